Source: an optimization exercise on an open RTL-to-GDS flow (aim: small area). Production flows keep margins and buffers that such runs may drop. Function was checked by simulation only, so behaviour that the tests miss may differ from the original. The runs stand in the order in which they began. Some may have run side by side, so a run need not build on the results above it, and the first need not be the original design. Not every run is shown, and edits may drop behaviour that the tests do not exercise. Power and IR drop assume default switching activity.

## flow/config.mk

```make
export PLATFORM = sky130hd
export DESIGN_NAME = mmcm_drp_responder
export DESIGN_NICKNAME = mmcm_drp_responder
export VERILOG_FILES = /design/flow/design.v
export SDC_FILE = /design/flow/constraint.sdc
export NUM_CORES = 4
export LEC_CHECK = 0
export CAP_MARGIN = 20
export CORE_MARGIN = 2
export CORE_UTILIZATION = 40
export SLEW_MARGIN = 20
```

## flow/constraint.sdc

```tcl
create_clock -name core_clock -period 10.0 [get_ports {clk}]
set_input_delay 2.0000 -clock core_clock [delete_from_list [all_inputs] [get_ports {clk}]]
set_output_delay 2.0000 -clock core_clock [all_outputs]
set_load 0.01 [all_outputs]
```

## flow/design.v

```verilog
`default_nettype none
package mmcm_drp_pkg;
   localparam int DRP_ADDR_W = 7;
   localparam int DRP_DATA_W = 16;
   typedef enum logic [1:0] {
      IDLE = 2'd0,
      BUSY = 2'd1,
      ACK  = 2'd2
   } drp_state_t;
   localparam logic [DRP_ADDR_W-1:0] CLKOUT0_REG1  = 7'h08;
   localparam logic [DRP_ADDR_W-1:0] CLKOUT0_REG2  = 7'h09;
   localparam logic [DRP_ADDR_W-1:0] DIVCLK        = 7'h16;
   localparam logic [DRP_ADDR_W-1:0] CLKFBOUT_REG1 = 7'h14;
   localparam logic [DRP_ADDR_W-1:0] POWER         = 7'h28;
endpackage
`default_nettype wire
`default_nettype none
module mmcm_drp_lock_model #(
   parameter int LOCK_DELAY = 64
) (
   input  logic clk,
   input  logic reset_n,
   input  logic rst_mmcm,
   output logic locked
);
   localparam int CW = $clog2(LOCK_DELAY);
   logic [CW-1:0] cnt;
   always_ff @(posedge clk or negedge reset_n) begin
      if (!reset_n) begin
         cnt    <= '0;
         locked <= 1'b0;
      end else if (rst_mmcm) begin
         cnt    <= '0;
         locked <= 1'b0;
      end else begin
         cnt    <= cnt + CW'(1);
         if (cnt == CW'(LOCK_DELAY - 1)) locked <= 1'b1;
      end
   end
endmodule
`default_nettype wire
`default_nettype none
module mmcm_drp_responder #(
   parameter int              RD_LATENCY = 3,
   parameter int              WR_LATENCY = 3,
   parameter int              LOCK_DELAY = 64,
   parameter logic [15:0]     INIT_WORD  = 16'h0
) (
   input  logic                  clk,
   input  logic                  reset_n,
   input  logic                  den,
   input  logic                  dwe,
   input  logic [mmcm_drp_pkg::DRP_ADDR_W-1:0] daddr,
   input  logic [mmcm_drp_pkg::DRP_DATA_W-1:0] din,
   output logic [mmcm_drp_pkg::DRP_DATA_W-1:0] dout,
   output logic                  drdy,
   input  logic                  rst_mmcm,
   output logic                  locked,
   output logic                  proto_err
);
   localparam int AW    = mmcm_drp_pkg::DRP_ADDR_W;
   localparam int DW    = mmcm_drp_pkg::DRP_DATA_W;
   localparam int WORDS = 2**AW;
   localparam int PORTS = WORDS / 4;
   logic            den_q;
   logic            busy1, busy2;
   logic            dwe_l;
   logic [AW-1:0]   addr_l;
   logic [DW-1:0]   din_l;
   logic            idle, den_rise, accept, held_change;
   assign idle        = ~(busy1 | busy2 | drdy);
   assign den_rise    = den & ~den_q;
   assign accept      = idle & den_rise;
   assign held_change = (busy1 | busy2) & den & den_q & ((dwe != dwe_l) || (daddr != addr_l));
   always_ff @(posedge clk or negedge reset_n) begin
      if (!reset_n) begin
         den_q     <= 1'b0;
         busy1     <= 1'b0;
         busy2     <= 1'b0;
         drdy      <= 1'b0;
         proto_err <= 1'b0;
      end else begin
         den_q <= den;
         busy1 <= accept;
         busy2 <= busy1;
         drdy  <= busy2;
         if ((den_rise & ~idle) | held_change) proto_err <= 1'b1;
      end
   end
   always_ff @(posedge clk) begin
      if (accept) begin
         dwe_l  <= dwe;
         addr_l <= daddr;
         din_l  <= din;
      end
   end
   logic [AW-1:0]   rot;
   logic [AW-1:0]   a_cur, pos;
   logic            hit, wr_go;
   logic [PORTS-1:0] psel;
   logic [DW-1:0]   src;
   always_ff @(posedge clk or negedge reset_n) begin
      if (!reset_n) rot <= '0;
      else          rot <= rot + AW'(1);
   end
   assign a_cur = idle ? daddr : addr_l;
   assign pos   = a_cur + rot;
   assign hit   = (pos[1:0] == 2'd0);
   assign wr_go = hit & (idle ? (den_rise & dwe) : dwe_l);
   assign src   = idle ? din : din_l;
   always_comb begin
      for (int j = 0; j < PORTS; j++) psel[j] = (pos[AW-1:2] == (AW-2)'(j));
   end
   logic [DW-1:0]    slot [WORDS];
   logic [WORDS-1:0] vld;
   for (genvar k = 0; k < WORDS; k++) begin : g_slot
      localparam int PREV = (k + WORDS - 1) % WORDS;
      if (k % 4 == 1) begin : g_port
         logic wr_here;
         assign wr_here = wr_go & psel[k/4];
         always_ff @(posedge clk) slot[k] <= wr_here ? src : slot[PREV];
         always_ff @(posedge clk or negedge reset_n) begin
            if (!reset_n) vld[k] <= 1'b0;
            else          vld[k] <= vld[PREV] | wr_here;
         end
      end else begin : g_pass
         always_ff @(posedge clk) slot[k] <= slot[PREV];
         always_ff @(posedge clk or negedge reset_n) begin
            if (!reset_n) vld[k] <= 1'b0;
            else          vld[k] <= vld[PREV];
         end
      end
   end
   logic [DW:0] tap, cap, word;
   always_comb begin
      tap = '0;
      for (int j = 0; j < PORTS; j++) tap = tap | ({vld[4*j], slot[4*j]} & {(DW+1){psel[j]}});
   end
   always_ff @(posedge clk) begin
      if (hit) cap <= tap;
   end
   assign word = hit ? tap : cap;
   assign dout = (drdy & ~dwe_l & word[DW]) ? word[DW-1:0] : '0;
   mmcm_drp_lock_model #(
      .LOCK_DELAY (LOCK_DELAY)
   ) u_lock (
      .clk      (clk),
      .reset_n  (reset_n),
      .rst_mmcm (rst_mmcm),
      .locked   (locked)
   );
endmodule
`default_nettype wire
```

## flow/run.sh

```bash
#!/bin/bash
# synth_recipe.tcl (not shown) runs the flow's synth.tcl, then flattens the netlist and writes it again
# the make line also repeats each setting of config.mk as NAME=value (left out here)
make -C /OpenROAD-flow-scripts/flow DESIGN_CONFIG=/design/flow/config.mk WORK_HOME=/design/flow/orfs CLKGATE_MAP_FILE= SYNTH_SCRIPT=/design/flow/synth_recipe.tcl finish
```

==> summary.txt, run 1 <==
CELLS AND AREA
-----------------------------------------------------------------------------------------------
Count of nets after finishing                                                              4757
End-of-flow core utilization                                                              0.476
Share of final-layout standard cells stronger than drive strength 1                       0.135
Layout Cells excl Fill                                                                     6802
Layout Area Growth over Synthesis                                                         18.4%

CLOCK NETWORK
-----------------------------------------------------------------------------------------------
Number of gates resized after CTS                                                             0
Clock input transition at the sequential cells of the worst setup and hold paths        0.06 ns
Post-CTS setup buffer count                                                                   0
Post-cts hold buffer count                                                                    0
Cts bufs inserted                                                                           197
Total number of H-tree levels                                                                 4
Clock tree from TritonCTS                                                                  done
Clock latency reported for the late side of the worst-skew pair                         0.85 ns
Clock tree root buffer cell                                                        sky130_fd_sc_hd__clkbuf_16
CTS Sinks                                                                                  2236
CTS max path bufs                                                                             3

DIE
-----------------------------------------------------------------------------------------------
Die area                                                                             0.149 mm^2
Vert. Die Dim                                                                            386 um
Chip Width                                                                               386 um
Number of placement rows                                                                    140
CORE AREA                                                                            0.145 mm^2
Starting utilization of the core area                                                     0.402
IO Pins                                                                                      47

PLACEMENT
-----------------------------------------------------------------------------------------------
RD Place Congestion                                                                        1.01
Count of port buffers added during placement                                                 46
Placed Cells incl. Taps                                                                    6437
Hpwl dp                                                                               131000 um

WORST SETUP PATH
-----------------------------------------------------------------------------------------------
Critical path peak fanout                                                                     9
Crit Reg-Reg Startpoint                                                            busy2$_DFF_PN0_
Critical path data arrival time                                                         7.84 ns
WP data required                                                                        8.00 ns
Type of the worst setup path                                                       input port to output pin
Internal reg-to-reg setup slack                                                         3.98 ns
Capturing element type of the critical path                                          output pin
Endpoint of the worst register-to-register path                                    slot[45][15]$_DFF_P_
Kind of start point of the critical path                                             input port
Worst-case reg-to-reg path depth                                                             15

LOGIC SYNTHESIS
-----------------------------------------------------------------------------------------------
Async set or reset register ratio after synthesis                                        0.0657
Number of storage elements in the synthesis netlist                                        2236
Most used flip-flop cell after synthesis                                           sky130_fd_sc_hd__dfxtp_1
Syn avg cell area                                                                     12.9 um^2
Share of the yosys chip area belonging to registers                                       0.784
Number of flops mapped to enable cells by yosys                                              24
Synth unique cells                                                                           90
Synthesis Warnings                                                                            3
Synthesized instance count                                                                 4537
Area of the mapped netlist                                                          0.0583 mm^2
Synthesized Nets                                                                           4575

GLOBAL ROUTE
-----------------------------------------------------------------------------------------------
Met1 track demand over resource in global routing                                         0.356
Met3 GRT Util                                                                            0.0570
Maximum number of pins on one net before global-route repair                                 86
Remaining global-route overflow                                                               0
Antenna violations before repair                                                             10
Vias in the first global route                                                            33900
Wire length of the first global-routing pass                                          262000 um
Met2 global-route usage                                                                   0.376
GRT Resource Usage Total                                                                  0.254
Global routing's busiest layer                                                             met2

TIMING
-----------------------------------------------------------------------------------------------
RSZ-0062 raised after global routing                                                      false
Worst slew slack as a fraction of its limit                                               0.132
Maximum operating frequency                                                             102 MHz
Minimum clock period                                                                    9.84 ns
Actual slew at the worst max-slew pin                                                   1.29 ns
Setup TNS                                                                                  0 ns
Share of the clock period used by the worst path                                          0.984
Setup Viol. Count Final                                                                       0
Final number of hold-violating endpoints                                                      0
Clock skew                                                                            0.0499 ns
Slew Viols, Final                                                                             0

ROUTING
-----------------------------------------------------------------------------------------------
Final ANT Viol Nets                                                                           0
DRC errors left                                                                               0
Total Wirelength                                                                      191000 um
Via/cell ratio                                                                             5.23
Post-detailed-route wirelength per cell                                                 28.1 um
Routed via count                                                                          35600
DRC violation total after the first TritonRoute iteration                                  3951
Number of optimization iterations in the first detailed-route pass                            9

HOLD PATH
-----------------------------------------------------------------------------------------------
Hold path endpoint                                                                 slot[75][10]$_DFF_P_
Worst hold path depth                                                                         0
Type of the most critical hold path                                                flop to flop
Startpoint of the tightest hold check path                                         slot[74][10]$_DFF_P_

POWER
-----------------------------------------------------------------------------------------------
Power per cell area                                                                 275 mW/mm^2
Max IR drop VDD                                                                        0.168 mV
Leakage component of the power                                                          27.0 nW

JOB
-----------------------------------------------------------------------------------------------
Max-Cap Viols                                                                                 0

STATUS
-----------------------------------------------------------------------------------------------
Run status                                                             timing/DRC/antenna clean

==> critical path: stages <==
cell and delay (ns):
sky130_fd_sc_hd__clkdlybuf4s50_1 0.46, sky130_fd_sc_hd__mux2_2 0.32, sky130_fd_sc_hd__ha_1 0.44, sky130_fd_sc_hd__a21oi_2 0.52
sky130_fd_sc_hd__nand4b_1 0.55, sky130_fd_sc_hd__a311oi_4 1.10, sky130_fd_sc_hd__a22o_1 0.29, sky130_fd_sc_hd__a21oi_1 0.08
sky130_fd_sc_hd__a31oi_1 0.33, sky130_fd_sc_hd__o31ai_4 0.27, sky130_fd_sc_hd__a311oi_1 0.75, sky130_fd_sc_hd__clkdlybuf4s50_1 0.68
==> cells by family after synthesis <==
group,count (synthesis),synth area share
AO/OA/AOI/OAI,989,0.107
flip-flops,2236,0.784
buffers and inverters,272,0.0195
XOR/XNOR,19,0.00298
multiplexers,74,0.0134
adder cells (fa/ha/maj),10,0.00227
AND/OR/NAND/NOR,937,0.0708
==> flip-flops by register name, summed over array words and instances, names as in the netlist <==
| signal | flops |
|---|---|
| slot | 2048 |
| cap | 17 |
| addr_l | 7 |
| u_lock.cnt | 6 |
| din_l | 16 |
| busy2 | 1 |
| proto_err | 1 |
| vld | 128 |
| dwe_l | 1 |
| den_q | 1 |
| u_lock.locked | 1 |
| busy1 | 1 |
| rot | 7 |
| drdy | 1 |
==> metrics by stage <==
step                hold WS [ns]  power (mW)  setup slack [ns]  instance area [um^2]
detailed placement         0.312        11.2             0.449                 62100
global placement           0.310        11.2             0.393                 62000
finish                     0.302        19.0             0.165                 69100
global route               0.296        19.5             0.115                 69000
floorplan                  0.310        10.4              2.57                 58300
CTS                        0.297        19.0             0.425                 69000
==> where the power goes <==
part	switching [mW]	leakage [nW]	internal, mW	total, mW
Combinational	1.02	4.73	0.403	1.42
Sequential	0.255	18.9	9.43	9.69
Clock	3.39	3.40	4.50	7.88
==> layout by cell type (no fill, tap or decap), types with 11 or more instances in the layout <==
cell,Yosys,routed
sky130_fd_sc_hd__a2111oi_0,13,12
sky130_fd_sc_hd__clkbuf_1,183,35
sky130_fd_sc_hd__clkdlybuf4s50_1,0,45
sky130_fd_sc_hd__a22o_1,22,22
sky130_fd_sc_hd__mux2i_1,49,33
sky130_fd_sc_hd__a21o_1,18,18
sky130_fd_sc_hd__nand3_1,82,80
sky130_fd_sc_hd__and3_1,22,21
sky130_fd_sc_hd__nand4_1,21,21
sky130_fd_sc_hd__clkbuf_8,0,47
sky130_fd_sc_hd__nor4_1,11,11
sky130_fd_sc_hd__nand2_2,2,20
sky130_fd_sc_hd__a221oi_1,28,27
sky130_fd_sc_hd__nand2b_1,28,28
sky130_fd_sc_hd__nor3_1,30,27
sky130_fd_sc_hd__o221ai_1,12,12
sky130_fd_sc_hd__nand2_1,479,458
sky130_fd_sc_hd__mux2_2,24,24
sky130_fd_sc_hd__nor2_1,208,199
sky130_fd_sc_hd__dfxtp_1,2065,2065
sky130_fd_sc_hd__bufinv_16,0,16
sky130_fd_sc_hd__a22oi_1,47,47
sky130_fd_sc_hd__clkinv_2,0,30
sky130_fd_sc_hd__a21oi_1,228,226
sky130_fd_sc_hd__buf_4,4,191
sky130_fd_sc_hd__o211ai_1,19,19
sky130_fd_sc_hd__o2111ai_1,16,16
sky130_fd_sc_hd__clkbuf_16,0,200
sky130_fd_sc_hd__a211oi_1,18,18
sky130_fd_sc_hd__edfxtp_1,24,24
sky130_fd_sc_hd__o21ai_0,416,416
sky130_fd_sc_hd__dfrtp_1,147,147
sky130_fd_sc_hd__a222oi_1,13,13
sky130_fd_sc_hd__a31oi_1,25,25
==> Yosys cell counts, types with 24 or more instances <==
library cell / number / area [um^2]
sky130_fd_sc_hd__a31oi_1: 25 / 156
sky130_fd_sc_hd__mux2i_1: 49 / 490
sky130_fd_sc_hd__a221oi_1: 28 / 245
sky130_fd_sc_hd__mux2_2: 24 / 270
sky130_fd_sc_hd__o21ai_0: 416 / 2080
sky130_fd_sc_hd__clkbuf_1: 183 / 687
sky130_fd_sc_hd__nand3_1: 82 / 410
sky130_fd_sc_hd__a21oi_1: 228 / 1140
sky130_fd_sc_hd__a22oi_1: 47 / 353
sky130_fd_sc_hd__nand2b_1: 28 / 175
sky130_fd_sc_hd__buf_2: 60 / 300
sky130_fd_sc_hd__nor3_1: 30 / 150
sky130_fd_sc_hd__dfxtp_1: 2065 / 41300
sky130_fd_sc_hd__edfxtp_1: 24 / 721
sky130_fd_sc_hd__dfrtp_1: 147 / 3680
sky130_fd_sc_hd__nor2_1: 208 / 781
sky130_fd_sc_hd__nand2_1: 479 / 1800
==> layer usage <==
layer  wire, um  vias up
li1           -    15800
met1      85500    17600
met2      81000     1681
met3      15600      464
met4       8670        4
met5         32        -
==> worst max-delay path by stage <==
| stage | from | end | slack (ns) | depth (start not counted) |
|---|---|---|---|---|
| floorplan | daddr[0] | dout[13] | 2.57 | 15 |
| global placement | daddr[2] | dout[15] | 0.39 | 14 |
| detailed placement | daddr[0] | dout[11] | 0.45 | 15 |
| CTS | daddr[0] | dout[11] | 0.42 | 15 |
| global route | daddr[3] | dout[11] | 0.12 | 14 |
| finish | daddr[2] | dout[14] | 0.16 | 12 |
==> area by class of cell <==
cell class,count,area [um^2]
fillers,12800,76200
flip-flops and latches,2236,45700
multi-input cells,2029,11900
clock buffers,282,5780
well taps,1917,2400
repair buffers,246,2050
clock inverters,81,1180
inverters,9,33.8
diodes,2,5.00
==> run 2: changes to the inputs <==
--- a/flow/design.v
+++ b/flow/design.v
@@ -66,4 +66,6 @@
    logic            busy1, busy2;
    logic            dwe_l;
+   logic            zero_l;
+   logic            cleared;
    logic [AW-1:0]   addr_l;
    logic [DW-1:0]   din_l;
@@ -91,13 +93,14 @@
       if (accept) begin
          dwe_l  <= dwe;
+         zero_l <= dwe | ~cleared;
          addr_l <= daddr;
          din_l  <= din;
       end
    end
-   logic [AW-1:0]   rot;
-   logic [AW-1:0]   a_cur, pos;
-   logic            hit, wr_go;
+   logic [AW-1:0]    rot;
+   logic [AW-1:0]    a_cur, pos;
+   logic             hit, wr_go;
    logic [PORTS-1:0] psel;
-   logic [DW-1:0]   src;
+   logic [DW-1:0]    src, src_n;
    always_ff @(posedge clk or negedge reset_n) begin
       if (!reset_n) rot <= '0;
@@ -107,39 +110,68 @@
    assign pos   = a_cur + rot;
    assign hit   = (pos[1:0] == 2'd0);
-   assign wr_go = hit & (idle ? (den_rise & dwe) : dwe_l);
+   assign wr_go = idle ? (den_rise & dwe) : dwe_l;
    assign src   = idle ? din : din_l;
+   assign src_n = ~src;
    always_comb begin
-      for (int j = 0; j < PORTS; j++) psel[j] = (pos[AW-1:2] == (AW-2)'(j));
+      for (int j = 0; j < PORTS; j++) psel[j] = hit && (pos[AW-1:2] == (AW-2)'(j));
+   end
+   always_ff @(posedge clk or negedge reset_n) begin
+      if (!reset_n)              cleared <= 1'b0;
+      else if (rot[1:0] == 2'd3) cleared <= 1'b1;
    end
    logic [DW-1:0]    slot [WORDS];
-   logic [WORDS-1:0] vld;
    for (genvar k = 0; k < WORDS; k++) begin : g_slot
       localparam int PREV = (k + WORDS - 1) % WORDS;
       if (k % 4 == 1) begin : g_port
-         logic wr_here;
+         logic          wr_here, keep;
+         logic [DW-1:0] d;
          assign wr_here = wr_go & psel[k/4];
-         always_ff @(posedge clk) slot[k] <= wr_here ? src : slot[PREV];
-         always_ff @(posedge clk or negedge reset_n) begin
-            if (!reset_n) vld[k] <= 1'b0;
-            else          vld[k] <= vld[PREV] | wr_here;
+         assign keep    = cleared & ~wr_here;
+         for (genvar b = 0; b < DW; b++) begin : g_bit
+            if ((k / 4) % 2 == 0) begin : g_inv
+               mmcm_drp_aoi22 u_gate (.a1(src[b]), .a2(wr_here), .b1(slot[PREV][b]), .b2(keep),
+                                      .y(d[b]));
+            end else begin : g_true
+               mmcm_drp_oai22 u_gate (.a1(src_n[b]), .a2(~wr_here), .b1(slot[PREV][b]),
+                                      .b2(~keep), .y(d[b]));
+            end
          end
+         always_ff @(posedge clk) slot[k] <= d;
       end else begin : g_pass
          always_ff @(posedge clk) slot[k] <= slot[PREV];
-         always_ff @(posedge clk or negedge reset_n) begin
-            if (!reset_n) vld[k] <= 1'b0;
-            else          vld[k] <= vld[PREV];
-         end
-      end
-   end
-   logic [DW:0] tap, cap, word;
-   always_comb begin
-      tap = '0;
-      for (int j = 0; j < PORTS; j++) tap = tap | ({vld[4*j], slot[4*j]} & {(DW+1){psel[j]}});
-   end
-   always_ff @(posedge clk) begin
-      if (hit) cap <= tap;
-   end
-   assign word = hit ? tap : cap;
-   assign dout = (drdy & ~dwe_l & word[DW]) ? word[DW-1:0] : '0;
+      end
+   end
+   logic [DW-1:0] tap, cap;
+   for (genvar b = 0; b < DW; b++) begin : g_tap
+      logic [5:0] lo;    
+      logic [7:0] hi;    
+      logic       lo_a, lo_b, t1, t2;
+      for (genvar g = 0; g < 4; g++) begin : g_t3
+         mmcm_drp_aoi222 u_gate (
+            .a1(psel[6*g]),     .a2(slot[24*g][b]),
+            .b1(psel[6*g + 2]), .b2(slot[24*g + 8][b]),
+            .c1(psel[6*g + 4]), .c2(slot[24*g + 16][b]),
+            .y(lo[g]));
+      end
+      for (genvar g = 0; g < 2; g++) begin : g_t2
+         mmcm_drp_aoi22 u_gate (
+            .a1(psel[24 + 4*g]), .a2(slot[96 + 16*g][b]),
+            .b1(psel[26 + 4*g]), .b2(slot[104 + 16*g][b]),
+            .y(lo[4 + g]));
+      end
+      for (genvar g = 0; g < 8; g++) begin : g_i2
+         mmcm_drp_oai22 u_gate (
+            .a1(~psel[4*g + 1]), .a2(slot[16*g + 4][b]),
+            .b1(~psel[4*g + 3]), .b2(slot[16*g + 12][b]),
+            .y(hi[g]));
+      end
+      mmcm_drp_nor4  u_na (.a(hi[0]), .b(hi[1]), .c(hi[2]), .d(hi[3]), .y(lo_a));
+      mmcm_drp_nor4  u_nb (.a(hi[4]), .b(hi[5]), .c(hi[6]), .d(hi[7]), .y(lo_b));
+      mmcm_drp_nand4 u_t1 (.a(lo_a), .b(lo_b), .c(lo[0]), .d(lo[1]), .y(t1));
+      mmcm_drp_nand4 u_t2 (.a(lo[2]), .b(lo[3]), .c(lo[4]), .d(lo[5]), .y(t2));
+      assign tap[b] = t1 | t2;
+   end
+   always_ff @(posedge clk) cap <= tap | (cap & {DW{~idle}});
+   assign dout = (drdy & ~zero_l) ? (tap | cap) : '0;
    mmcm_drp_lock_model #(
       .LOCK_DELAY (LOCK_DELAY)
@@ -151,3 +183,33 @@
    );
 endmodule
+module mmcm_drp_aoi22 (
+   input  logic a1, a2, b1, b2,
+   output logic y
+);
+   assign y = ~((a1 & a2) | (b1 & b2));
+endmodule
+module mmcm_drp_oai22 (
+   input  logic a1, a2, b1, b2,
+   output logic y
+);
+   assign y = ~((a1 | a2) & (b1 | b2));
+endmodule
+module mmcm_drp_aoi222 (
+   input  logic a1, a2, b1, b2, c1, c2,
+   output logic y
+);
+   assign y = ~((a1 & a2) | (b1 & b2) | (c1 & c2));
+endmodule
+module mmcm_drp_nor4 (
+   input  logic a, b, c, d,
+   output logic y
+);
+   assign y = ~(a | b | c | d);
+endmodule
+module mmcm_drp_nand4 (
+   input  logic a, b, c, d,
+   output logic y
+);
+   assign y = ~(a & b & c & d);
+endmodule
 `default_nettype wire
==> flow/flow/run.sh (new file) <==
#!/bin/bash
# The standard synthesis, then every combinational cell set to its smallest drive strength
# (the placer's repair steps size up what needs it), then the standard layout with clock tree
# synthesis told not to add dummy loads and to use mid-sized clock buffers with larger sink
# clusters. Each step's output goes to a log of its own here; ORFS's logs stay in orfs/logs.
set -euo pipefail
R=orfs/results/$FLOW_PLATFORM/mmcm_drp_responder/base
bash standard.sh synth > standard_synth.log 2>&1
python3 flow/downsize.py "$FLOW_HOME/platforms/$FLOW_PLATFORM/lib/sky130_fd_sc_hd__tt_025C_1v80.lib" \
  $R/1_2_yosys.v > downsize.log 2>&1
rm -f $R/1_synth.odb $R/1_synth.sdc
bash standard.sh \
  "CTS_ARGS=-sink_clustering_enable -repair_clock_nets -buf_list sky130_fd_sc_hd__clkbuf_8 -sink_clustering_size 16 -sink_clustering_max_diameter 45 -dont_use_dummy_load" \
  finish > standard.log 2>&1
==> flow/flow/downsize.py (new file) <==
#!/usr/bin/env python3
"""Set every combinational cell in a synthesized netlist to the smallest-area variant of its
kind (same name up to the drive-strength suffix, same pins). Registers are left as they are.
The placer's repair steps size cells back up where slew, capacitance or timing need it.
usage: downsize.py LIBERTY NETLIST"""
import re, sys

lib, net = sys.argv[1], sys.argv[2]
area, pins, seq = {}, {}, set()
cur = None
for line in open(lib):
    m = re.match(r'\s*cell\s*\(\s*"?(\w+)"?\s*\)', line)
    if m:
        cur = m.group(1); pins[cur] = set(); continue
    if cur is None:
        continue
    m = re.match(r'\s*area\s*:\s*([\d.]+)', line)
    if m and cur not in area:
        area[cur] = float(m.group(1))
    m = re.match(r'\s*pin\s*\(\s*"?(\w+)"?\s*\)', line)
    if m:
        pins[cur].add(m.group(1))
    if re.match(r'\s*(ff|latch|statetable)\s*\(', line):
        seq.add(cur)

def base(c):
    m = re.match(r'(sky130_fd_sc_hd__\w+?)_(\d+)$', c)
    return m.group(1) if m else None

best = {}
for c in area:
    b = base(c)
    if b is None or c in seq or 'lpflow' in c or 'probe' in c:
        continue
    if b not in best or area[c] < area[best[b]] or (area[c] == area[best[b]] and c < best[b]):
        best[b] = c

text = open(net).read()
count = 0
def sub(m):
    global count
    c = m.group(1)
    b = base(c)
    if b is None or c in seq or b not in best:
        return m.group(0)
    n = best[b]
    if n != c and pins.get(n) == pins.get(c):
        count += 1
        return n + m.group(2)
    return m.group(0)
text = re.sub(r'\b(sky130_fd_sc_hd__\w+)(\s+\S+\s*\()', sub, text)
open(net, 'w').write(text)
print(f"downsize: {count} cells set to their smallest variant")
==> flow/standard.sh (new file) <==
#!/bin/bash
# synth_recipe.tcl (not shown) runs the flow's synth.tcl, then flattens the netlist and writes it again
# the make line also repeats each setting of config.mk as NAME=value (left out here)
make -C /OpenROAD-flow-scripts/flow DESIGN_CONFIG=/design/flow/config.mk WORK_HOME=/design/flow/orfs CLKGATE_MAP_FILE= SYNTH_SCRIPT=/design/flow/synth_recipe.tcl "${@:-finish}"
--- a/flow/config.mk
+++ b/flow/config.mk
@@ -8,4 +8,6 @@
 export CAP_MARGIN = 20
 export CORE_MARGIN = 2
-export CORE_UTILIZATION = 40
+export CORE_UTILIZATION = 75
+export PLACE_DENSITY = 0.8
 export SLEW_MARGIN = 20
+export SYNTH_HIERARCHICAL = 1
removed: flow/run.sh
==> run 2 against run 1 <==
Against the previous run: setup slack improved by 0.12 ns; die area fell by 54%; sequential share of layout area rose by 11 points; total power fell by 30%; clock skew rose by 0.033 ns; register-to-register slack got worse by 0.14 ns; critical path type unchanged; critical endpoint is now dout[15].
==> summary.txt, run 2 <==
STATUS
-----------------------------------------------------------------------------------------------
Run status                                                             timing/DRC/antenna clean

GLOBAL ROUTE
-----------------------------------------------------------------------------------------------
Maximum number of pins on one net before global-route repair                                 35   -59%
Vias in the first global route                                                            29600   -12%
Remaining global-route overflow                                                               0   unchanged
Antenna violations before repair                                                              5   -5
Wire length of the first global-routing pass                                          196000 um   -25%
GRT Resource Usage Total                                                                  0.393   +0.140

WORST SETUP PATH
-----------------------------------------------------------------------------------------------
Crit path max-delay family                                                         simple AND/OR/NAND/NOR gates
Kind of start point of the critical path                                             input port
Internal reg-to-reg setup slack                                                         3.84 ns   -0.14 ns
Cell Chain, Critical Path                                                          clkdlybuf4s50_1, nand2_1, nand2_1, ha_1, fa_1, a21o_1, a21oi_1, a211oi_1, or3_1, nand3_1, o22ai_1, nor4_1, nand4_1, nor3_1, nor2_1, clkdlybuf4s50_1
Worst-case reg-to-reg path depth                                                             14   -1
Number of buffer and inverter stages on the critical path                                     2   unchanged
Endpoint of the worst register-to-register path                                    cap[15]$_DFF_P_
Type of the worst setup path                                                       input port to output pin
WP data required                                                                        8.00 ns   about the same
Master of the slowest instance on the critical path                                sky130_fd_sc_hd__nor4_1
Crit Reg-Reg Startpoint                                                            busy2$_DFF_PN0_
Critical path data arrival time                                                         7.72 ns   -0.12 ns
Capturing element type of the critical path                                          output pin
Critical path peak fanout                                                                    12   +3
Critical path's largest stage delay                                                     0.95 ns   -0.15 ns

LOGIC SYNTHESIS
-----------------------------------------------------------------------------------------------
Synthesized Nets                                                                           3293   -28%
Synthesized instance count                                                                 3255   -28%
Synthesis Warnings                                                                           10   +7
Area of the mapped netlist                                                          0.0503 mm^2   -14%
Syn avg cell area                                                                     15.5 um^2   +20%

POWER
-----------------------------------------------------------------------------------------------
Max IR drop VDD                                                                        0.208 mV   +24%
Power per cell area                                                                 240 mW/mm^2   -13%
Total power                                                                             13.3 mW   -30%
Leakage component of the power                                                          20.9 nW   -23%

ROUTING
-----------------------------------------------------------------------------------------------
DRC errors left                                                                               0   unchanged
Post-detailed-route wirelength per cell                                                 31.5 um   +12%
Number of optimization iterations in the first detailed-route pass                            9   unchanged
Final ANT Viol Nets                                                                           0   unchanged
Total Wirelength                                                                      138000 um   -28%
Via/cell ratio                                                                             6.75   +29%
Routed via count                                                                          29500   -17%
DRC violation total after the first TritonRoute iteration                                  4332   +9.6%

CELLS AND AREA
-----------------------------------------------------------------------------------------------
Share of final-layout standard cells stronger than drive strength 1                      0.0907   -0.0443
Most common cell after layout, fill and taps aside                                 sky130_fd_sc_hd__dfxtp_1
Registers with the most flip-flops                                                 slot x2048, cap x16, din_l x16
Most flop-heavy register                                                                   slot
Layout Area Growth over Synthesis                                                         9.66%
Count of nets after finishing                                                              3546   -25%
Filler cell count in the final layout                                                      3225   -75%
Largest register FFs                                                                       2048   unchanged
Most frequent cells in the layout                                                  sky130_fd_sc_hd__dfxtp_1, sky130_fd_sc_hd__o22ai_1, sky130_fd_sc_hd__a22oi_1, sky130_fd_sc_hd__clkbuf_8, sky130_fd_sc_hd__buf_4

CLOCK NETWORK
-----------------------------------------------------------------------------------------------
Clock latency reported for the late side of the worst-skew pair                         0.84 ns   about the same
Clock tree root buffer cell                                                        sky130_fd_sc_hd__clkbuf_8
Post-cts hold buffer count                                                                    0   unchanged
Clock input transition at the sequential cells of the worst setup and hold paths        0.09 ns   +0.03 ns
Number of gates resized after CTS                                                             0   unchanged
CTS Sinks                                                                                  2109   -5.7%
Post-CTS setup buffer count                                                                   0   unchanged
Total number of H-tree levels                                                                 4   unchanged
CTS max path bufs                                                                             3   unchanged
Clock tree from TritonCTS                                                                  done
Cts bufs inserted                                                                           156   -21%

TIMING
-----------------------------------------------------------------------------------------------
Actual slew at the worst max-slew pin                                                   1.28 ns   -0.00598 ns
Setup Viol. Count Final                                                                       0   unchanged
Final critical-path setup slack                                                        0.285 ns   +0.120 ns
Slew Viols, Final                                                                             0   unchanged
Clock skew                                                                            0.0825 ns   +0.0326 ns
Maximum operating frequency                                                             103 MHz   +1.2%
Share of the clock period used by the worst path                                          0.972   -0.0120
RSZ-0062 raised after global routing                                                      false
Final number of hold-violating endpoints                                                      0   unchanged
Worst slew slack as a fraction of its limit                                               0.141   +0.00837
Setup TNS                                                                                  0 ns   unchanged
Minimum clock period                                                                    9.72 ns   -0.120 ns

DIE
-----------------------------------------------------------------------------------------------
Vert. Die Dim                                                                            263 um   -32%
Die area                                                                            0.0692 mm^2   -54%
CORE AREA                                                                           0.0661 mm^2   -54%
Chip Width                                                                               263 um   -32%
IO Pins                                                                                      47   unchanged
Number of placement rows                                                                     94   -33%
Starting utilization of the core area                                                     0.761   +0.360

PLACEMENT
-----------------------------------------------------------------------------------------------
Count of port buffers added during placement                                                 46   unchanged
Hpwl dp                                                                                89700 um   -32%
Worst setup timing slack at the placement stage                                        0.574 ns   +0.124 ns
RD Place Congestion                                                                        1.04   +2.2%

JOB
-----------------------------------------------------------------------------------------------
Max-Cap Viols                                                                                 0   unchanged

HOLD PATH
-----------------------------------------------------------------------------------------------
Worst hold path depth                                                                         0   unchanged
Startpoint of the tightest hold check path                                         slot[57][1]$_DFF_P_
Hold path endpoint                                                                 slot[58][1]$_DFF_P_
Type of the most critical hold path                                                flop to flop

-- run 2: cell type report --
cell class,instances,area (um^2),area share
Antenna cell,3,7.51,0.000136
Clock buffer,156,2150,0.0389
Inverter,17,63.8,0.00116
Multi-Input combinational cell,1094,8160,0.148
Sequential cell,2109,42600,0.772
Tap cell,864,1080,0.0196
Timing Repair Buffer,130,1140,0.0206
-- run 2: how the worst max path moves through the flow --
stage / start / to / slack (ns) / cells past startpoint
after floorplan: daddr[4] / dout[0] / 2.70 / 15
after global placement: daddr[0] / dout[7] / 0.53 / 15
after detailed placement: daddr[0] / dout[11] / 0.57 / 17
after CTS: daddr[0] / dout[11] / 0.54 / 17
after global routing: daddr[0] / dout[15] / 0.22 / 16
final: daddr[0] / dout[15] / 0.28 / 16
-- run 2: power by group --
group / total, mW / internal, mW / switching [mW]
logic: 0.506 / 0.120 / 0.386
clock network: 3.80 / 1.40 / 2.40
registers: 8.94 / 8.78 / 0.163
total: 13.3 / 10.3 / 2.95
-- run 2: metrics by stage --
stage | utilization | std cells | instance area, um^2 | hold WS [ns]
after detailed placement | 0.801 | 4210 | 52900 | 0.312
after floorplan | - | 3255 | 50300 | 0.310
final | 0.835 | 4373 | 55200 | 0.280
after CTS | 0.834 | 4366 | 55100 | 0.279
after global routing | 0.835 | 4371 | 55200 | 0.270
after global placement | 0.799 | 4205 | 52800 | 0.309
-- run 2: per-layer routing --
layer	share of wire	GRT usage	wire length [um]	vias to the layer above
li1	-	-	-	12400
met1	0.37	0.509	51400	14400
met2	0.44	0.600	61100	2195
met3	0.11	0.0899	15300	592
met4	0.073	0.262	10000	0
met5	0	0	0	-
==> run 3: changes to the inputs <==
--- a/flow/design.v
+++ b/flow/design.v
@@ -69,5 +69,5 @@
    logic            cleared;
    logic [AW-1:0]   addr_l;
-   logic [DW-1:0]   din_l;
+   logic [DW-1:0]   hold;
    logic            idle, den_rise, accept, held_change;
    assign idle        = ~(busy1 | busy2 | drdy);
@@ -95,11 +95,10 @@
          zero_l <= dwe | ~cleared;
          addr_l <= daddr;
-         din_l  <= din;
       end
    end
    logic [AW-1:0]    rot;
    logic [AW-1:0]    a_cur, pos;
-   logic             hit, wr_go;
-   logic [PORTS-1:0] psel;
+   logic             hit, wr_go, rd_go;
+   logic [PORTS-1:0] psel_w, psel_r;
    logic [DW-1:0]    src, src_n;
    always_ff @(posedge clk or negedge reset_n) begin
@@ -111,8 +110,12 @@
    assign hit   = (pos[1:0] == 2'd0);
    assign wr_go = idle ? (den_rise & dwe) : dwe_l;
-   assign src   = idle ? din : din_l;
+   assign rd_go = idle ? ~dwe : ~dwe_l;
+   assign src   = idle ? din : hold;
    assign src_n = ~src;
    always_comb begin
-      for (int j = 0; j < PORTS; j++) psel[j] = hit && (pos[AW-1:2] == (AW-2)'(j));
+      for (int j = 0; j < PORTS; j++) begin
+         psel_w[j] = wr_go && hit && (pos[AW-1:2] == (AW-2)'(j));
+         psel_r[j] = rd_go && hit && (pos[AW-1:2] == (AW-2)'(j));
+      end
    end
    always_ff @(posedge clk or negedge reset_n) begin
@@ -126,5 +129,5 @@
          logic          wr_here, keep;
          logic [DW-1:0] d;
-         assign wr_here = wr_go & psel[k/4];
+         assign wr_here = psel_w[k/4];
          assign keep    = cleared & ~wr_here;
          for (genvar b = 0; b < DW; b++) begin : g_bit
@@ -142,5 +145,5 @@
       end
    end
-   logic [DW-1:0] tap, cap;
+   logic [DW-1:0] tap;
    for (genvar b = 0; b < DW; b++) begin : g_tap
       logic [5:0] lo;    
@@ -149,19 +152,19 @@
       for (genvar g = 0; g < 4; g++) begin : g_t3
          mmcm_drp_aoi222 u_gate (
-            .a1(psel[6*g]),     .a2(slot[24*g][b]),
-            .b1(psel[6*g + 2]), .b2(slot[24*g + 8][b]),
-            .c1(psel[6*g + 4]), .c2(slot[24*g + 16][b]),
+            .a1(psel_r[6*g]),     .a2(slot[24*g][b]),
+            .b1(psel_r[6*g + 2]), .b2(slot[24*g + 8][b]),
+            .c1(psel_r[6*g + 4]), .c2(slot[24*g + 16][b]),
             .y(lo[g]));
       end
       for (genvar g = 0; g < 2; g++) begin : g_t2
          mmcm_drp_aoi22 u_gate (
-            .a1(psel[24 + 4*g]), .a2(slot[96 + 16*g][b]),
-            .b1(psel[26 + 4*g]), .b2(slot[104 + 16*g][b]),
+            .a1(psel_r[24 + 4*g]), .a2(slot[96 + 16*g][b]),
+            .b1(psel_r[26 + 4*g]), .b2(slot[104 + 16*g][b]),
             .y(lo[4 + g]));
       end
       for (genvar g = 0; g < 8; g++) begin : g_i2
          mmcm_drp_oai22 u_gate (
-            .a1(~psel[4*g + 1]), .a2(slot[16*g + 4][b]),
-            .b1(~psel[4*g + 3]), .b2(slot[16*g + 12][b]),
+            .a1(~psel_r[4*g + 1]), .a2(slot[16*g + 4][b]),
+            .b1(~psel_r[4*g + 3]), .b2(slot[16*g + 12][b]),
             .y(hi[g]));
       end
@@ -172,6 +175,9 @@
       assign tap[b] = t1 | t2;
    end
-   always_ff @(posedge clk) cap <= tap | (cap & {DW{~idle}});
-   assign dout = (drdy & ~zero_l) ? (tap | cap) : '0;
+   always_ff @(posedge clk) begin
+      if (idle & dwe) hold <= din;
+      else            hold <= tap | (hold & {DW{~idle}});
+   end
+   assign dout = (drdy & ~zero_l) ? (tap | hold) : '0;
    mmcm_drp_lock_model #(
       .LOCK_DELAY (LOCK_DELAY)
--- a/flow/flow/run.sh
+++ b/flow/flow/run.sh
@@ -3,5 +3,5 @@
 # (the placer's repair steps size up what needs it), then the standard layout with clock tree
 # synthesis told not to add dummy loads and to use mid-sized clock buffers with larger sink
-# clusters. Each step's output goes to a log of its own here; ORFS's logs stay in orfs/logs.
+# clusters, and the port buffers made with the smallest buffer. Each step's output goes to a log of its own here; ORFS's logs stay in orfs/logs.
 set -euo pipefail
 R=orfs/results/$FLOW_PLATFORM/mmcm_drp_responder/base
@@ -12,3 +12,4 @@
 bash standard.sh \
   "CTS_ARGS=-sink_clustering_enable -repair_clock_nets -buf_list sky130_fd_sc_hd__clkbuf_8 -sink_clustering_size 16 -sink_clustering_max_diameter 45 -dont_use_dummy_load" \
+  "BUFFER_PORTS_ARGS=-buffer_cell sky130_fd_sc_hd__buf_1" \
   finish > standard.log 2>&1
--- a/flow/config.mk
+++ b/flow/config.mk
@@ -8,5 +8,5 @@
 export CAP_MARGIN = 20
 export CORE_MARGIN = 2
-export CORE_UTILIZATION = 75
+export CORE_UTILIZATION = 72
 export PLACE_DENSITY = 0.8
 export SLEW_MARGIN = 20
==> run 3 against run 2 <==
Against the previous run: worst hold slack lost 0.023 ns; synthesized cell count is 0.58% higher; utilization shrank 3.6 points; sequential share of layout area fell by 0.31 points; still clean; register-to-register slack got worse by 0.37 ns; area after synthesis decreased by 0.78%; die area is 3.3% higher; clock-buffer cell count is 2 higher; largest power group unchanged; combinational power is 28% higher; highest routed layer is now met5; sequential power barely moved; design area shrank 0.72%; clock skew is 0.018 ns higher.
==> summary.txt, run 3 <==
DIE
-----------------------------------------------------------------------------------------------
Die area                                                                            0.0715 mm^2   +3.3%
Starting utilization of the core area                                                     0.728   -0.0333
Chip Width                                                                               267 um   +1.6%
IO Pins                                                                                      47   unchanged
Vert. Die Dim                                                                            267 um   +1.6%
Number of placement rows                                                                     96   +2.1%
CORE AREA                                                                           0.0686 mm^2   +3.8%

WORST SETUP PATH
-----------------------------------------------------------------------------------------------
Critical path data arrival time                                                         7.71 ns   about the same
Type of the worst setup path                                                       input port to output pin
Critical path peak fanout                                                                    20   +8
Internal reg-to-reg setup slack                                                         3.47 ns   -0.37 ns
Capturing element type of the critical path                                          output pin
WP data required                                                                        8.00 ns   about the same
Kind of start point of the critical path                                             input port

TIMING
-----------------------------------------------------------------------------------------------
Share of the clock period used by the worst path                                          0.971   about the same
Actual slew at the worst max-slew pin                                                   1.33 ns   +0.0486 ns
Setup TNS                                                                                  0 ns   unchanged
Maximum operating frequency                                                             103 MHz   about the same
RSZ-0062 raised after global routing                                                      false
Setup Viol. Count Final                                                                       0   unchanged
Slew Viols, Final                                                                             0   unchanged
Clock skew                                                                             0.100 ns   +0.0178 ns
Worst slew slack as a fraction of its limit                                               0.103   -0.0378
Minimum clock period                                                                    9.71 ns   -0.00652 ns
Final number of hold-violating endpoints                                                      0   unchanged

GLOBAL ROUTE
-----------------------------------------------------------------------------------------------
Vias in the first global route                                                            30400   +2.7%
Met2 global-route usage                                                                   0.651   +0.0508
Maximum number of pins on one net before global-route repair                                 39   +11%
Met3 GRT Util                                                                             0.125   +0.0348
GRT Resource Usage Total                                                                  0.446   +0.0521
Global routing's busiest layer                                                             met2
Remaining global-route overflow                                                               0   unchanged
Wire length of the first global-routing pass                                          221000 um   +13%
Met1 track demand over resource in global routing                                         0.557   +0.0480
Antenna violations before repair                                                              5   unchanged

CELLS AND AREA
-----------------------------------------------------------------------------------------------
Filler cell count in the final layout                                                      3473   +7.7%
Post-route cell area                                                                0.0548 mm^2   -0.72%
Area taken by multi-input logic gates                                              0.00826 mm^2   +1.3%
Most frequent cells in the layout                                                  sky130_fd_sc_hd__dfxtp_1, sky130_fd_sc_hd__o22ai_1, sky130_fd_sc_hd__a22oi_1, sky130_fd_sc_hd__clkbuf_8, sky130_fd_sc_hd__buf_4
Largest register FFs                                                                       2048   unchanged
Most common cell after layout, fill and taps aside                                 sky130_fd_sc_hd__dfxtp_1
Registers with the most flip-flops                                                 slot x2048, hold x16
Most flop-heavy register                                                                   slot
Storage cell area                                                                   0.0421 mm^2   -1.1%
Layout Area Growth over Synthesis                                                         9.72%   about the same
Share of final-layout standard cells stronger than drive strength 1                      0.0951   +0.00439
Count of nets after finishing                                                              3584   +1.1%

POWER
-----------------------------------------------------------------------------------------------
Max IR drop VDD                                                                        0.189 mV   -9.3%
Power per cell area                                                                 245 mW/mm^2   +2.1%
Leakage component of the power                                                          20.6 nW   -1.7%

ROUTING
-----------------------------------------------------------------------------------------------
Routed via count                                                                          30800   +4.4%
Number of optimization iterations in the first detailed-route pass                           13   +4
Total Wirelength                                                                      159000 um   +15%
Post-detailed-route wirelength per cell                                                 35.5 um   +13%
Final ANT Viol Nets                                                                           0   unchanged
Via/cell ratio                                                                             6.88   +2.0%
DRC errors left                                                                               0   unchanged
DRC violation total after the first TritonRoute iteration                                  5488   +27%

PLACEMENT
-----------------------------------------------------------------------------------------------
Hpwl dp                                                                               104000 um   +16%
Placed Instance Area                                                                0.0525 mm^2   -0.87%
RD Place Congestion                                                                        1.05   +1.2%
Count of port buffers added during placement                                                 46   unchanged

CLOCK NETWORK
-----------------------------------------------------------------------------------------------
Clock tree from TritonCTS                                                                  done
Cts bufs inserted                                                                           158   +1.3%
CTS Sinks                                                                                  2093   -0.76%
CTS max path bufs                                                                             3   unchanged
Clock latency reported for the late side of the worst-skew pair                         0.88 ns   +0.04 ns
Clock tree root buffer cell                                                        sky130_fd_sc_hd__clkbuf_8
Clock input transition at the sequential cells of the worst setup and hold paths        0.09 ns   about the same
Total number of H-tree levels                                                                 4   unchanged
Number of gates resized after CTS                                                             0   unchanged
Post-CTS setup buffer count                                                                   0   unchanged
Post-cts hold buffer count                                                                    0   unchanged

LOGIC SYNTHESIS
-----------------------------------------------------------------------------------------------
Synthesis Warnings                                                                           10   unchanged
Synthesized instance count                                                                 3274   +0.58%
Synthesized Nets                                                                           3312   +0.58%
Area of the mapped netlist                                                          0.0499 mm^2   -0.78%
Syn avg cell area                                                                     15.2 um^2   -1.4%

HOLD PATH
-----------------------------------------------------------------------------------------------
Type of the most critical hold path                                                flop to flop

STATUS
-----------------------------------------------------------------------------------------------
Run status                                                             timing/DRC/antenna clean

JOB
-----------------------------------------------------------------------------------------------
Max-Cap Viols                                                                                 0   unchanged

[run 3: metal layers]
layer	vias up	wire length (um)
met5	-	38
met4	6	15300
met3	790	19100
met2	2689	68000
met1	14900	56500
li1	12400	-
[run 3: worst paths after layout]
check                                     startpoint                       to  cells after the start
worst max-delay path                        daddr[0]                  dout[9]                     16
worst min-delay path            slot[117][0]$_DFF_P_     slot[118][0]$_DFF_P_                      0
worst max register to register       busy2$_DFF_PN0_         hold[15]$_DFF_P_                     15
worst min register to register  slot[117][0]$_DFF_P_     slot[118][0]$_DFF_P_                      0
max in group asynchronous                    reset_n    proto_err$_DFFE_PN0P_                      1
min in group asynchronous                    reset_n  u_lock.cnt[1]$_DFF_PN0_                      1
[run 3: layout make-up]
class                           instances  share of cell area
Clock buffer                          158              0.0397
Inverter                               18             0.00123
Sequential cell                      2093               0.768
Antenna cell                            2           0.0000914
Multi-Input combinational cell       1128               0.151
Tap cell                              931              0.0213
Timing Repair Buffer                  147              0.0183
[run 3: power breakdown]
group | leakage [nW] | switching, mW | internal (mW)
sequential | 17.0 | 0.206 | 8.71
clock | 1.14 | 2.45 | 1.42
combinational | 2.41 | 0.517 | 0.132
[run 3: critical path: stages]
cell                      delay (ns)
sky130_fd_sc_hd__buf_1          0.12
sky130_fd_sc_hd__mux2_1         0.33
sky130_fd_sc_hd__ha_1           0.24
sky130_fd_sc_hd__fa_1           0.42
sky130_fd_sc_hd__nand3_1        0.14
sky130_fd_sc_hd__and2_0         0.50
sky130_fd_sc_hd__o21ai_0        0.46
sky130_fd_sc_hd__xor2_4         0.40
sky130_fd_sc_hd__nand3_1        0.17
sky130_fd_sc_hd__buf_4          0.41
sky130_fd_sc_hd__o22ai_1        0.19
sky130_fd_sc_hd__nor4_1         0.96
sky130_fd_sc_hd__nand4_1        0.67
sky130_fd_sc_hd__nor3_1         0.42
sky130_fd_sc_hd__nor2_1         0.07
sky130_fd_sc_hd__buf_1          0.17
[run 3: through the flow]
| step | cells | hold slack, ns | utilization | setup WS, ns | power (mW) |
|---|---|---|---|---|---|
| 2_1_floorplan | 3274 | 0.310 | - | 2.56 | 9.25 |
| 3_3_place_gp | 4307 | 0.310 | 0.764 | 0.541 | 9.65 |
| 3_5_place_dp | 4312 | 0.312 | 0.765 | 0.537 | 9.69 |
| 4_1_cts | 4470 | 0.254 | 0.797 | 0.464 | 13.4 |
| 5_1_grt | 4476 | 0.255 | 0.799 | 0.332 | 13.7 |
| 6_report | 4477 | 0.257 | 0.799 | 0.291 | 13.4 |
==> run 4: changes to the inputs <==
--- a/flow/config.mk
+++ b/flow/config.mk
@@ -8,6 +8,6 @@
 export CAP_MARGIN = 20
 export CORE_MARGIN = 2
-export CORE_UTILIZATION = 72
-export PLACE_DENSITY = 0.8
+export CORE_UTILIZATION = 85
+export PLACE_DENSITY = 0.9
 export SLEW_MARGIN = 20
 export SYNTH_HIERARCHICAL = 1
==> run 4 against run 3 <==
Against the previous run: the run now fails in 5_1_grt; synthesized cell count unchanged; area after synthesis unchanged.
==> summary.txt, run 4 <==
STATUS
---------------------------------------------------------------------------
Run status                                                     did not finish
Failing step                                                        5_1_grt
First error                                                    [ERROR GRT-0232] Routing congestion too high. Check the congestion heatmap in the GUI.

PLACEMENT
---------------------------------------------------------------------------
Count of port buffers added during placement                             46   unchanged
Worst setup timing slack at the placement stage                    0.670 ns   +0.133 ns
RD Place Congestion                                                    1.06   +1.1%
Hpwl dp                                                            99300 um   -4.8%

CLOCK NETWORK
---------------------------------------------------------------------------
Number of gates resized after CTS                                         0   unchanged
Clock tree root buffer cell                                    sky130_fd_sc_hd__clkbuf_8
Total number of H-tree levels                                             4   unchanged
Post-CTS setup buffer count                                               0   unchanged
CTS max path bufs                                                         3   unchanged
Post-cts hold buffer count                                                0   unchanged
Cts bufs inserted                                                       154   -2.5%

GLOBAL ROUTE
---------------------------------------------------------------------------
Maximum number of pins on one net before global-route repair             39
GRT Resource Usage Total                                              0.736
Remaining global-route overflow                                          86

LOGIC SYNTHESIS
---------------------------------------------------------------------------
Synthesized instance count                                             3274   unchanged
Synthesis Warnings                                                       10   unchanged
Area of the mapped netlist                                      0.0499 mm^2   unchanged
Syn avg cell area                                                 15.2 um^2   unchanged
Synthesized Nets                                                       3312   unchanged

DIE
---------------------------------------------------------------------------
Vert. Die Dim                                                        246 um   -7.8%
IO Pins                                                                  47   unchanged
Starting utilization of the core area                                 0.862   +0.134
Chip Width                                                           246 um   -7.8%
Number of placement rows                                                 88   -8.3%

run 4: worst min path at each step:
stage,end,slack [ns],cells past startpoint
CTS,slot[2][13]$_DFF_P_,0.30,0
detailed placement,slot[108][1]$_DFF_P_,0.31,0
global placement,slot[122][0]$_DFF_P_,0.31,0
floorplan,slot[0][0]$_DFF_P_,0.31,0
run 4: through the flow:
step                total power [mW]   util  cell area, um^2  instances  hold WS, ns
floorplan                       9.25      -            49900       3274        0.310
global placement                9.55  0.896            51900       4119        0.310
detailed placement              9.64  0.898            52000       4122        0.312
CTS                             13.4  0.934            54100       4276        0.302
run 4: power by group through the flow:
stage / combinational [mW] / sequential [mW] / clock, mW
3_3_place_gp: 0.508 / 9.05 / 0
4_1_cts: 0.598 / 8.92 / 3.88
3_5_place_dp: 0.558 / 9.08 / 0
2_1_floorplan: 0.267 / 8.98 / 0
run 4: routing by layer:
| layer | global-route usage | GRT overflow |
|---|---|---|
| met5 | 0.250 | 0 |
| met4 | 0.719 | 39 |
| met3 | 0.567 | 0 |
| met2 | 0.916 | 46 |
| met1 | 0.742 | 1 |
==> run 5: changes to the inputs <==
--- a/flow/design.v
+++ b/flow/design.v
@@ -66,5 +66,4 @@
    logic            busy1, busy2;
    logic            dwe_l;
-   logic            zero_l;
    logic            cleared;
    logic [AW-1:0]   addr_l;
@@ -93,5 +92,4 @@
       if (accept) begin
          dwe_l  <= dwe;
-         zero_l <= dwe | ~cleared;
          addr_l <= daddr;
       end
@@ -110,5 +108,5 @@
    assign hit   = (pos[1:0] == 2'd0);
    assign wr_go = idle ? (den_rise & dwe) : dwe_l;
-   assign rd_go = idle ? ~dwe : ~dwe_l;
+   assign rd_go = cleared & (idle ? ~dwe : ~dwe_l);
    assign src   = idle ? din : hold;
    assign src_n = ~src;
@@ -179,5 +177,5 @@
       else            hold <= tap | (hold & {DW{~idle}});
    end
-   assign dout = (drdy & ~zero_l) ? (tap | hold) : '0;
+   assign dout = (drdy & ~dwe_l) ? (tap | hold) : '0;
    mmcm_drp_lock_model #(
       .LOCK_DELAY (LOCK_DELAY)
--- a/flow/config.mk
+++ b/flow/config.mk
@@ -8,6 +8,6 @@
 export CAP_MARGIN = 20
 export CORE_MARGIN = 2
-export CORE_UTILIZATION = 85
-export PLACE_DENSITY = 0.9
+export CORE_UTILIZATION = 72
+export PLACE_DENSITY = 0.8
 export SLEW_MARGIN = 20
 export SYNTH_HIERARCHICAL = 1
==> run 5 against run 4 <==
Against the previous run: the layout now fails its checks (negative setup slack); area after synthesis shrank 0.11%; synthesized cell count shrank 0.15%.
==> summary.txt, run 5 <==
CELLS AND AREA
-----------------------------------------------------------------------------------------------
Layout Cells excl Fill                                                                     4469
Most flop-heavy register                                                                   slot
Most common cell after layout, fill and taps aside                                 sky130_fd_sc_hd__dfxtp_1
Layout Area Growth over Synthesis                                                         9.08%
Filler cell count in the final layout                                                      3774
Registers with the most flip-flops                                                 slot x2048, hold x16
Area taken by multi-input logic gates                                              0.00800 mm^2
Share of final-layout standard cells stronger than drive strength 1                      0.0899
Most frequent cells in the layout                                                  sky130_fd_sc_hd__dfxtp_1, sky130_fd_sc_hd__o22ai_1, sky130_fd_sc_hd__a22oi_1, sky130_fd_sc_hd__clkbuf_8, sky130_fd_sc_hd__buf_4
Storage cell area                                                                   0.0421 mm^2
Largest register FFs                                                                       2048
Count of nets after finishing                                                              3576

WORST SETUP PATH
-----------------------------------------------------------------------------------------------
WP data required                                                                        8.00 ns
Kind of start point of the critical path                                             input port
Master of the slowest instance on the critical path                                sky130_fd_sc_hd__nor4_1
Critical path data arrival time                                                         8.09 ns
Cell repeated most along the worst path                                            sky130_fd_sc_hd__buf_1
Cell Chain, Critical Path                                                          buf_1, mux2_1, ha_1, fa_1, a211o_1, nand2_1, o2bb2ai_1, xnor2_2, buf_4, nand3_1, o22ai_1, nor4_1, nand4_1, nor3_1, nor2_1, buf_1
Capturing element type of the critical path                                          output pin
Critical path peak fanout                                                                    48
Type of the worst setup path                                                       input port to output pin
Number of buffer and inverter stages on the critical path                                     3
Crit path max-delay family                                                         simple AND/OR/NAND/NOR gates
Critical path's largest stage delay                                                     1.10 ns

TIMING
-----------------------------------------------------------------------------------------------
Actual slew at the worst max-slew pin                                                   1.29 ns
RSZ-0062 raised after global routing                                                      false
Clock skew                                                                             0.112 ns
Share of the clock period used by the worst path                                           1.01
Minimum clock period                                                                   10.09 ns
Worst slew slack as a fraction of its limit                                               0.140
Maximum operating frequency                                                            99.1 MHz
Slew Viols, Final                                                                             0
Final critical-path setup slack                                                      -0.0932 ns
Final number of hold-violating endpoints                                                      0
Setup Viol. Count Final                                                                       1

DIE
-----------------------------------------------------------------------------------------------
Vert. Die Dim                                                                            267 um   +8.5%
Die area                                                                            0.0714 mm^2
Chip Width                                                                               267 um   +8.5%
Starting utilization of the core area                                                     0.727   -0.135
CORE AREA                                                                           0.0686 mm^2
Number of placement rows                                                                     96   +9.1%
IO Pins                                                                                      47   unchanged

CLOCK NETWORK
-----------------------------------------------------------------------------------------------
Clock latency reported for the late side of the worst-skew pair                         0.87 ns
Total number of H-tree levels                                                                 4   unchanged
CTS Sinks                                                                                  2092
Clock tree from TritonCTS                                                                  done
Post-cts hold buffer count                                                                    0   unchanged
Cts bufs inserted                                                                           156   +1.3%
Clock tree root buffer cell                                                        sky130_fd_sc_hd__clkbuf_8
Clock input transition at the sequential cells of the worst setup and hold paths        0.09 ns
Number of gates resized after CTS                                                             0   unchanged
CTS max path bufs                                                                             3   unchanged
Post-CTS setup buffer count                                                                   0   unchanged

POWER
-----------------------------------------------------------------------------------------------
Leakage component of the power                                                          20.4 nW
Psw                                                                                     3.11 mW
Proportion of power drawn by the clock network                                            0.285
Max IR drop VDD                                                                        0.211 mV
Share of total power in sequential cells                                                  0.666
Share of power burned in combinational logic                                              0.049
Switching share of total power                                                            0.233
Power per cell area                                                                 245 mW/mm^2
Internal cell power                                                                     10.2 mW

PLACEMENT
-----------------------------------------------------------------------------------------------
Worst setup timing slack at the placement stage                                        0.283 ns   -0.387 ns
Hpwl dp                                                                                99100 um   -0.29%
Placed Cells incl. Taps                                                                    4308   +4.5%
RD Place Congestion                                                                        1.09   +2.7%
Count of port buffers added during placement                                                 46   unchanged

ROUTING
-----------------------------------------------------------------------------------------------
Via/cell ratio                                                                             6.70
Post-detailed-route wirelength per cell                                                 32.9 um
Total Wirelength                                                                      147000 um
Routed via count                                                                          30000
Final ANT Viol Nets                                                                           0
DRC violation total after the first TritonRoute iteration                                  5546
Number of optimization iterations in the first detailed-route pass                           14
DRC errors left                                                                               0

STATUS
-----------------------------------------------------------------------------------------------
Layout check failures                                                              negative setup slack
Run status                                                                         finished with violations

GLOBAL ROUTE
-----------------------------------------------------------------------------------------------
Met3 GRT Util                                                                             0.132
Met2 global-route usage                                                                   0.562
Antenna violations before repair                                                              6
Global routing's busiest layer                                                             met1
Maximum number of pins on one net before global-route repair                                 49
Wire length of the first global-routing pass                                          203000 um
Vias in the first global route                                                            28200
Met1 track demand over resource in global routing                                         0.577
GRT Resource Usage Total                                                                  0.409
Remaining global-route overflow                                                               0

HOLD PATH
-----------------------------------------------------------------------------------------------
Type of the most critical hold path                                                flop to flop

LOGIC SYNTHESIS
-----------------------------------------------------------------------------------------------
Syn avg cell area                                                                     15.3 um^2   about the same
Synthesized Nets                                                                           3307   -0.15%
Area of the mapped netlist                                                          0.0499 mm^2   -0.11%
Synthesis Warnings                                                                           10   unchanged
Synthesized instance count                                                                 3269   -0.15%

JOB
-----------------------------------------------------------------------------------------------
Max-Cap Viols                                                                                 0

[run 5: power by group through the flow]
stage                     Sequential (mW)  Combinational, mW  Clock (mW)
after floorplan                      8.96              0.260           0
after global placement               9.04              0.573           0
after detailed placement             9.05              0.596           0
after CTS                            8.87              0.602        3.79
after global routing                 8.90              0.648        4.10
final                                8.88              0.652        3.80
[run 5: metal layers]
layer / part of all wire / routed length, um
met5: 0.00088 / 130
met4: 0.058 / 8510
met2: 0.41 / 60000
met3: 0.14 / 20900
met1: 0.39 / 57600
[run 5: final timing paths]
kind	startpoint	to	slack [ns]	cells after the start
worst max-delay path	daddr[0]	dout[11]	-0.09	16
worst min-delay path	slot[107][0]$_DFF_P_	slot[108][0]$_DFF_P_	0.28	0
worst max register to register	busy2$_DFF_PN0_	hold[11]$_DFF_P_	3.32	15
worst min register to register	slot[107][0]$_DFF_P_	slot[108][0]$_DFF_P_	0.28	0
max in group asynchronous	reset_n	drdy$_DFF_PN0_	8.45	1
min in group asynchronous	reset_n	rot[0]$_DFF_PN0_	1.14	1
[run 5: area by class of cell]
| type | instances | area share |
|---|---|---|
| inverters | 17 | 0.00117 |
| well taps | 931 | 0.0214 |
| repair buffers | 141 | 0.0174 |
| diodes | 2 | 0.0000920 |
| clock buffers | 156 | 0.0395 |
| flip-flops and latches | 2092 | 0.773 |
| multi-input cells | 1130 | 0.147 |
[run 5: worst reg2reg max path: stages (launching register included)]
cell and delay, ns:
sky130_fd_sc_hd__dfrtp_1 0.44, sky130_fd_sc_hd__nor3_2 0.50, sky130_fd_sc_hd__mux2_1 0.38, sky130_fd_sc_hd__ha_1 0.21, sky130_fd_sc_hd__fa_1 0.45, sky130_fd_sc_hd__a211o_1 0.36, sky130_fd_sc_hd__nand2_1 0.09, sky130_fd_sc_hd__o2bb2ai_1 0.34
sky130_fd_sc_hd__xnor2_2 0.14, sky130_fd_sc_hd__buf_4 0.35, sky130_fd_sc_hd__nand3_1 0.88, sky130_fd_sc_hd__o22ai_1 0.41, sky130_fd_sc_hd__nor4_1 1.10, sky130_fd_sc_hd__nand4_1 0.66, sky130_fd_sc_hd__nor2_1 0.24, sky130_fd_sc_hd__a21oi_1 0.08
[run 5: per-stage QoR]
stage          utilization  hold slack, ns  power, mW  setup TNS [ns]  instance area, um^2
3_3_place_gp         0.760           0.310       9.61               0                52100
6_report             0.793           0.281       13.3         -0.0932                54400
2_1_floorplan            -           0.310       9.21               0                49900
3_5_place_dp         0.761           0.312       9.65               0                52200
5_1_grt              0.793           0.265       13.6               0                54400
4_1_cts              0.792           0.265       13.3               0                54300
==> run 6: changes to the inputs <==
--- a/flow/config.mk
+++ b/flow/config.mk
@@ -10,4 +10,5 @@
 export CORE_UTILIZATION = 72
 export PLACE_DENSITY = 0.8
+export SETUP_SLACK_MARGIN = 0.4
 export SLEW_MARGIN = 20
 export SYNTH_HIERARCHICAL = 1
==> run 6 against run 5 <==
Against the previous run: now clean on timing, DRC and antenna; setup slack better by 0.55 ns; final cell count hardly changed; fmax is 5.8% higher; sequential power hardly changed; first-iteration DRC count is 4.9% lower; critical path type unchanged; critical endpoint is now dout[12].
==> summary.txt, run 6 <==
TIMING
-----------------------------------------------------------------------------------------------
Slew Viols, Final                                                                             0   unchanged
Final Hold Slack                                                                       0.272 ns   -0.00856 ns
Minimum clock period                                                                    9.54 ns   -0.551 ns
Share of the clock period used by the worst path                                          0.954   -0.0551
Setup Viol. Count Final                                                                       0   -1
Final critical-path setup slack                                                        0.458 ns   +0.551 ns
Clock skew                                                                             0.104 ns   -0.00765 ns
Maximum operating frequency                                                             105 MHz   +5.8%
Actual slew at the worst max-slew pin                                                   1.25 ns   -0.0352 ns
Worst slew slack as a fraction of its limit                                               0.159   +0.0192
RSZ-0062 raised after global routing                                                      false
Final number of hold-violating endpoints                                                      0   unchanged
Setup TNS                                                                                  0 ns   +0.0932 ns

CLOCK NETWORK
-----------------------------------------------------------------------------------------------
CTS max path bufs                                                                             3   unchanged
Cts bufs inserted                                                                           156   unchanged
Clock latency reported for the late side of the worst-skew pair                         0.86 ns   about the same
Post-CTS setup buffer count                                                                   0   unchanged
Clock input transition at the sequential cells of the worst setup and hold paths        0.09 ns   about the same
Clock tree root buffer cell                                                        sky130_fd_sc_hd__clkbuf_8
CTS Sinks                                                                                  2092   unchanged
Clock tree from TritonCTS                                                                  done
Post-cts hold buffer count                                                                    0   unchanged
Total number of H-tree levels                                                                 4   unchanged

DIE
-----------------------------------------------------------------------------------------------
Chip Width                                                                               267 um   unchanged
IO Pins                                                                                      47   unchanged
Starting utilization of the core area                                                     0.727   unchanged
Vert. Die Dim                                                                            267 um   unchanged
CORE AREA                                                                           0.0686 mm^2   unchanged
Number of placement rows                                                                     96   unchanged
Die area                                                                            0.0714 mm^2   unchanged

CELLS AND AREA
-----------------------------------------------------------------------------------------------
Storage cell area                                                                   0.0421 mm^2   unchanged
Registers with the most flip-flops                                                 slot x2048, hold x16
Most frequent cells in the layout                                                  sky130_fd_sc_hd__dfxtp_1, sky130_fd_sc_hd__o22ai_1, sky130_fd_sc_hd__a22oi_1, sky130_fd_sc_hd__clkbuf_8, sky130_fd_sc_hd__buf_4
Filler cell count in the final layout                                                      3772   -0.053%
Most flop-heavy register                                                                   slot
Post-route cell area                                                                0.0544 mm^2   about the same
Most common cell after layout, fill and taps aside                                 sky130_fd_sc_hd__dfxtp_1
Area taken by multi-input logic gates                                              0.00802 mm^2   +0.20%
Largest register FFs                                                                       2048   unchanged
Layout Area Growth over Synthesis                                                         9.06%   about the same
Count of nets after finishing                                                              3575   -0.028%
Share of final-layout standard cells stronger than drive strength 1                      0.0905   +0.000591

ROUTING
-----------------------------------------------------------------------------------------------
Via/cell ratio                                                                             6.65   -0.77%
Number of optimization iterations in the first detailed-route pass                           12   -2
Post-detailed-route wirelength per cell                                                 32.8 um   -0.39%
Final ANT Viol Nets                                                                           0   unchanged
DRC violation total after the first TritonRoute iteration                                  5273   -4.9%
Routed via count                                                                          29700   -0.79%
DRC errors left                                                                               0   unchanged
Total Wirelength                                                                      146000 um   -0.41%

HOLD PATH
-----------------------------------------------------------------------------------------------
Type of the most critical hold path                                                flop to flop

PLACEMENT
-----------------------------------------------------------------------------------------------
RD Place Congestion                                                                        1.09   unchanged
Worst setup timing slack at the placement stage                                        0.283 ns   unchanged
Count of port buffers added during placement                                                 46   unchanged
Hpwl dp                                                                                99100 um   unchanged
Placed Instance Area                                                                0.0522 mm^2   unchanged

LOGIC SYNTHESIS
-----------------------------------------------------------------------------------------------
Synthesized Nets                                                                           3307   unchanged
Syn avg cell area                                                                     15.3 um^2   unchanged
Synthesis Warnings                                                                           10   unchanged
Area of the mapped netlist                                                          0.0499 mm^2   unchanged
Synthesized instance count                                                                 3269   unchanged

WORST SETUP PATH
-----------------------------------------------------------------------------------------------
Type of the worst setup path                                                       input port to output pin
Capturing element type of the critical path                                          output pin
Kind of start point of the critical path                                             input port
Master of the slowest instance on the critical path                                sky130_fd_sc_hd__nor4_1
Crit path max-delay family                                                         simple AND/OR/NAND/NOR gates
WP data required                                                                        8.00 ns   about the same
Cell Chain, Critical Path                                                          buf_1, mux2_1, ha_1, fa_1, a211o_1, nand2_1, o2bb2ai_1, xnor2_2, buf_4, nand3_1, o22ai_1, nor4_1, nand4_1, nor3_1, nor2_1, buf_1
Number of buffer and inverter stages on the critical path                                     3   unchanged
Critical path data arrival time                                                         7.54 ns   -0.55 ns
Critical path's largest stage delay                                                     0.89 ns   -0.21 ns
Critical path peak fanout                                                                    48   unchanged
Cell repeated most along the worst path                                            sky130_fd_sc_hd__buf_1

GLOBAL ROUTE
-----------------------------------------------------------------------------------------------
Wire length of the first global-routing pass                                          203000 um   +0.15%
Vias in the first global route                                                            28300   +0.11%
Remaining global-route overflow                                                               0   unchanged
Antenna violations before repair                                                              7   +1
GRT Resource Usage Total                                                                  0.409   +0.000470
Maximum number of pins on one net before global-route repair                                 49   unchanged

JOB
-----------------------------------------------------------------------------------------------
Max-Cap Viols                                                                                 0   unchanged

POWER
-----------------------------------------------------------------------------------------------
Max IR drop VDD                                                                        0.208 mV   -1.3%
Power per cell area                                                                 245 mW/mm^2   -0.11%
Leakage component of the power                                                          20.4 nW   about the same

STATUS
-----------------------------------------------------------------------------------------------
Run status                                                             timing/DRC/antenna clean

run 6: per-stage QoR:
| step | instances | util | power [mW] |
|---|---|---|---|
| after global routing | 4467 | 0.793 | 13.6 |
| after CTS | 4464 | 0.792 | 13.3 |
| after floorplan | 3269 | - | 9.21 |
| after detailed placement | 4308 | 0.761 | 9.65 |
| final | 4468 | 0.793 | 13.3 |
| after global placement | 4307 | 0.760 | 9.61 |
run 6: layer usage:
layer  global-route usage  share of wire
met1                0.576           0.39
met2                0.559           0.40
met3                0.135           0.14
met4                0.223          0.061
met5               0.0180         0.0021
run 6: repair_timing:
item,4_1_cts,5_1_grt
gates resized for setup,2,2
setup endpoints to repair,2,3
cloned,0,0
run 6: where the power goes:
part / internal, mW / switching, mW / leakage (nW)
combinational: 0.131 / 0.517 / 2.29
sequential: 8.69 / 0.189 / 17.0
clock: 1.40 / 2.39 / 1.12
run 6: final cells by class:
| type | count | area share |
|---|---|---|
| Clock buffer | 156 | 0.0395 |
| Antenna cell | 2 | 0.0000920 |
| Timing Repair Buffer | 140 | 0.0169 |
| Multi-Input combinational cell | 1130 | 0.147 |
| Sequential cell | 2092 | 0.773 |
| Inverter | 17 | 0.00117 |
| Tap cell | 931 | 0.0214 |
run 6: worst paths after layout:
kind,start,to,slack [ns],depth (start not counted)
max,daddr[0],dout[12],0.46,16
min,slot[107][0]$_DFF_P_,slot[108][0]$_DFF_P_,0.27,0
max reg2reg,busy2$_DFF_PN0_,hold[12]$_DFF_P_,3.93,15
min reg2reg,slot[107][0]$_DFF_P_,slot[108][0]$_DFF_P_,0.27,0
max in group asynchronous,reset_n,drdy$_DFF_PN0_,8.45,1
min in group asynchronous,reset_n,rot[0]$_DFF_PN0_,1.15,1
==> run 7: changes to the inputs <==
--- a/flow/config.mk
+++ b/flow/config.mk
@@ -8,6 +8,6 @@
 export CAP_MARGIN = 20
 export CORE_MARGIN = 2
-export CORE_UTILIZATION = 72
-export PLACE_DENSITY = 0.8
+export CORE_UTILIZATION = 65
+export PLACE_DENSITY = 0.75
 export SETUP_SLACK_MARGIN = 0.4
 export SLEW_MARGIN = 20
==> run 7 against run 6 <==
Against the previous run: still clean; routed wire length decreased by 1.3%; first-iteration DRC count is 8.5% lower; non-clock buffer count up 5; utilization is 7.4 points lower; area after synthesis did not move; worst hold slack got worse by 0.014 ns; via count fell by 0.92%; largest cell class unchanged; largest power group unchanged; highest routed layer unchanged.
==> summary.txt, run 7 <==
GLOBAL ROUTE
-----------------------------------------------------------------------------------------------
GRT Resource Usage Total                                                                  0.366   -0.0435
Antenna violations before repair                                                              4   -3
Maximum number of pins on one net before global-route repair                                 38   -22%
Wire length of the first global-routing pass                                          201000 um   -0.77%
Remaining global-route overflow                                                               0   unchanged
Vias in the first global route                                                            28100   -0.54%

TIMING
-----------------------------------------------------------------------------------------------
Share of the clock period used by the worst path                                          0.955   about the same
Setup Viol. Count Final                                                                       0   unchanged
Setup TNS                                                                                  0 ns   unchanged
Final number of hold-violating endpoints                                                      0   unchanged
RSZ-0062 raised after global routing                                                      false
Worst slew slack as a fraction of its limit                                               0.197   +0.0382
Slew Viols, Final                                                                             0   unchanged
Minimum clock period                                                                    9.55 ns   +0.00908 ns
Maximum operating frequency                                                             105 MHz   about the same
Actual slew at the worst max-slew pin                                                   1.20 ns   -0.0570 ns
Clock skew                                                                            0.0731 ns   -0.0308 ns

ROUTING
-----------------------------------------------------------------------------------------------
Total Wirelength                                                                      145000 um   -1.3%
Final ANT Viol Nets                                                                           0   unchanged
DRC violation total after the first TritonRoute iteration                                  4827   -8.5%
Number of optimization iterations in the first detailed-route pass                           10   -2
Routed via count                                                                          29500   -0.92%
Via/cell ratio                                                                             6.44   -3.2%
DRC errors left                                                                               0   unchanged
Post-detailed-route wirelength per cell                                                 31.6 um   -3.6%

DIE
-----------------------------------------------------------------------------------------------
Number of placement rows                                                                    101   +5.2%
Chip Width                                                                               281 um   +5.2%
IO Pins                                                                                      47   unchanged
Starting utilization of the core area                                                     0.657   -0.0705
CORE AREA                                                                           0.0759 mm^2   +11%
Vert. Die Dim                                                                            281 um   +5.2%
Die area                                                                            0.0789 mm^2   +11%

LOGIC SYNTHESIS
-----------------------------------------------------------------------------------------------
Area of the mapped netlist                                                          0.0499 mm^2   unchanged
Syn avg cell area                                                                     15.3 um^2   unchanged
Synthesis Warnings                                                                           10   unchanged
Synthesized Nets                                                                           3307   unchanged
Synthesized instance count                                                                 3269   unchanged

POWER
-----------------------------------------------------------------------------------------------
Leakage component of the power                                                          20.5 nW   +0.26%
Power per cell area                                                                 243 mW/mm^2   -0.68%
Max IR drop VDD                                                                        0.183 mV   -12%

CLOCK NETWORK
-----------------------------------------------------------------------------------------------
Cts bufs inserted                                                                           158   +1.3%
CTS Sinks                                                                                  2092   unchanged
Total number of H-tree levels                                                                 4   unchanged
Post-cts hold buffer count                                                                    0   unchanged
Clock input transition at the sequential cells of the worst setup and hold paths        0.09 ns   about the same
Post-CTS setup buffer count                                                                   0   unchanged
Clock tree root buffer cell                                                        sky130_fd_sc_hd__clkbuf_8
CTS max path bufs                                                                             3   unchanged
Number of gates resized after CTS                                                             0   -2
Clock latency reported for the late side of the worst-skew pair                         0.85 ns   about the same
Clock tree from TritonCTS                                                                  done

CELLS AND AREA
-----------------------------------------------------------------------------------------------
Filler cell count in the final layout                                                      4870   +29%
Most common cell after layout, fill and taps aside                                 sky130_fd_sc_hd__dfxtp_1
Most flop-heavy register                                                                   slot
Largest register FFs                                                                       2048   unchanged
Layout Cells excl Fill                                                                     4575   +2.4%
Registers with the most flip-flops                                                 slot x2048, hold x16
Count of nets after finishing                                                              3582   +0.20%
Most frequent cells in the layout                                                  sky130_fd_sc_hd__dfxtp_1, sky130_fd_sc_hd__o22ai_1, sky130_fd_sc_hd__a22oi_1, sky130_fd_sc_hd__clkbuf_8, sky130_fd_sc_hd__buf_4
Share of final-layout standard cells stronger than drive strength 1                      0.0918   +0.00123
Layout Area Growth over Synthesis                                                         9.46%
Post-route cell area                                                                0.0546 mm^2   +0.37%

PLACEMENT
-----------------------------------------------------------------------------------------------
Placed Cells incl. Taps                                                                    4413   +2.4%
Hpwl dp                                                                                98200 um   -0.88%
Placed Instance Area                                                                0.0524 mm^2   +0.41%
Count of port buffers added during placement                                                 46   unchanged
RD Place Congestion                                                                        1.07   -2.0%

WORST SETUP PATH
-----------------------------------------------------------------------------------------------
Kind of start point of the critical path                                             input port
WP data required                                                                        8.00 ns   about the same
Crit Reg-Reg Startpoint                                                            busy2$_DFF_PN0_
Internal reg-to-reg setup slack                                                         3.68 ns   -0.25 ns
Number of logic stages on the critical path including buffering                              16   unchanged
Worst setup path endpoint                                                               dout[3]
Startpoint of the most critical setup path                                             daddr[0]
Critical path data arrival time                                                         7.55 ns   about the same
Type of the worst setup path                                                       input port to output pin
Crit path max-delay family                                                         simple AND/OR/NAND/NOR gates
Cell repeated most along the worst path                                            sky130_fd_sc_hd__buf_1
Critical path's largest stage delay                                                     0.79 ns   -0.10 ns
Cell Chain, Critical Path                                                          buf_1, mux2_1, ha_1, fa_1, a211o_1, nand2_1, o2bb2ai_1, xnor2_2, buf_4, nand3_1, o22ai_1, nor4_1, nand4_1, nor3_1, nor2_1, buf_1
Worst-case reg-to-reg path depth                                                             15   unchanged
Master of the slowest instance on the critical path                                sky130_fd_sc_hd__nand3_1
Critical path peak fanout                                                                    27   -44%
Capturing element type of the critical path                                          output pin
Number of buffer and inverter stages on the critical path                                     3   unchanged
Endpoint of the worst register-to-register path                                    hold[3]$_DFF_P_

JOB
-----------------------------------------------------------------------------------------------
Max-Cap Viols                                                                                 0   unchanged

HOLD PATH
-----------------------------------------------------------------------------------------------
Type of the most critical hold path                                                flop to flop
Worst hold path depth                                                                         0   unchanged

STATUS
-----------------------------------------------------------------------------------------------
Run status                                                             timing/DRC/antenna clean

run 7: cell type report:
cell class	count	area (um^2)	area share
repair buffers	145	922	0.0169
well taps	1030	1290	0.0236
inverters	17	63.8	0.00117
flip-flops and latches	2092	42100	0.771
diodes	3	7.51	0.000138
multi-input cells	1130	8070	0.148
clock buffers	158	2170	0.0398
run 7: worst min-delay path by stage:
| stage | start | end | slack (ns) |
|---|---|---|---|
| 2_1_floorplan | slot[127][0]$_DFF_P_ | slot[0][0]$_DFF_P_ | 0.31 |
| 3_3_place_gp | slot[33][13]$_DFF_P_ | slot[34][13]$_DFF_P_ | 0.31 |
| 3_5_place_dp | slot[107][2]$_DFF_P_ | slot[108][2]$_DFF_P_ | 0.31 |
| 4_1_cts | slot[26][5]$_DFF_P_ | slot[27][5]$_DFF_P_ | 0.26 |
| 5_1_grt | slot[26][5]$_DFF_P_ | slot[27][5]$_DFF_P_ | 0.26 |
| 6_report | slot[26][8]$_DFF_P_ | slot[27][8]$_DFF_P_ | 0.26 |
run 7: routing by layer:
metal | part of all wire | GRT usage | vias to the layer above
met5 | 0.00057 | 0 | -
met4 | 0.056 | 0.186 | 6
met3 | 0.13 | 0.114 | 440
met2 | 0.42 | 0.515 | 2055
met1 | 0.40 | 0.510 | 14600
li1 | - | - | 12400
run 7: per-stage QoR:
step | worst slack, ns | total power [mW] | util | hold slack (ns)
floorplan | 2.29 | 9.21 | - | 0.310
global placement | 0.717 | 9.61 | 0.688 | 0.309
detailed placement | 0.750 | 9.63 | 0.690 | 0.312
CTS | 0.745 | 13.3 | 0.718 | 0.261
global route | 0.412 | 13.6 | 0.719 | 0.263
finish | 0.449 | 13.3 | 0.719 | 0.259
run 7: power breakdown:
group          internal [mW]  leakage [nW]  total [mW]  switching [mW]
sequential              8.69          17.0        8.86           0.172
clock                   1.42          1.14        3.79            2.38
combinational          0.126          2.33       0.623           0.497
==> run 8: changes to the inputs <==
--- a/flow/flow/run.sh
+++ b/flow/flow/run.sh
@@ -11,5 +11,5 @@
 rm -f $R/1_synth.odb $R/1_synth.sdc
 bash standard.sh \
-  "CTS_ARGS=-sink_clustering_enable -repair_clock_nets -buf_list sky130_fd_sc_hd__clkbuf_8 -sink_clustering_size 16 -sink_clustering_max_diameter 45 -dont_use_dummy_load" \
+  "CTS_ARGS=-sink_clustering_enable -repair_clock_nets -buf_list sky130_fd_sc_hd__clkbuf_8 -sink_clustering_size 18 -sink_clustering_max_diameter 48 -dont_use_dummy_load" \
   "BUFFER_PORTS_ARGS=-buffer_cell sky130_fd_sc_hd__buf_1" \
   finish > standard.log 2>&1
--- a/flow/config.mk
+++ b/flow/config.mk
@@ -8,6 +8,6 @@
 export CAP_MARGIN = 20
 export CORE_MARGIN = 2
-export CORE_UTILIZATION = 65
-export PLACE_DENSITY = 0.75
+export CORE_UTILIZATION = 72
+export PLACE_DENSITY = 0.8
 export SETUP_SLACK_MARGIN = 0.4
 export SLEW_MARGIN = 20
==> run 8 against run 7 <==
Against the previous run: still clean on timing, DRC and antenna; critical endpoint is now dout[12]; largest cell class unchanged; setup slack improved by 0.031 ns; largest power group unchanged; first-iteration DRC count up 2.3%; routed wire length is 0.55% higher.
==> summary.txt, run 8 <==
POWER
-----------------------------------------------------------------------------------------------
Power per cell area                                                                 243 mW/mm^2   about the same
Internal cell power                                                                     10.1 mW   -1.0%
Leakage component of the power                                                          20.4 nW   -0.65%
Max IR drop VDD                                                                        0.236 mV   +29%
Total power                                                                             13.2 mW   -0.58%
Proportion of power drawn by the clock network                                            0.278   -0.008
Share of power burned in combinational logic                                              0.049   +0.002
Share of total power in sequential cells                                                  0.673   +0.006
Switching share of total power                                                            0.233   +0.00329
Psw                                                                                     3.07 mW   +0.84%

GLOBAL ROUTE
-----------------------------------------------------------------------------------------------
GRT Resource Usage Total                                                                  0.405   +0.0390
Remaining global-route overflow                                                               0   unchanged
Maximum number of pins on one net before global-route repair                                 49   +29%
Antenna violations before repair                                                              3   -1
Wire length of the first global-routing pass                                          201000 um   -0.37%
Vias in the first global route                                                            27900   -0.54%

WORST SETUP PATH
-----------------------------------------------------------------------------------------------
Master of the slowest instance on the critical path                                sky130_fd_sc_hd__nor4_1
Number of buffer and inverter stages on the critical path                                     3   unchanged
Crit path max-delay family                                                         simple AND/OR/NAND/NOR gates
WP data required                                                                        8.00 ns   about the same
Capturing element type of the critical path                                          output pin
Kind of start point of the critical path                                             input port
Critical path data arrival time                                                         7.52 ns   -0.03 ns
Cell Chain, Critical Path                                                          buf_1, mux2_1, ha_1, fa_1, a211o_1, nand2_1, o2bb2ai_1, xnor2_2, buf_4, nand3_1, o22ai_1, nor4_1, nand4_1, nor3_1, nor2_1, buf_1
Type of the worst setup path                                                       input port to output pin
Critical path peak fanout                                                                    48   +78%
Cell repeated most along the worst path                                            sky130_fd_sc_hd__buf_1
Critical path's largest stage delay                                                     0.87 ns   +0.08 ns

PLACEMENT
-----------------------------------------------------------------------------------------------
RD Place Congestion                                                                        1.09   +2.0%
Worst setup timing slack at the placement stage                                        0.283 ns   -0.467 ns
Count of port buffers added during placement                                                 46   unchanged
Hpwl dp                                                                                99100 um   +0.89%
Placed Cells incl. Taps                                                                    4308   -2.4%
Placed Instance Area                                                                0.0522 mm^2   -0.41%

DIE
-----------------------------------------------------------------------------------------------
Vert. Die Dim                                                                            267 um   -4.9%
Chip Width                                                                               267 um   -4.9%
Die area                                                                            0.0714 mm^2   -9.6%
Starting utilization of the core area                                                     0.727   +0.0705
CORE AREA                                                                           0.0686 mm^2   -9.7%
Number of placement rows                                                                     96   -5.0%
IO Pins                                                                                      47   unchanged

HOLD PATH
-----------------------------------------------------------------------------------------------
Type of the most critical hold path                                                flop to flop

TIMING
-----------------------------------------------------------------------------------------------
Share of the clock period used by the worst path                                          0.952   -0.00308
Clock skew                                                                            0.0810 ns   +0.00791 ns
Slew Viols, Final                                                                             0   unchanged
RSZ-0062 raised after global routing                                                      false
Final number of hold-violating endpoints                                                      0   unchanged
Final Hold Slack                                                                       0.276 ns   +0.0178 ns
Maximum operating frequency                                                             105 MHz   +0.32%
Worst slew slack as a fraction of its limit                                               0.143   -0.0545
Minimum clock period                                                                    9.52 ns   -0.0308 ns
Setup Viol. Count Final                                                                       0   unchanged
Setup TNS                                                                                  0 ns   unchanged
Final critical-path setup slack                                                        0.480 ns   +0.0308 ns
Actual slew at the worst max-slew pin                                                   1.28 ns   +0.0877 ns

CLOCK NETWORK
-----------------------------------------------------------------------------------------------
Clock tree from TritonCTS                                                                  done
Clock tree root buffer cell                                                        sky130_fd_sc_hd__clkbuf_8
Total number of H-tree levels                                                                 4   unchanged
Cts bufs inserted                                                                           145   -8.2%
Clock input transition at the sequential cells of the worst setup and hold paths        0.10 ns   about the same
CTS max path bufs                                                                             3   unchanged
Clock latency reported for the late side of the worst-skew pair                         0.85 ns   about the same
Post-CTS setup buffer count                                                                   0   unchanged
CTS Sinks                                                                                  2092   unchanged
Post-cts hold buffer count                                                                    0   unchanged

CELLS AND AREA
-----------------------------------------------------------------------------------------------
Share of final-layout standard cells stronger than drive strength 1                      0.0874   -0.00433
Most common cell after layout, fill and taps aside                                 sky130_fd_sc_hd__dfxtp_1
Layout Area Growth over Synthesis                                                         8.74%
End-of-flow core utilization                                                              0.791   +0.0719
Largest register FFs                                                                       2048   unchanged
Most frequent cells in the layout                                                  sky130_fd_sc_hd__dfxtp_1, sky130_fd_sc_hd__o22ai_1, sky130_fd_sc_hd__a22oi_1, sky130_fd_sc_hd__clkbuf_8, sky130_fd_sc_hd__buf_4
Registers with the most flip-flops                                                 slot x2048, hold x16
Filler cell count in the final layout                                                      3779   -22%
Most flop-heavy register                                                                   slot
Count of nets after finishing                                                              3563   -0.53%
Post-route cell area                                                                0.0542 mm^2   -0.66%
Layout Cells excl Fill                                                                     4455   -2.6%

LOGIC SYNTHESIS
-----------------------------------------------------------------------------------------------
Synthesis Warnings                                                                           10   unchanged
Syn avg cell area                                                                     15.3 um^2   unchanged
Synthesized Nets                                                                           3307   unchanged
Area of the mapped netlist                                                          0.0499 mm^2   unchanged
Synthesized instance count                                                                 3269   unchanged

ROUTING
-----------------------------------------------------------------------------------------------
Routed via count                                                                          29500   +0.34%
DRC violation total after the first TritonRoute iteration                                  4939   +2.3%
Via/cell ratio                                                                             6.63   +3.0%
DRC errors left                                                                               0   unchanged
Total Wirelength                                                                      145000 um   +0.55%
Post-detailed-route wirelength per cell                                                 32.6 um   +3.3%
Final ANT Viol Nets                                                                           0   unchanged
Number of optimization iterations in the first detailed-route pass                           15   +5

JOB
-----------------------------------------------------------------------------------------------
Max-Cap Viols                                                                                 0   unchanged

STATUS
-----------------------------------------------------------------------------------------------
Run status                                                             timing/DRC/antenna clean

-- run 8: worst paths after layout --
path,end,slack (ns),startpoint,depth (start not counted)
worst max-delay path,dout[12],0.48,daddr[0],16
worst min-delay path,slot[114][0]$_DFF_P_,0.28,slot[113][0]$_DFF_P_,0
worst max register to register,hold[1]$_DFF_P_,3.85,busy2$_DFF_PN0_,15
worst min register to register,slot[114][0]$_DFF_P_,0.28,slot[113][0]$_DFF_P_,0
max in group asynchronous,rot[4]$_DFF_PN0_,8.46,reset_n,1
min in group asynchronous,cleared$_DFFE_PN0P_,1.13,reset_n,1
-- run 8: timing repair --
item	4_1_cts	5_1_grt
endpoints found under the hold margin	0	0
resized for setup	1	3
setup endpoints to repair	1	4
-- run 8: layout make-up --
class                      count  area (um^2)  area share
timing repair buffer         139          912      0.0168
multi-input combinational   1130         8020       0.148
antenna                        1         2.50   0.0000462
clock buffer                 145         2000      0.0368
inverter                      17         63.8     0.00118
tap                          931         1160      0.0215
sequential                  2092        42100       0.776
-- run 8: metal layers --
metal	GRT usage	vias to the layer above	wire length [um]
li1	-	12400	-
met1	0.572	14500	57300
met2	0.553	2203	59300
met3	0.140	445	20700
met4	0.207	6	8020
met5	0.00970	-	121
-- run 8: power by group through the flow --
stage               registers (mW)  clock network [mW]  logic, mW
floorplan                     8.96                   0      0.260
global placement              9.04                   0      0.573
detailed placement            9.05                   0      0.596
CTS                           8.87                3.66      0.601
global route                  8.90                3.96      0.645
finish                        8.88                3.67      0.648
-- run 8: worst reg2reg max path, cell delays in order, from the launching register on --
cell                        delay (ns)
sky130_fd_sc_hd__dfrtp_1          0.44
sky130_fd_sc_hd__nor3_2           0.49
sky130_fd_sc_hd__mux2_1           0.38
sky130_fd_sc_hd__ha_1             0.21
sky130_fd_sc_hd__fa_1             0.45
sky130_fd_sc_hd__a211o_1          0.36
sky130_fd_sc_hd__nand2_1          0.09
sky130_fd_sc_hd__o2bb2ai_1        0.34
sky130_fd_sc_hd__xnor2_2          0.14
sky130_fd_sc_hd__buf_4            0.35
sky130_fd_sc_hd__nand3_1          0.65
sky130_fd_sc_hd__o22ai_1          0.23
sky130_fd_sc_hd__nor4_1           0.95
sky130_fd_sc_hd__nand4_1          0.63
sky130_fd_sc_hd__nor2_1           0.26
sky130_fd_sc_hd__a21oi_1          0.09
==> run 9: changes to the inputs <==
--- a/flow/flow/run.sh
+++ b/flow/flow/run.sh
@@ -11,5 +11,5 @@
 rm -f $R/1_synth.odb $R/1_synth.sdc
 bash standard.sh \
-  "CTS_ARGS=-sink_clustering_enable -repair_clock_nets -buf_list sky130_fd_sc_hd__clkbuf_8 -sink_clustering_size 18 -sink_clustering_max_diameter 48 -dont_use_dummy_load" \
+  "CTS_ARGS=-sink_clustering_enable -repair_clock_nets -buf_list sky130_fd_sc_hd__clkbuf_8 -sink_clustering_size 16 -sink_clustering_max_diameter 45 -dont_use_dummy_load" \
   "BUFFER_PORTS_ARGS=-buffer_cell sky130_fd_sc_hd__buf_1" \
   finish > standard.log 2>&1
--- a/flow/config.mk
+++ b/flow/config.mk
@@ -6,9 +6,9 @@
 export NUM_CORES = 4
 export LEC_CHECK = 0
-export CAP_MARGIN = 20
+export CAP_MARGIN = 5
 export CORE_MARGIN = 2
 export CORE_UTILIZATION = 72
 export PLACE_DENSITY = 0.8
 export SETUP_SLACK_MARGIN = 0.4
-export SLEW_MARGIN = 20
+export SLEW_MARGIN = 5
 export SYNTH_HIERARCHICAL = 1
==> run 9 against run 8 <==
Against the previous run: the layout now fails its checks (max-capacitance violations, max-slew violations); first-iteration DRC count up 8.6%; critical path depth down 1; non-clock buffer count down 1; fmax down 0.23%; synthesized cell count unchanged; sequential cell count unchanged; utilization up 0.15 points; critical endpoint unchanged; combinational power down 2%; critical path type unchanged; sequential share of layout area down 0.15 points.
==> summary.txt, run 9 <==
CLOCK NETWORK
-----------------------------------------------------------------------------------------------
Total number of H-tree levels                                                                 4   unchanged
Clock tree from TritonCTS                                                                  done
Cts bufs inserted                                                                           157   +8.3%
Clock latency reported for the late side of the worst-skew pair                         0.86 ns   about the same
Post-CTS setup buffer count                                                                   0   unchanged
Post-cts hold buffer count                                                                    0   unchanged
CTS max path bufs                                                                             3   unchanged
Clock tree root buffer cell                                                        sky130_fd_sc_hd__clkbuf_8
CTS Sinks                                                                                  2092   unchanged
Number of gates resized after CTS                                                             3   +2
Clock input transition at the sequential cells of the worst setup and hold paths        0.09 ns   about the same

POWER
-----------------------------------------------------------------------------------------------
Power per cell area                                                                 245 mW/mm^2   +0.54%
Leakage component of the power                                                          20.4 nW   +0.26%
Share of power burned in combinational logic                                              0.048   about the same
Total power                                                                             13.3 mW   +0.74%
Psw                                                                                     3.07 mW   +0.14%
Proportion of power drawn by the clock network                                            0.285   +0.007
Internal cell power                                                                     10.2 mW   +0.92%
Max IR drop VDD                                                                        0.238 mV   +0.85%
Share of total power in sequential cells                                                  0.668   -0.005
Switching share of total power                                                            0.231   -0.00138

JOB
-----------------------------------------------------------------------------------------------
Max-Cap Viols                                                                                 1   +1

ROUTING
-----------------------------------------------------------------------------------------------
Total Wirelength                                                                      145000 um   about the same
Number of optimization iterations in the first detailed-route pass                           11   -4
Routed via count                                                                          29800   +0.85%
DRC errors left                                                                               0   unchanged
Via/cell ratio                                                                             6.67   +0.56%
Final ANT Viol Nets                                                                           0   unchanged
Post-detailed-route wirelength per cell                                                 32.5 um   -0.30%
DRC violation total after the first TritonRoute iteration                                  5366   +8.6%

CELLS AND AREA
-----------------------------------------------------------------------------------------------
Storage cell area                                                                   0.0421 mm^2   unchanged
Layout Area Growth over Synthesis                                                         8.95%
Most common cell after layout, fill and taps aside                                 sky130_fd_sc_hd__dfxtp_1
End-of-flow core utilization                                                              0.792   +0.00155
Registers with the most flip-flops                                                 slot x2048, hold x16
Share of final-layout standard cells stronger than drive strength 1                      0.0894   +0.00199
Area taken by multi-input logic gates                                              0.00800 mm^2   -0.23%
Largest register FFs                                                                       2048   unchanged
Most flop-heavy register                                                                   slot
Filler cell count in the final layout                                                      3852   +1.9%
Layout Cells excl Fill                                                                     4468   +0.29%
Count of nets after finishing                                                              3574   +0.31%
Most frequent cells in the layout                                                  sky130_fd_sc_hd__dfxtp_1, sky130_fd_sc_hd__o22ai_1, sky130_fd_sc_hd__a22oi_1, sky130_fd_sc_hd__clkbuf_8, sky130_fd_sc_hd__buf_4

GLOBAL ROUTE
-----------------------------------------------------------------------------------------------
Maximum number of pins on one net before global-route repair                                 49   unchanged
Antenna violations before repair                                                              4   +1
Remaining global-route overflow                                                               0   unchanged
Vias in the first global route                                                            28200   +0.90%
GRT Resource Usage Total                                                                  0.406   +0.00130
Wire length of the first global-routing pass                                          201000 um   +0.38%

TIMING
-----------------------------------------------------------------------------------------------
Setup Viol. Count Final                                                                       0   unchanged
Actual slew at the worst max-slew pin                                                   1.53 ns   +0.250 ns
Clock skew                                                                             0.104 ns   +0.0228 ns
Slew Viols, Final                                                                            17   +17
RSZ-0062 raised after global routing                                                      false
Share of the clock period used by the worst path                                          0.954   +0.00218
Minimum clock period                                                                    9.54 ns   +0.0218 ns
Final critical-path setup slack                                                        0.458 ns   -0.0218 ns
Setup TNS                                                                                  0 ns   unchanged
Worst slew slack as a fraction of its limit                                             -0.0286   -0.171
Final number of hold-violating endpoints                                                      0   unchanged
Maximum operating frequency                                                             105 MHz   -0.23%

LOGIC SYNTHESIS
-----------------------------------------------------------------------------------------------
Synthesis Warnings                                                                           10   unchanged
Area of the mapped netlist                                                          0.0499 mm^2   unchanged
Syn avg cell area                                                                     15.3 um^2   unchanged
Synthesized Nets                                                                           3307   unchanged
Synthesized instance count                                                                 3269   unchanged

DIE
-----------------------------------------------------------------------------------------------
Die area                                                                            0.0714 mm^2   unchanged
Chip Width                                                                               267 um   unchanged
CORE AREA                                                                           0.0686 mm^2   unchanged
Vert. Die Dim                                                                            267 um   unchanged
IO Pins                                                                                      47   unchanged
Number of placement rows                                                                     96   unchanged
Starting utilization of the core area                                                     0.727   unchanged

WORST SETUP PATH
-----------------------------------------------------------------------------------------------
Capturing element type of the critical path                                          output pin
Type of the worst setup path                                                       input port to output pin
WP data required                                                                        8.00 ns   about the same
Critical path peak fanout                                                                    16   -67%
Critical path data arrival time                                                         7.54 ns   +0.02 ns
Kind of start point of the critical path                                             input port

PLACEMENT
-----------------------------------------------------------------------------------------------
Worst setup timing slack at the placement stage                                        0.200 ns   -0.0827 ns
RD Place Congestion                                                                        1.09   unchanged
Hpwl dp                                                                                99000 um   about the same
Count of port buffers added during placement                                                 46   unchanged
Placed Cells incl. Taps                                                                    4308   unchanged

STATUS
-----------------------------------------------------------------------------------------------
Layout check failures                                                              max-capacitance violations, max-slew violations
Run status                                                                         finished with violations

HOLD PATH
-----------------------------------------------------------------------------------------------
Type of the most critical hold path                                                flop to flop

## run 9: cell type report
cell class / count / share of cell area
diodes: 3 / 0.000138
clock buffers: 157 / 0.0398
inverters: 17 / 0.00117
multi-input cells: 1130 / 0.147
flip-flops and latches: 2092 / 0.774
well taps: 931 / 0.0214
repair buffers: 138 / 0.0160
## run 9: path summary, 6_finish.rpt
kind	startpoint	to	slack, ns	cells past startpoint
max	daddr[0]	dout[12]	0.46	15
max reg2reg	busy2$_DFF_PN0_	hold[1]$_DFF_P_	3.82	14
min in group asynchronous	reset_n	rot[0]$_DFF_PN0_	1.38	1
min	slot[3][7]$_DFF_P_	slot[4][7]$_DFF_P_	0.28	0
max in group asynchronous	reset_n	rot[4]$_DFF_PN0_	7.92	1
min reg2reg	slot[3][7]$_DFF_P_	slot[4][7]$_DFF_P_	0.28	0
## run 9: per-layer routing
layer,vias up,wire [um],global-route usage
li1,12400,-,-
met1,14600,57200,0.570
met2,2294,59700,0.571
met3,491,20600,0.138
met4,6,7760,0.187
met5,-,63,0
## run 9: stage by stage
stage,hold slack [ns],area (um^2)
finish,0.278,54300
detailed placement,0.312,52100
global route,0.290,54300
CTS,0.275,54300
floorplan,0.310,49900
global placement,0.310,52100
## run 9: power groups by stage
| stage | sequential, mW | combinational (mW) | clock (mW) |
|---|---|---|---|
| 2_1_floorplan | 8.96 | 0.260 | 0 |
| 3_3_place_gp | 9.04 | 0.573 | 0 |
| 3_5_place_dp | 9.05 | 0.589 | 0 |
| 4_1_cts | 8.87 | 0.593 | 3.79 |
| 5_1_grt | 8.90 | 0.630 | 4.09 |
| 6_report | 8.88 | 0.633 | 3.78 |
## run 9: worst max-delay path: stages
cell	delay (ns)
sky130_fd_sc_hd__buf_1	0.11
sky130_fd_sc_hd__mux2_1	0.30
sky130_fd_sc_hd__ha_1	0.21
sky130_fd_sc_hd__fa_1	0.45
sky130_fd_sc_hd__a21o_1	0.23
sky130_fd_sc_hd__a211oi_1	0.78
sky130_fd_sc_hd__a311oi_1	0.12
sky130_fd_sc_hd__buf_4	0.23
sky130_fd_sc_hd__nand3_1	0.55
sky130_fd_sc_hd__o22ai_1	0.29
sky130_fd_sc_hd__nor4_1	0.87
sky130_fd_sc_hd__nand4_1	0.62
sky130_fd_sc_hd__nor3_1	0.52
sky130_fd_sc_hd__nor2_1	0.08
sky130_fd_sc_hd__buf_1	0.16
==> run 10: changes to the inputs <==
--- a/flow/flow/run.sh
+++ b/flow/flow/run.sh
@@ -11,5 +11,5 @@
 rm -f $R/1_synth.odb $R/1_synth.sdc
 bash standard.sh \
-  "CTS_ARGS=-sink_clustering_enable -repair_clock_nets -buf_list sky130_fd_sc_hd__clkbuf_8 -sink_clustering_size 16 -sink_clustering_max_diameter 45 -dont_use_dummy_load" \
+  "CTS_ARGS=-sink_clustering_enable -repair_clock_nets -buf_list sky130_fd_sc_hd__clkbuf_8 -sink_clustering_size 18 -sink_clustering_max_diameter 55 -dont_use_dummy_load" \
   "BUFFER_PORTS_ARGS=-buffer_cell sky130_fd_sc_hd__buf_1" \
   finish > standard.log 2>&1
--- a/flow/config.mk
+++ b/flow/config.mk
@@ -6,9 +6,9 @@
 export NUM_CORES = 4
 export LEC_CHECK = 0
-export CAP_MARGIN = 5
+export CAP_MARGIN = 20
 export CORE_MARGIN = 2
 export CORE_UTILIZATION = 72
 export PLACE_DENSITY = 0.8
 export SETUP_SLACK_MARGIN = 0.4
-export SLEW_MARGIN = 5
+export SLEW_MARGIN = 20
 export SYNTH_HIERARCHICAL = 1
==> run 10 against run 9 <==
Against the previous run: setup slack better by 0.017 ns; die area unchanged; critical path depth grew 1; largest cell class unchanged; the run now finishes clean.
==> summary.txt, run 10 <==
STATUS
-----------------------------------------------------------------------------------------------
Run status                                                             timing/DRC/antenna clean

TIMING
-----------------------------------------------------------------------------------------------
Clock skew                                                                            0.0725 ns   -0.0313 ns
Worst slew slack as a fraction of its limit                                               0.162   +0.190
Minimum clock period                                                                    9.53 ns   -0.0167 ns
Maximum operating frequency                                                             105 MHz   +0.18%
Setup TNS                                                                                  0 ns   unchanged
Final number of hold-violating endpoints                                                      0   unchanged
Setup Viol. Count Final                                                                       0   unchanged
Share of the clock period used by the worst path                                          0.953   -0.00167
Slew Viols, Final                                                                             0   -17
RSZ-0062 raised after global routing                                                      false
Actual slew at the worst max-slew pin                                                   1.26 ns   -0.279 ns

WORST SETUP PATH
-----------------------------------------------------------------------------------------------
Capturing element type of the critical path                                          output pin
WP data required                                                                        8.00 ns   about the same
Critical path data arrival time                                                         7.53 ns   about the same
Type of the worst setup path                                                       input port to output pin
Internal reg-to-reg setup slack                                                         3.92 ns   +0.10 ns
Critical path peak fanout                                                                    48   +32
Kind of start point of the critical path                                             input port

CLOCK NETWORK
-----------------------------------------------------------------------------------------------
Post-CTS setup buffer count                                                                   0   unchanged
Clock tree root buffer cell                                                        sky130_fd_sc_hd__clkbuf_8
Post-cts hold buffer count                                                                    0   unchanged
Clock latency reported for the late side of the worst-skew pair                         0.85 ns   about the same
Clock tree from TritonCTS                                                                  done
Clock input transition at the sequential cells of the worst setup and hold paths        0.11 ns   +0.02 ns
Cts bufs inserted                                                                           136   -13%
CTS max path bufs                                                                             3   unchanged
CTS Sinks                                                                                  2092   unchanged
Total number of H-tree levels                                                                 4   unchanged

GLOBAL ROUTE
-----------------------------------------------------------------------------------------------
GRT Resource Usage Total                                                                  0.404   -0.00172
Maximum number of pins on one net before global-route repair                                 49   unchanged
Wire length of the first global-routing pass                                          200000 um   -0.71%
Remaining global-route overflow                                                               0   unchanged
Vias in the first global route                                                            27800   -1.4%
Antenna violations before repair                                                              7   +3

DIE
-----------------------------------------------------------------------------------------------
Chip Width                                                                               267 um   unchanged
Die area                                                                            0.0714 mm^2   unchanged
IO Pins                                                                                      47   unchanged
Starting utilization of the core area                                                     0.727   unchanged
Number of placement rows                                                                     96   unchanged
Vert. Die Dim                                                                            267 um   unchanged
CORE AREA                                                                           0.0686 mm^2   unchanged

PLACEMENT
-----------------------------------------------------------------------------------------------
RD Place Congestion                                                                        1.09   unchanged
Hpwl dp                                                                                99100 um   about the same
Count of port buffers added during placement                                                 46   unchanged
Placed Instance Area                                                                0.0522 mm^2   about the same

JOB
-----------------------------------------------------------------------------------------------
Max-Cap Viols                                                                                 0   -1

CELLS AND AREA
-----------------------------------------------------------------------------------------------
Filler cell count in the final layout                                                      3850   -0.052%
Area taken by multi-input logic gates                                              0.00802 mm^2   +0.23%
Most frequent cells in the layout                                                  sky130_fd_sc_hd__dfxtp_1, sky130_fd_sc_hd__o22ai_1, sky130_fd_sc_hd__a22oi_1, sky130_fd_sc_hd__clkbuf_8, sky130_fd_sc_hd__buf_4
End-of-flow core utilization                                                              0.789   -0.00266
Registers with the most flip-flops                                                 slot x2048, hold x16
Layout Area Growth over Synthesis                                                         8.58%
Most flop-heavy register                                                                   slot
Largest register FFs                                                                       2048   unchanged
Share of final-layout standard cells stronger than drive strength 1                      0.0853   -0.00409
Post-route cell area                                                                0.0541 mm^2   -0.34%
Most common cell after layout, fill and taps aside                                 sky130_fd_sc_hd__dfxtp_1
Storage cell area                                                                   0.0421 mm^2   unchanged
Count of nets after finishing                                                              3556   -0.50%

POWER
-----------------------------------------------------------------------------------------------
Internal cell power                                                                     10.1 mW   -1.6%
Share of power burned in combinational logic                                              0.050   +0.002
Proportion of power drawn by the clock network                                            0.273   -0.012
Leakage component of the power                                                          20.3 nW   -0.49%
Switching share of total power                                                            0.233   +0.00140
Psw                                                                                     3.05 mW   -0.83%
Share of total power in sequential cells                                                  0.677   +0.009
Total power                                                                             13.1 mW   -1.4%
Power per cell area                                                                 242 mW/mm^2   -1.1%
Max IR drop VDD                                                                        0.230 mV   -3.3%

HOLD PATH
-----------------------------------------------------------------------------------------------
Type of the most critical hold path                                                flop to flop

ROUTING
-----------------------------------------------------------------------------------------------
DRC errors left                                                                               0   unchanged
DRC violation total after the first TritonRoute iteration                                  5278   -1.6%
Post-detailed-route wirelength per cell                                                 32.5 um   about the same
Via/cell ratio                                                                             6.63   -0.55%
Number of optimization iterations in the first detailed-route pass                           13   +2
Routed via count                                                                          29500   -0.95%
Final ANT Viol Nets                                                                           0   unchanged
Total Wirelength                                                                      145000 um   -0.38%

LOGIC SYNTHESIS
-----------------------------------------------------------------------------------------------
Synthesis Warnings                                                                           10   unchanged
Synthesized instance count                                                                 3269   unchanged
Syn avg cell area                                                                     15.3 um^2   unchanged
Area of the mapped netlist                                                          0.0499 mm^2   unchanged
Synthesized Nets                                                                           3307   unchanged

-- run 10: cell count changes in the layout (fill, tap and decap cells not counted), moves of 2 or more --
cell	change
sky130_fd_sc_hd__nor3_2	-3
sky130_fd_sc_hd__clkinv_1	+2
sky130_fd_sc_hd__inv_1	-3
sky130_fd_sc_hd__clkbuf_8	-21
sky130_fd_sc_hd__buf_16	+3
sky130_fd_sc_hd__nor3_4	+3
-- run 10: critical path, stage by stage --
cell and delay, ns:
sky130_fd_sc_hd__buf_1 0.11, sky130_fd_sc_hd__mux2_1 0.31, sky130_fd_sc_hd__ha_1 0.21, sky130_fd_sc_hd__fa_1 0.45
sky130_fd_sc_hd__a211o_1 0.35, sky130_fd_sc_hd__nand2_1 0.09, sky130_fd_sc_hd__o2bb2ai_1 0.33, sky130_fd_sc_hd__xnor2_2 0.14
sky130_fd_sc_hd__buf_4 0.35, sky130_fd_sc_hd__nand3_1 0.61, sky130_fd_sc_hd__o22ai_1 0.30, sky130_fd_sc_hd__nor4_1 0.88
sky130_fd_sc_hd__nand4_1 0.63, sky130_fd_sc_hd__nor3_1 0.51, sky130_fd_sc_hd__nor2_1 0.07, sky130_fd_sc_hd__buf_1 0.16
-- run 10: cell type report --
class | instances | share of cell area
Sequential cell | 2092 | 0.777
Multi-Input combinational cell | 1130 | 0.148
Clock buffer | 136 | 0.0346
Tap cell | 931 | 0.0215
Timing Repair Buffer | 141 | 0.0176
Inverter | 17 | 0.00118
Antenna cell | 3 | 0.000139
-- run 10: per-stage QoR --
step / hold WS (ns) / instances / worst slack [ns]
finish: 0.296 / 4450 / 0.475
global route: 0.294 / 4449 / 0.526
CTS: 0.286 / 4444 / 0.402
detailed placement: 0.312 / 4308 / 0.283
global placement: 0.310 / 4307 / 0.143
floorplan: 0.310 / 3269 / 2.29
-- run 10: worst paths after layout --
kind                                startpoint             endpoint  depth (start not counted)
max                                   daddr[0]             dout[12]                         16
min                        slot[47][6]$_DFF_P_  slot[48][6]$_DFF_P_                          0
max reg2reg                    busy2$_DFF_PN0_     hold[12]$_DFF_P_                         15
min reg2reg                slot[47][6]$_DFF_P_  slot[48][6]$_DFF_P_                          0
max in group asynchronous              reset_n     rot[4]$_DFF_PN0_                          1
min in group asynchronous              reset_n     rot[0]$_DFF_PN0_                          1
-- run 10: power groups by stage --
stage | combinational [mW] | clock [mW] | sequential [mW]
after floorplan | 0.260 | 0 | 8.96
after global placement | 0.573 | 0 | 9.04
after detailed placement | 0.596 | 0 | 9.05
after CTS | 0.600 | 3.57 | 8.87
after global routing | 0.653 | 3.86 | 8.90
final | 0.653 | 3.58 | 8.88
-- run 10: layer usage --
layer  global-route usage  routed length [um]  up-vias
met5                    0                  76        -
met2                0.553               58600     2275
met3                0.141               20700      442
met1                0.573               57400    14500
met4                0.203                8120       10
li1                     -                   -    12300
-- run 10: repair_timing --
action,4_1_cts,5_1_grt
resized for setup,1,3
endpoints found under the setup margin,1,4
cloned,0,0

[what the ideal ports hide]
No port has a modelled driver above. Below, the same layouts with a new extraction and two added sets of constraints. Step 1 (the two cells are an assumption about what drives the block):
set clk [get_ports {clk}]
set_driving_cell -lib_cell sky130_fd_sc_hd__clkbuf_16 $clk
set_driving_cell -lib_cell sky130_fd_sc_hd__buf_2 [delete_from_list [all_inputs] $clk]
Step 2, shift: input delay + t, output delay - t, t = (earliest + latest rising clock arrival at the registers) / 2. This alone moves slack from input paths to output paths. Slacks: ideal / step 1 / step 2; pairs: ideal / step 1.
run | t, ns | setup WS [ns] | latest minus earliest clock arrival (ns) | worst data-port slew with drivers (ns)
run 1 | 0.898 | 0.165 / 0.136 / 0.136 | 0.062 / 0.062 | 0.06
run 2 | 0.863 | 0.285 / 0.257 / 0.257 | 0.088 / 0.088 | 0.05
run 3 | 0.874 | 0.291 / 0.269 / 0.269 | 0.146 / 0.146 | 0.04
run 5 | 0.869 | -0.093 / -0.117 / -0.117 | 0.115 / 0.115 | 0.05
run 6 | 0.859 | 0.458 / 0.434 / 0.434 | 0.108 / 0.107 | 0.05
run 7 | 0.856 | 0.449 / 0.424 / 0.424 | 0.117 / 0.117 | 0.04
run 8 | 0.867 | 0.480 / 0.456 / 0.456 | 0.089 / 0.089 | 0.05
run 9 | 0.877 | 0.458 / 0.433 / 0.433 | 0.104 / 0.103 | 0.05
run 10 | 0.878 | 0.475 / 0.451 / 0.451 | 0.078 / 0.078 | 0.05
For run 1, which loses most, drivers alone change the setup slack by -0.029 ns; drivers and shift together by -0.029 ns.
